This is an optimization exercise on Yosys and OpenROAD, whose aim is a short achievable clock period and few clock cycles, not a production implementation.
Only simulation tests tie the RTL to the original design; equivalence was not proved.
The runs stand in the order in which they began. Some may have run side by side, so a run need not build on the results above it, and the first need not be the original design.
The series may have gaps, and a smaller design here may also do less where the tests do not look.
Power and IR drop assume default switching activity.

`design/flow/config.mk`:
```
export PLATFORM = sky130hd
export DESIGN_NAME = rv_core_top
export DESIGN_NICKNAME = rv_core_top
export VERILOG_FILES = /design/flow/design.v
export SDC_FILE = /design/flow/constraint.sdc
export NUM_CORES = 4
export LEC_CHECK = 0
export CAP_MARGIN = 20
export CORE_MARGIN = 2
export CORE_UTILIZATION = 40
export PLACE_DENSITY = 0.6
export SLEW_MARGIN = 20
```
`design/flow/constraint.sdc`:
```
create_clock -name core_clock -period 7.0 [get_ports {clk}]
set_input_delay 1.4000 -clock core_clock [delete_from_list [all_inputs] [get_ports {clk}]]
set_output_delay 1.4000 -clock core_clock [all_outputs]
set_load 0.01 [all_outputs]
```
`design/flow/design.v`:
```
package rv_core_pkg;
  typedef logic [32-1:0] word_t;
  typedef logic [5-1:0] reg_addr_t;
  typedef enum logic [3:0] {
    ALU_ADD,
    ALU_SUB,
    ALU_AND,
    ALU_OR,
    ALU_XOR,
    ALU_SLT,
    ALU_SLL,
    ALU_SRL,
    ALU_PASS_B
  } alu_op_e;
  typedef enum logic [1:0] {
    WB_ALU,
    WB_MEM,
    WB_PC4
  } wb_sel_e;
  typedef enum logic [1:0] {
    FWD_RF,
    FWD_EXMEM,
    FWD_MEMWB
  } fwd_sel_e;
  typedef struct packed {
    alu_op_e alu_op;
    logic    use_imm;
    logic    reg_write;
    logic    mem_rd;
    logic    mem_wr;
    logic    branch;
    logic    branch_ne;
    logic    jump;
    wb_sel_e wb_sel;
  } ctrl_t;
  localparam ctrl_t CTRL_NOP = '0;
  localparam logic [6:0] OPC_OP     = 7'b0110011;
  localparam logic [6:0] OPC_OP_IMM = 7'b0010011;
  localparam logic [6:0] OPC_LUI    = 7'b0110111;
  localparam logic [6:0] OPC_LOAD   = 7'b0000011;
  localparam logic [6:0] OPC_STORE  = 7'b0100011;
  localparam logic [6:0] OPC_BRANCH = 7'b1100011;
  localparam logic [6:0] OPC_JAL    = 7'b1101111;
endpackage
module reg_file (
  input  logic      clk,
  input  logic      reset_i,
  input  rv_core_pkg::reg_addr_t rs1_i,
  input  rv_core_pkg::reg_addr_t rs2_i,
  input  rv_core_pkg::reg_addr_t wr_addr_i,
  input  logic      wr_en_i,
  input  rv_core_pkg::word_t     wr_data_i,
  output rv_core_pkg::word_t     rs1_data_o,
  output rv_core_pkg::word_t     rs2_data_o
);
  rv_core_pkg::word_t regs [32];
  logic  we;
  assign we = wr_en_i && !reset_i && (wr_addr_i != '0);
  always_ff @(posedge clk) begin
    if (we) begin
      regs[wr_addr_i] <= wr_data_i;
    end
  end
  always_comb begin
    if (rs1_i == '0) begin
      rs1_data_o = '0;
    end else if (we && (wr_addr_i == rs1_i)) begin
      rs1_data_o = wr_data_i;
    end else begin
      rs1_data_o = regs[rs1_i];
    end
  end
  always_comb begin
    if (rs2_i == '0) begin
      rs2_data_o = '0;
    end else if (we && (wr_addr_i == rs2_i)) begin
      rs2_data_o = wr_data_i;
    end else begin
      rs2_data_o = regs[rs2_i];
    end
  end
endmodule
module fetch_stage (
  input  logic              clk,
  input  logic              reset_i,
  input  rv_core_pkg::word_t             boot_addr_i,
  input  logic              redirect_i,
  input  rv_core_pkg::word_t             target_i,
  input  rv_core_pkg::word_t             imem_rdata_i,
  input  logic              stall_i,
  input  logic              flush_i,
  output rv_core_pkg::word_t             imem_addr_o,
  output rv_core_pkg::word_t             if_pc_o,
  output rv_core_pkg::word_t             if_instr_o
);
  localparam rv_core_pkg::word_t NOP_INSTR = 32'h0000_0013;
  rv_core_pkg::word_t pc_q;
  rv_core_pkg::word_t pc_d;
  always_comb begin
    if (redirect_i) begin
      pc_d = target_i;
    end else if (stall_i) begin
      pc_d = pc_q;
    end else begin
      pc_d = pc_q + 32'd4;
    end
  end
  always_ff @(posedge clk) begin
    if (reset_i) begin
      pc_q <= boot_addr_i;
    end else begin
      pc_q <= pc_d;
    end
  end
  assign imem_addr_o = pc_q;
  always_ff @(posedge clk) begin
    if (reset_i || flush_i) begin
      if_instr_o <= NOP_INSTR;
    end else if (!stall_i) begin
      if_instr_o <= imem_rdata_i;
      if_pc_o    <= pc_q;
    end
  end
endmodule
module decode_stage (
  input  logic        clk,
  input  logic        reset_i,
  input  rv_core_pkg::word_t       pc_i,
  input  rv_core_pkg::word_t       instr_i,
  input  logic        wb_en_i,
  input  rv_core_pkg::reg_addr_t   wb_addr_i,
  input  rv_core_pkg::word_t       wb_data_i,
  input  logic        stall_i,
  input  logic        flush_i,
  output rv_core_pkg::ctrl_t       id_ctrl_o,
  output rv_core_pkg::word_t       id_rs1_data_o,
  output rv_core_pkg::word_t       id_rs2_data_o,
  output rv_core_pkg::word_t       id_imm_o,
  output rv_core_pkg::word_t       id_pc_o,
  output rv_core_pkg::reg_addr_t   id_rs1_o,
  output rv_core_pkg::reg_addr_t   id_rs2_o,
  output rv_core_pkg::reg_addr_t   id_rd_o,
  output rv_core_pkg::reg_addr_t   dec_rs1_o,
  output rv_core_pkg::reg_addr_t   dec_rs2_o
);
  logic [6:0] opcode;
  logic [2:0] funct3;
  logic [6:0] funct7;
  rv_core_pkg::reg_addr_t  rd;
  rv_core_pkg::word_t      imm_i;
  rv_core_pkg::word_t      imm_s;
  rv_core_pkg::word_t      imm_b;
  rv_core_pkg::word_t      imm_u;
  rv_core_pkg::word_t      imm_j;
  rv_core_pkg::word_t      imm_d;
  rv_core_pkg::ctrl_t      ctrl_d;
  rv_core_pkg::word_t      rs1_data;
  rv_core_pkg::word_t      rs2_data;
  assign opcode    = instr_i[6:0];
  assign funct3    = instr_i[14:12];
  assign funct7    = instr_i[31:25];
  assign rd        = instr_i[11:7];
  assign dec_rs1_o = instr_i[19:15];
  assign dec_rs2_o = instr_i[24:20];
  assign imm_i = {{20{instr_i[31]}}, instr_i[31:20]};
  assign imm_s = {{20{instr_i[31]}}, instr_i[31:25], instr_i[11:7]};
  assign imm_b = {{19{instr_i[31]}}, instr_i[31], instr_i[7], instr_i[30:25],
                  instr_i[11:8], 1'b0};
  assign imm_u = {instr_i[31:12], 12'b0};
  assign imm_j = {{11{instr_i[31]}}, instr_i[31], instr_i[19:12], instr_i[20],
                  instr_i[30:21], 1'b0};
  always_comb begin
    ctrl_d = rv_core_pkg::CTRL_NOP;
    imm_d  = imm_i;
    case (opcode)
      rv_core_pkg::OPC_OP: begin
        ctrl_d.reg_write = 1'b1;
        case (funct3)
          3'b000:  ctrl_d.alu_op = (funct7 == 7'b0100000) ? rv_core_pkg::ALU_SUB : rv_core_pkg::ALU_ADD;
          3'b001:  ctrl_d.alu_op = rv_core_pkg::ALU_SLL;
          3'b010:  ctrl_d.alu_op = rv_core_pkg::ALU_SLT;
          3'b100:  ctrl_d.alu_op = rv_core_pkg::ALU_XOR;
          3'b101:  ctrl_d.alu_op = rv_core_pkg::ALU_SRL;
          3'b110:  ctrl_d.alu_op = rv_core_pkg::ALU_OR;
          3'b111:  ctrl_d.alu_op = rv_core_pkg::ALU_AND;
          default: ctrl_d = rv_core_pkg::CTRL_NOP;
        endcase
      end
      rv_core_pkg::OPC_OP_IMM: begin
        ctrl_d.reg_write = 1'b1;
        ctrl_d.use_imm   = 1'b1;
        case (funct3)
          3'b000:  ctrl_d.alu_op = rv_core_pkg::ALU_ADD;
          3'b010:  ctrl_d.alu_op = rv_core_pkg::ALU_SLT;
          3'b100:  ctrl_d.alu_op = rv_core_pkg::ALU_XOR;
          3'b110:  ctrl_d.alu_op = rv_core_pkg::ALU_OR;
          3'b111:  ctrl_d.alu_op = rv_core_pkg::ALU_AND;
          default: ctrl_d = rv_core_pkg::CTRL_NOP;
        endcase
      end
      rv_core_pkg::OPC_LUI: begin
        ctrl_d.alu_op    = rv_core_pkg::ALU_PASS_B;
        ctrl_d.use_imm   = 1'b1;
        ctrl_d.reg_write = 1'b1;
        imm_d            = imm_u;
      end
      rv_core_pkg::OPC_LOAD: begin
        if (funct3 == 3'b010) begin
          ctrl_d.use_imm   = 1'b1;
          ctrl_d.reg_write = 1'b1;
          ctrl_d.mem_rd    = 1'b1;
          ctrl_d.wb_sel    = rv_core_pkg::WB_MEM;
        end
      end
      rv_core_pkg::OPC_STORE: begin
        if (funct3 == 3'b010) begin
          ctrl_d.use_imm = 1'b1;
          ctrl_d.mem_wr  = 1'b1;
        end
        imm_d = imm_s;
      end
      rv_core_pkg::OPC_BRANCH: begin
        ctrl_d.branch    = (funct3[2:1] == 2'b00);
        ctrl_d.branch_ne = funct3[0];
        imm_d            = imm_b;
      end
      rv_core_pkg::OPC_JAL: begin
        ctrl_d.jump      = 1'b1;
        ctrl_d.reg_write = 1'b1;
        ctrl_d.wb_sel    = rv_core_pkg::WB_PC4;
        imm_d            = imm_j;
      end
      default: ctrl_d = rv_core_pkg::CTRL_NOP;
    endcase
  end
  reg_file reg_file_inst (
    .clk        (clk),
    .reset_i    (reset_i),
    .rs1_i      (dec_rs1_o),
    .rs2_i      (dec_rs2_o),
    .wr_addr_i  (wb_addr_i),
    .wr_en_i    (wb_en_i),
    .wr_data_i  (wb_data_i),
    .rs1_data_o (rs1_data),
    .rs2_data_o (rs2_data)
  );
  always_ff @(posedge clk) begin
    if (reset_i || stall_i || flush_i) begin
      id_ctrl_o <= rv_core_pkg::CTRL_NOP;
    end else begin
      id_ctrl_o <= ctrl_d;
    end
  end
  always_ff @(posedge clk) begin
    id_rs1_data_o <= rs1_data;
    id_rs2_data_o <= rs2_data;
    id_imm_o      <= imm_d;
    id_pc_o       <= pc_i;
    id_rs1_o      <= dec_rs1_o;
    id_rs2_o      <= dec_rs2_o;
    id_rd_o       <= rd;
  end
endmodule
module execute_stage (
  input  logic         clk,
  input  logic         reset_i,
  input  rv_core_pkg::ctrl_t        id_ctrl_i,
  input  rv_core_pkg::word_t        id_rs1_data_i,
  input  rv_core_pkg::word_t        id_rs2_data_i,
  input  rv_core_pkg::word_t        id_imm_i,
  input  rv_core_pkg::word_t        id_pc_i,
  input  rv_core_pkg::reg_addr_t    id_rd_i,
  input  rv_core_pkg::word_t        mem_fwd_i,
  input  logic [1:0]           fwd_a_i,
  input  logic [1:0]           fwd_b_i,
  output logic         redirect_o,
  output rv_core_pkg::word_t        target_o,
  output rv_core_pkg::ctrl_t        ex_ctrl_o,
  output rv_core_pkg::word_t        ex_result_o,
  output rv_core_pkg::word_t        ex_store_o,
  output rv_core_pkg::word_t        ex_pc4_o,
  output rv_core_pkg::reg_addr_t    ex_rd_o
);
  rv_core_pkg::word_t op_a;
  rv_core_pkg::word_t rs2_val;
  rv_core_pkg::word_t op_b;
  rv_core_pkg::word_t alu_out;
  rv_core_pkg::word_t exmem_fwd;
  assign exmem_fwd = (ex_ctrl_o.wb_sel == rv_core_pkg::WB_PC4) ? ex_pc4_o : ex_result_o;
  always_comb begin
    case (fwd_a_i)
      rv_core_pkg::FWD_EXMEM: op_a = exmem_fwd;
      rv_core_pkg::FWD_MEMWB: op_a = mem_fwd_i;
      default:   op_a = id_rs1_data_i;
    endcase
    case (fwd_b_i)
      rv_core_pkg::FWD_EXMEM: rs2_val = exmem_fwd;
      rv_core_pkg::FWD_MEMWB: rs2_val = mem_fwd_i;
      default:   rs2_val = id_rs2_data_i;
    endcase
  end
  assign op_b = id_ctrl_i.use_imm ? id_imm_i : rs2_val;
  always_comb begin
    case (id_ctrl_i.alu_op)
      rv_core_pkg::ALU_SUB:    alu_out = op_a - op_b;
      rv_core_pkg::ALU_AND:    alu_out = op_a & op_b;
      rv_core_pkg::ALU_OR:     alu_out = op_a | op_b;
      rv_core_pkg::ALU_XOR:    alu_out = op_a ^ op_b;
      rv_core_pkg::ALU_SLT:    alu_out = rv_core_pkg::word_t'($signed(op_a) < $signed(op_b));
      rv_core_pkg::ALU_SLL:    alu_out = op_a << op_b[4:0];
      rv_core_pkg::ALU_SRL:    alu_out = op_a >> op_b[4:0];
      rv_core_pkg::ALU_PASS_B: alu_out = op_b;
      default:    alu_out = op_a + op_b;
    endcase
  end
  assign redirect_o = id_ctrl_i.jump |
                      (id_ctrl_i.branch & ((op_a == rs2_val) ^ id_ctrl_i.branch_ne));
  assign target_o   = id_pc_i + id_imm_i;
  always_ff @(posedge clk) begin
    if (reset_i) begin
      ex_ctrl_o <= rv_core_pkg::CTRL_NOP;
    end else begin
      ex_ctrl_o <= id_ctrl_i;
    end
  end
  always_ff @(posedge clk) begin
    ex_result_o <= alu_out;
    ex_store_o  <= rs2_val;
    ex_pc4_o    <= id_pc_i + 32'd4;
    ex_rd_o     <= id_rd_i;
  end
endmodule
module mem_wb_stage (
  input  logic      clk,
  input  logic      reset_i,
  input  rv_core_pkg::ctrl_t     ex_ctrl_i,
  input  rv_core_pkg::word_t     ex_result_i,
  input  rv_core_pkg::word_t     ex_store_i,
  input  rv_core_pkg::word_t     ex_pc4_i,
  input  rv_core_pkg::reg_addr_t ex_rd_i,
  input  rv_core_pkg::word_t     dmem_rdata_i,
  output rv_core_pkg::word_t     dmem_addr_o,
  output rv_core_pkg::word_t     dmem_wdata_o,
  output logic      dmem_rd_o,
  output logic      dmem_wr_o,
  output logic      wb_en_o,
  output rv_core_pkg::reg_addr_t wb_addr_o,
  output rv_core_pkg::word_t     wb_data_o
);
  rv_core_pkg::wb_sel_e wb_sel_q;
  rv_core_pkg::word_t   alu_q;
  rv_core_pkg::word_t   load_q;
  rv_core_pkg::word_t   pc4_q;
  assign dmem_addr_o  = ex_result_i;
  assign dmem_wdata_o = ex_store_i;
  assign dmem_rd_o    = ex_ctrl_i.mem_rd;
  assign dmem_wr_o    = ex_ctrl_i.mem_wr;
  always_ff @(posedge clk) begin
    if (reset_i) begin
      wb_en_o  <= 1'b0;
      wb_sel_q <= rv_core_pkg::WB_ALU;
    end else begin
      wb_en_o  <= ex_ctrl_i.reg_write;
      wb_sel_q <= ex_ctrl_i.wb_sel;
    end
  end
  always_ff @(posedge clk) begin
    alu_q     <= ex_result_i;
    load_q    <= dmem_rdata_i;
    pc4_q     <= ex_pc4_i;
    wb_addr_o <= ex_rd_i;
  end
  always_comb begin
    case (wb_sel_q)
      rv_core_pkg::WB_MEM:  wb_data_o = load_q;
      rv_core_pkg::WB_PC4:  wb_data_o = pc4_q;
      default: wb_data_o = alu_q;
    endcase
  end
endmodule
module hazard_unit (
  input  rv_core_pkg::reg_addr_t dec_rs1_i,
  input  rv_core_pkg::reg_addr_t dec_rs2_i,
  input  rv_core_pkg::reg_addr_t id_rs1_i,
  input  rv_core_pkg::reg_addr_t id_rs2_i,
  input  rv_core_pkg::reg_addr_t id_rd_i,
  input  rv_core_pkg::reg_addr_t ex_rd_i,
  input  rv_core_pkg::reg_addr_t wb_addr_i,
  input  logic      id_mem_rd_i,
  input  logic      ex_reg_write_i,
  input  logic      wb_en_i,
  input  logic      redirect_i,
  output logic      stall_o,
  output logic      flush_if_id_o,
  output logic      flush_id_ex_o,
  output logic [1:0]        fwd_a_o,
  output logic [1:0]        fwd_b_o
);
  function automatic logic [1:0] pick_src(input logic [4:0] src, input logic [4:0] ex_rd,
                                          input logic ex_we, input logic [4:0] wb_rd,
                                          input logic wb_we);
    if (src == 5'd0) begin
      pick_src = rv_core_pkg::FWD_RF;
    end else if (ex_we && (ex_rd == src)) begin
      pick_src = rv_core_pkg::FWD_EXMEM;
    end else if (wb_we && (wb_rd == src)) begin
      pick_src = rv_core_pkg::FWD_MEMWB;
    end else begin
      pick_src = rv_core_pkg::FWD_RF;
    end
  endfunction
  assign fwd_a_o = pick_src(id_rs1_i, ex_rd_i, ex_reg_write_i, wb_addr_i, wb_en_i);
  assign fwd_b_o = pick_src(id_rs2_i, ex_rd_i, ex_reg_write_i, wb_addr_i, wb_en_i);
  assign stall_o = id_mem_rd_i && (id_rd_i != '0) &&
                      ((id_rd_i == dec_rs1_i) || (id_rd_i == dec_rs2_i));
  assign flush_if_id_o = redirect_i;
  assign flush_id_ex_o = redirect_i;
endmodule
module rv_core_top (
  input  logic  clk,
  input  logic  reset_i,
  input  rv_core_pkg::word_t boot_addr_i,
  output rv_core_pkg::word_t imem_addr_o,
  input  rv_core_pkg::word_t imem_rdata_i,
  output rv_core_pkg::word_t dmem_addr_o,
  output rv_core_pkg::word_t dmem_wdata_o,
  output logic  dmem_rd_o,
  output logic  dmem_wr_o,
  input  rv_core_pkg::word_t dmem_rdata_i
);
  rv_core_pkg::word_t     if_pc;
  rv_core_pkg::word_t     if_instr;
  logic      redirect;
  rv_core_pkg::word_t     target;
  rv_core_pkg::ctrl_t     id_ctrl;
  rv_core_pkg::word_t     id_rs1_data;
  rv_core_pkg::word_t     id_rs2_data;
  rv_core_pkg::word_t     id_imm;
  rv_core_pkg::word_t     id_pc;
  rv_core_pkg::reg_addr_t id_rs1;
  rv_core_pkg::reg_addr_t id_rs2;
  rv_core_pkg::reg_addr_t id_rd;
  rv_core_pkg::reg_addr_t dec_rs1;
  rv_core_pkg::reg_addr_t dec_rs2;
  rv_core_pkg::ctrl_t     ex_ctrl;
  rv_core_pkg::word_t     ex_result;
  rv_core_pkg::word_t     ex_store;
  rv_core_pkg::word_t     ex_pc4;
  rv_core_pkg::reg_addr_t ex_rd;
  logic      wb_en;
  rv_core_pkg::reg_addr_t wb_addr;
  rv_core_pkg::word_t     wb_data;
  logic      stall;
  logic      flush_if_id;
  logic      flush_id_ex;
  logic [1:0] fwd_a;
  logic [1:0] fwd_b;
  fetch_stage fetch_stage_inst (
    .clk          (clk),
    .reset_i      (reset_i),
    .boot_addr_i  (boot_addr_i),
    .redirect_i   (redirect),
    .target_i     (target),
    .imem_rdata_i (imem_rdata_i),
    .stall_i      (stall),
    .flush_i      (flush_if_id),
    .imem_addr_o  (imem_addr_o),
    .if_pc_o      (if_pc),
    .if_instr_o   (if_instr)
  );
  decode_stage decode_stage_inst (
    .clk           (clk),
    .reset_i       (reset_i),
    .pc_i          (if_pc),
    .instr_i       (if_instr),
    .wb_en_i       (wb_en),
    .wb_addr_i     (wb_addr),
    .wb_data_i     (wb_data),
    .stall_i       (stall),
    .flush_i       (flush_id_ex),
    .id_ctrl_o     (id_ctrl),
    .id_rs1_data_o (id_rs1_data),
    .id_rs2_data_o (id_rs2_data),
    .id_imm_o      (id_imm),
    .id_pc_o       (id_pc),
    .id_rs1_o      (id_rs1),
    .id_rs2_o      (id_rs2),
    .id_rd_o       (id_rd),
    .dec_rs1_o     (dec_rs1),
    .dec_rs2_o     (dec_rs2)
  );
  execute_stage execute_stage_inst (
    .clk           (clk),
    .reset_i       (reset_i),
    .id_ctrl_i     (id_ctrl),
    .id_rs1_data_i (id_rs1_data),
    .id_rs2_data_i (id_rs2_data),
    .id_imm_i      (id_imm),
    .id_pc_i       (id_pc),
    .id_rd_i       (id_rd),
    .mem_fwd_i     (wb_data),
    .fwd_a_i       (fwd_a),
    .fwd_b_i       (fwd_b),
    .redirect_o    (redirect),
    .target_o      (target),
    .ex_ctrl_o     (ex_ctrl),
    .ex_result_o   (ex_result),
    .ex_store_o    (ex_store),
    .ex_pc4_o      (ex_pc4),
    .ex_rd_o       (ex_rd)
  );
  mem_wb_stage mem_wb_stage_inst (
    .clk          (clk),
    .reset_i      (reset_i),
    .ex_ctrl_i    (ex_ctrl),
    .ex_result_i  (ex_result),
    .ex_store_i   (ex_store),
    .ex_pc4_i     (ex_pc4),
    .ex_rd_i      (ex_rd),
    .dmem_rdata_i (dmem_rdata_i),
    .dmem_addr_o  (dmem_addr_o),
    .dmem_wdata_o (dmem_wdata_o),
    .dmem_rd_o    (dmem_rd_o),
    .dmem_wr_o    (dmem_wr_o),
    .wb_en_o      (wb_en),
    .wb_addr_o    (wb_addr),
    .wb_data_o    (wb_data)
  );
  hazard_unit hazard_unit_inst (
    .dec_rs1_i      (dec_rs1),
    .dec_rs2_i      (dec_rs2),
    .id_rs1_i       (id_rs1),
    .id_rs2_i       (id_rs2),
    .id_rd_i        (id_rd),
    .ex_rd_i        (ex_rd),
    .wb_addr_i      (wb_addr),
    .id_mem_rd_i    (id_ctrl.mem_rd),
    .ex_reg_write_i (ex_ctrl.reg_write),
    .wb_en_i        (wb_en),
    .redirect_i     (redirect),
    .stall_o        (stall),
    .flush_if_id_o  (flush_if_id),
    .flush_id_ex_o  (flush_id_ex),
    .fwd_a_o        (fwd_a),
    .fwd_b_o        (fwd_b)
  );
endmodule
```
`design/flow/run.sh`:
```
#!/bin/bash
# synth_recipe.tcl (not shown) runs the flow's synth.tcl, then flattens the netlist and writes it again
# the make line also repeats each setting of config.mk as NAME=value (left out here)
make -C /OpenROAD-flow-scripts/flow DESIGN_CONFIG=/design/flow/config.mk WORK_HOME=/design/flow/orfs CLKGATE_MAP_FILE= SYNTH_SCRIPT=/design/flow/synth_recipe.tcl finish
```
==> summary.txt, run 1 <==
Floorplan
  – I/O pin total: between 150 and 200
  – DIE AREA: 189200 µm²
  – Row Count: 158
  – Core Area: 185000 µm²
  – Die Wd: 435.0 µm
  – Initial Utilization: 0.4015
  – Die height: 435.0 µm

CTS
  – Total CTS buffers: approximately 160
  – H-tree Lvls: 4
  – Hold_buf cts: 0
  – CTS tree: built
  – Worst-skew pair later-pin latency: around 0.82 ns
  – Clock Path Buffers: 3
  – Reg clk slew, reported paths: 0.06 ns
  – Clock Tree Root: clkbuf_16
  – CTS sink cnt: 1485

Yosys
  – Yosys cell types: 96
  – #FFs+latches synth: between 1000 and 1500
  – Mapped Avg Cell Area: 13.80 µm²
  – YS warnings: 6
  – Synthesized area: 74290 µm²
  – Top post-synthesis cells by area: edfxtp_1 (44%), mux4_2 (15%), dfxtp_1 (11%)
  – Mapped Cells: 5385
  – Fraction of registers with async set/reset: 0
  – Sequential fraction of the synthesis area: 0.5467
  – Synth area leader: edfxtp_1
  – Number of flops mapped to enable cells by yosys: 1088
  – Area share of the largest cell type after synthesis: 0.4398
  – Ys flop type: edfxtp_1

Hold path
  – Min-delay worst type: register to register

Timing
  – FMAX: 0.1509 GHz
  – Tcrit/Tclk final: 0.9470
  – Slew Limit Fails: 0
  – Setup Skew: 0.04840 ns
  – Worst relative slew slack: 0.2117
  – RSZ-0062 raised after global routing: false
  – Worst-margin pin slew: 1.176 ns
  – Setup TNS Final: 0 ns
  – Setup violators final: 0
  – Hold Vio Cnt, Final: 0
  – Post-layout min period: 6.629 ns

Worst setup path
  – Reg2Reg Launch Point: decode_stage_inst.id_rs2_o[2]
  – RR Endpoint: execute_stage_inst.ex_result_o[28]
  – CP bufs+invs: 2
  – Critical path depth: 23
  – Delay of the slowest cell on the worst path: 0.48 ns
  – Worst setup SP type: register
  – Setup crit start: decode_stage_inst.id_rs2_o[2]
  – Critical Path Fanout Max: 11
  – CP top delay family: compound AO/OA/AOI/OAI gates
  – CP Cell Sequence: xor2_1 > nor4_1 > and3_1 > nor4_2 > inv_1 > ha_1 > and3_1 > o41a_1 > mux2i_4 > inv_2 > ha_1 > fa_1 > a21o_1 > a21oi_1 > o211ai_1 > a221o_1 > o31a_1 > a41oi_1 > o31ai_1 > a31o_2 > a31o_2 > a2111o_1 > a21bo_2
  – Crit path to: execute_stage_inst.ex_result_o[28]
  – Critical Path AT: 7.35 ns
  – CP required: 7.72 ns
  – WS Path Type: register to register
  – Flop-to-flop setup slack: 0.37 ns
  – Max stage delay cell, worst path: nor4_2
  – Reg2Reg Depth: 23
  – Crit end category: register

Finish
  – Fraction of layout cells with a size suffix above 1: 0.2150
  – Filler Cell Count: 16360
  – Most common cell after layout, fill and taps aside: edfxtp_1
  – Most frequent cells in the layout: edfxtp_1 (1088), mux4_2 (506), dfxtp_1 (386)
  – P&R area growth vs syn: 15.15%
  – Final core utilization: 0.4623
  – Net count, final: approximately 6000

Global routing
  – First-pass GRT wire length: 393200 µm
  – Number of global-route vias before repair: 51270
  – Largest net degree at the start of global routing: 106
  – Initial antenna violation count: 12
  – GRT Util Overall: 0.2907
  – Total gr overflow: 0

Routing
  – DRT antenna net count: 0
  – Routed WL: approximately 280000 µm
  – DRT Pass-1 Iters: 6
  – Via count: approximately 53000
  – Drt via density: ~6.4
  – Initial drt markers: 6989
  – Routed WL per cell: 34.19 µm
  – DRC: 0

Power
  – LEAKAGE: 29.28 nW
  – Total power per unit cell area: 309.2 nW/µm²
  – Peak VDD IR: 0.0002295 V

Placement
  – GPL Wtd Cong: 1.024
  – Post-DP HPWL: ~190000 µm
  – Port buffer count: 195

Status
  – Status: no timing/DRC/antenna violations

Flow run
  – Max cap viols: 0
## cells by family after synthesis
kind of cell,after synthesis,synth area share
AND/OR/NAND/NOR,1020,0.06646
buffers and inverters,550,0.02885
multiplexers,925,0.2113
flip-flops,1485,0.5467
other,1,0.00005048
XOR/XNOR,128,0.01509
adder cells (fa/ha/maj),138,0.02354
AO/OA/AOI/OAI,1138,0.1079
## power breakdown
group | switching (W) | internal [W]
Sequential | 0.000687 | 0.0108
Clock | 0.00367 | 0.00490
Combinational | 0.00426 | 0.00210
Total | 0.00862 | 0.0178
## Yosys cell counts (83+ instances only)
library cell and number:
ha_1 135, nor2_1 318, dfxtp_1 397, inv_1 142, edfxtp_1 1088, clkbuf_1 270, o21ai_0 190, mux4_2 506
nor3_1 91, a211oi_1 94, a21oi_1 148, o22ai_1 83, mux2_2 85, buf_1 94, mux2i_1 333, nand2_1 237
## per-layer routing
metal	global-route usage	part of all wire
met1	0.3882	0.39
met2	0.4498	0.46
met3	0.05562	0.092
met4	0.1544	0.060
met5	0	0.00020
## area by class of cell
| class | instances | area [µm²] | area share |
|---|---|---|---|
| antenna | 9 | 22.52 | 0.0002633 |
| clock buffer | 217 | 4448 | 0.05199 |
| clock inverter | 80 | 830.8 | 0.009711 |
| inverter | 147 | 555.5 | 0.006494 |
| multi-input combinational | 3381 | 32160 | 0.3760 |
| sequential | 1485 | 40660 | 0.4753 |
| tap | 2480 | 3103 | 0.03627 |
| timing repair buffer | 416 | 3769 | 0.04405 |
## per-stage QoR
stage | hold WS [ns] | setup slack, ns | total power [W] | instances | cell area, µm²
2_1_floorplan | 0.3233 | 0.2870 | 0.01472 | 5416 | 74410
3_3_place_gp | 0.3267 | 0.3635 | 0.01779 | 7908 | 80210
3_5_place_dp | 0.3269 | 0.3282 | 0.01782 | 7909 | 80230
4_1_cts | 0.3347 | 0.3083 | 0.02636 | 8206 | 85510
5_1_grt | 0.3461 | 0.005763 | 0.02719 | 8206 | 85530
6_report | 0.3357 | 0.3713 | 0.02645 | 8215 | 85550
## what timing repair did
item,4_1_cts,5_1_grt
endpoints found under the setup margin,0,6
setup buffers,0,0
gates resized for setup,0,3
## worst register-to-register path, stage by stage (launching register included)
cell and delay, ns:
dfxtp_1 0.38, xor2_1 0.19, nor4_1 0.07, and3_1 0.19, nor4_2 0.48, inv_1 0.11
ha_1 0.38, and3_1 0.22, o41a_1 0.43, mux2i_4 0.22, inv_2 0.06, ha_1 0.21
fa_1 0.46, a21o_1 0.20, a21oi_1 0.23, o211ai_1 0.17, a221o_1 0.47, o31a_1 0.32
a41oi_1 0.39, o31ai_1 0.18, a31o_2 0.31, a31o_2 0.27, a2111o_1 0.40, a21bo_2 0.19
## worst min-delay path by stage
stage | endpoint | startpoint | depth (start not counted) | slack [ns]
global placement | decode_stage_inst.id_pc_o[3] | fetch_stage_inst.if_pc_o[3] | 0 | 0.33
CTS | decode_stage_inst.id_pc_o[18] | fetch_stage_inst.if_pc_o[18] | 0 | 0.33
floorplan | decode_stage_inst.id_pc_o[0] | fetch_stage_inst.if_pc_o[0] | 0 | 0.32
finish | decode_stage_inst.id_pc_o[18] | fetch_stage_inst.if_pc_o[18] | 0 | 0.34
global route | decode_stage_inst.id_pc_o[9] | fetch_stage_inst.if_pc_o[9] | 0 | 0.35
detailed placement | decode_stage_inst.id_pc_o[24] | fetch_stage_inst.if_pc_o[24] | 0 | 0.33
## flip-flops by register name, summed over array words and instances (netlist names), 12 cells and up
register and flops:
mem_wb_stage_inst.alu_q 32, decode_stage_inst.id_rs2_data_o 32, mem_wb_stage_inst.pc4_q 32, fetch_stage_inst.if_instr_o 32, execute_stage_inst.ex_result_o 32, fetch_stage_inst.pc_q 32
decode_stage_inst.id_ctrl_o 12, fetch_stage_inst.if_pc_o 32, decode_stage_inst.id_imm_o 32, decode_stage_inst.id_rs1_data_o 32, execute_stage_inst.ex_store_o 32, mem_wb_stage_inst.load_q 32
decode_stage_inst.id_pc_o 32, decode_stage_inst.reg_file_inst.regs 1024, execute_stage_inst.ex_pc4_o 32
Testbench counts, summed over its fixed seeds: cycles 53,261.
==> inputs of run 2 (changes only) <==
==> design/flow/design.v (replaced) <==
package rv_core_pkg;
  typedef logic [32-1:0] word_t;
  typedef logic [5-1:0] reg_addr_t;
  localparam logic [6:0] OPC_OP     = 7'b0110011;
  localparam logic [6:0] OPC_OP_IMM = 7'b0010011;
  localparam logic [6:0] OPC_LUI    = 7'b0110111;
  localparam logic [6:0] OPC_LOAD   = 7'b0000011;
  localparam logic [6:0] OPC_STORE  = 7'b0100011;
  localparam logic [6:0] OPC_BRANCH = 7'b1100011;
  localparam logic [6:0] OPC_JAL    = 7'b1101111;
endpackage
module reg_file (
  input  logic                   clk,
  input  rv_core_pkg::reg_addr_t rs1_i,
  input  rv_core_pkg::reg_addr_t rs2_i,
  input  rv_core_pkg::reg_addr_t wr_addr_i,
  input  logic                   wr_en_i,
  input  rv_core_pkg::word_t     wr_data_i,
  output rv_core_pkg::word_t     rs1_data_o,
  output rv_core_pkg::word_t     rs2_data_o
);
  rv_core_pkg::word_t regs [1:32-1];
  always_ff @(posedge clk) begin
    if (wr_en_i && (wr_addr_i != '0)) begin
      regs[wr_addr_i] <= wr_data_i;
    end
  end
  assign rs1_data_o = (rs1_i == '0) ? '0 : regs[rs1_i];
  assign rs2_data_o = (rs2_i == '0) ? '0 : regs[rs2_i];
endmodule
module fetch_stage (
  input  logic               clk,
  input  logic               reset_i,
  input  rv_core_pkg::word_t boot_addr_i,
  input  rv_core_pkg::word_t imem_rdata_i,
  input  logic               stall_i,
  input  logic               redirect_i,
  input  rv_core_pkg::word_t redirect_pc_i,
  output rv_core_pkg::word_t imem_addr_o,
  output logic               fd_valid_o,
  output rv_core_pkg::word_t fd_instr_o,
  output rv_core_pkg::word_t fd_pc_o,
  output logic               fd_pred_o
);
  rv_core_pkg::word_t pc_q;
  rv_core_pkg::word_t pc_d;
  rv_core_pkg::word_t ins;
  rv_core_pkg::word_t imm_b;
  rv_core_pkg::word_t imm_j;
  rv_core_pkg::word_t tgt_b;
  rv_core_pkg::word_t tgt_j;
  rv_core_pkg::word_t pc4;
  logic is_jal;
  logic pred_br;
  assign ins     = imem_rdata_i;
  assign is_jal  = (ins[6:0] == rv_core_pkg::OPC_JAL);
  assign pred_br = (ins[6:0] == rv_core_pkg::OPC_BRANCH) && (ins[14:13] == 2'b00) &&
                   (ins[31] || ins[12]);
  assign imm_b = {{19{ins[31]}}, ins[31], ins[7], ins[30:25], ins[11:8], 1'b0};
  assign imm_j = {{11{ins[31]}}, ins[31], ins[19:12], ins[20], ins[30:21], 1'b0};
  assign tgt_b = pc_q + imm_b;
  assign tgt_j = pc_q + imm_j;
  assign pc4   = pc_q + 32'd4;
  always_comb begin
    if (redirect_i) begin
      pc_d = redirect_pc_i;
    end else if (stall_i) begin
      pc_d = pc_q;
    end else if (is_jal) begin
      pc_d = tgt_j;
    end else if (pred_br) begin
      pc_d = tgt_b;
    end else begin
      pc_d = pc4;
    end
  end
  always_ff @(posedge clk) begin
    if (reset_i) begin
      pc_q <= boot_addr_i;
    end else begin
      pc_q <= pc_d;
    end
  end
  assign imem_addr_o = pc_q;
  always_ff @(posedge clk) begin
    if (reset_i || redirect_i) begin
      fd_valid_o <= 1'b0;
    end else if (!stall_i) begin
      fd_valid_o <= 1'b1;
    end
  end
  always_ff @(posedge clk) begin
    if (!stall_i) begin
      fd_instr_o <= ins;
      fd_pc_o    <= pc_q;
      fd_pred_o  <= is_jal || pred_br;
    end
  end
endmodule
module decode_stage (
  input  logic                   clk,
  input  logic                   reset_i,
  input  logic                   fd_valid_i,
  input  rv_core_pkg::word_t     fd_instr_i,
  input  rv_core_pkg::word_t     fd_pc_i,
  input  logic                   fd_pred_i,
  input  logic                   redirect_i,
  input  logic                   m_wen_i,
  input  rv_core_pkg::reg_addr_t m_rd_i,
  input  rv_core_pkg::word_t     m_val_i,
  output logic                   stall_o,
  output rv_core_pkg::word_t     e_a_o,
  output rv_core_pkg::word_t     e_b_o,
  output rv_core_pkg::word_t     e_sd_o,
  output logic                   e_fwd_a_o,
  output logic                   e_fwd_b_o,
  output logic                   e_fwd_sd_o,
  output logic                   e_ld_sd_o,
  output logic                   e_op_add_o,
  output logic                   e_op_sub_o,
  output logic                   e_op_and_o,
  output logic                   e_op_or_o,
  output logic                   e_op_xor_o,
  output logic                   e_op_slt_o,
  output logic                   e_op_sll_o,
  output logic                   e_op_srl_o,
  output logic                   e_op_pass_o,
  output logic                   e_wen_o,
  output logic                   e_load_o,
  output logic                   e_store_o,
  output logic                   e_branch_o,
  output logic                   e_br_ne_o,
  output logic                   e_pred_o,
  output rv_core_pkg::word_t     e_rec_pc_o,
  output rv_core_pkg::reg_addr_t e_rd_o
);
  rv_core_pkg::word_t     ins;
  logic [6:0]             opc;
  logic [2:0]             f3;
  logic [6:0]             f7;
  rv_core_pkg::reg_addr_t rs1;
  rv_core_pkg::reg_addr_t rs2;
  rv_core_pkg::reg_addr_t rd;
  rv_core_pkg::word_t     imm_i;
  rv_core_pkg::word_t     imm_s;
  rv_core_pkg::word_t     imm_b;
  rv_core_pkg::word_t     imm_u;
  rv_core_pkg::word_t     pc4;
  rv_core_pkg::word_t     rf_rs1;
  rv_core_pkg::word_t     rf_rs2;
  rv_core_pkg::word_t     rs1_val;
  rv_core_pkg::word_t     rs2_val;
  rv_core_pkg::word_t     b_val;
  logic is_op, is_opi, is_lui, is_ld, is_st, is_br, is_jal;
  logic alu_rr, alu_ri;
  logic op_add, op_sub, op_and, op_or, op_xor, op_slt, op_sll, op_srl, op_pass;
  logic use_rs1, use_rs2, wen;
  logic fwd_rs1, fwd_rs2, ld_rs2;
  logic issue;
  assign ins = fd_instr_i;
  assign opc = ins[6:0];
  assign f3  = ins[14:12];
  assign f7  = ins[31:25];
  assign rs1 = ins[19:15];
  assign rs2 = ins[24:20];
  assign rd  = ins[11:7];
  assign imm_i = {{20{ins[31]}}, ins[31:20]};
  assign imm_s = {{20{ins[31]}}, ins[31:25], ins[11:7]};
  assign imm_b = {{19{ins[31]}}, ins[31], ins[7], ins[30:25], ins[11:8], 1'b0};
  assign imm_u = {ins[31:12], 12'b0};
  assign pc4   = fd_pc_i + 32'd4;
  assign is_op  = (opc == rv_core_pkg::OPC_OP);
  assign is_opi = (opc == rv_core_pkg::OPC_OP_IMM);
  assign is_lui = (opc == rv_core_pkg::OPC_LUI);
  assign is_ld  = (opc == rv_core_pkg::OPC_LOAD) && (f3 == 3'b010);
  assign is_st  = (opc == rv_core_pkg::OPC_STORE) && (f3 == 3'b010);
  assign is_br  = (opc == rv_core_pkg::OPC_BRANCH) && (f3[2:1] == 2'b00);
  assign is_jal = (opc == rv_core_pkg::OPC_JAL);
  assign alu_rr = is_op && (f3 != 3'b011);
  assign alu_ri = is_opi && (f3 != 3'b001) && (f3 != 3'b011) && (f3 != 3'b101);
  assign op_sub  = is_op && (f3 == 3'b000) && (f7 == 7'b0100000);
  assign op_add  = (is_op && (f3 == 3'b000) && (f7 != 7'b0100000)) ||
                   (is_opi && (f3 == 3'b000)) || is_ld || is_st;
  assign op_sll  = is_op && (f3 == 3'b001);
  assign op_slt  = (is_op || is_opi) && (f3 == 3'b010);
  assign op_xor  = (is_op || is_opi) && (f3 == 3'b100);
  assign op_srl  = is_op && (f3 == 3'b101);
  assign op_or   = (is_op || is_opi) && (f3 == 3'b110);
  assign op_and  = (is_op || is_opi) && (f3 == 3'b111);
  assign op_pass = is_lui || is_jal;
  assign use_rs1 = alu_rr || alu_ri || is_ld || is_st || is_br;
  assign use_rs2 = alu_rr || is_st || is_br;
  assign wen     = (alu_rr || alu_ri || is_lui || is_ld || is_jal) && (rd != '0);
  reg_file reg_file_inst (
    .clk        (clk),
    .rs1_i      (rs1),
    .rs2_i      (rs2),
    .wr_addr_i  (m_rd_i),
    .wr_en_i    (m_wen_i),
    .wr_data_i  (m_val_i),
    .rs1_data_o (rf_rs1),
    .rs2_data_o (rf_rs2)
  );
  assign rs1_val = (m_wen_i && (m_rd_i == rs1)) ? m_val_i : rf_rs1;
  assign rs2_val = (m_wen_i && (m_rd_i == rs2)) ? m_val_i : rf_rs2;
  always_comb begin
    if (alu_ri || is_ld) begin
      b_val = imm_i;
    end else if (is_st) begin
      b_val = imm_s;
    end else if (is_lui) begin
      b_val = imm_u;
    end else if (is_jal) begin
      b_val = pc4;
    end else begin
      b_val = rs2_val;
    end
  end
  hazard_unit hazard_unit_inst (
    .d_valid_i   (fd_valid_i),
    .d_rs1_i     (rs1),
    .d_rs2_i     (rs2),
    .d_use_rs1_i (use_rs1),
    .d_use_rs2_i (use_rs2),
    .d_store_i   (is_st),
    .e_wen_i     (e_wen_o),
    .e_load_i    (e_load_o),
    .e_rd_i      (e_rd_o),
    .stall_o     (stall_o),
    .fwd_rs1_o   (fwd_rs1),
    .fwd_rs2_o   (fwd_rs2),
    .ld_rs2_o    (ld_rs2)
  );
  assign issue = fd_valid_i && !stall_o && !redirect_i;
  always_ff @(posedge clk) begin
    if (reset_i || !issue) begin
      e_op_add_o  <= 1'b0;
      e_op_sub_o  <= 1'b0;
      e_op_and_o  <= 1'b0;
      e_op_or_o   <= 1'b0;
      e_op_xor_o  <= 1'b0;
      e_op_slt_o  <= 1'b0;
      e_op_sll_o  <= 1'b0;
      e_op_srl_o  <= 1'b0;
      e_op_pass_o <= 1'b0;
      e_wen_o     <= 1'b0;
      e_load_o    <= 1'b0;
      e_store_o   <= 1'b0;
      e_branch_o  <= 1'b0;
    end else begin
      e_op_add_o  <= op_add;
      e_op_sub_o  <= op_sub;
      e_op_and_o  <= op_and;
      e_op_or_o   <= op_or;
      e_op_xor_o  <= op_xor;
      e_op_slt_o  <= op_slt;
      e_op_sll_o  <= op_sll;
      e_op_srl_o  <= op_srl;
      e_op_pass_o <= op_pass;
      e_wen_o     <= wen;
      e_load_o    <= is_ld;
      e_store_o   <= is_st;
      e_branch_o  <= is_br;
    end
  end
  always_ff @(posedge clk) begin
    e_a_o      <= rs1_val;
    e_b_o      <= b_val;
    e_sd_o     <= rs2_val;
    e_fwd_a_o  <= fwd_rs1;
    e_fwd_b_o  <= fwd_rs2 && (alu_rr || is_br);
    e_fwd_sd_o <= fwd_rs2;
    e_ld_sd_o  <= ld_rs2;
    e_br_ne_o  <= f3[0];
    e_pred_o   <= fd_pred_i;
    e_rec_pc_o <= fd_pred_i ? pc4 : (fd_pc_i + imm_b);
    e_rd_o     <= rd;
  end
endmodule
module execute_stage (
  input  logic                   clk,
  input  logic                   reset_i,
  input  rv_core_pkg::word_t     e_a_i,
  input  rv_core_pkg::word_t     e_b_i,
  input  rv_core_pkg::word_t     e_sd_i,
  input  logic                   e_fwd_a_i,
  input  logic                   e_fwd_b_i,
  input  logic                   e_fwd_sd_i,
  input  logic                   e_ld_sd_i,
  input  logic                   e_op_add_i,
  input  logic                   e_op_sub_i,
  input  logic                   e_op_and_i,
  input  logic                   e_op_or_i,
  input  logic                   e_op_xor_i,
  input  logic                   e_op_slt_i,
  input  logic                   e_op_sll_i,
  input  logic                   e_op_srl_i,
  input  logic                   e_op_pass_i,
  input  logic                   e_wen_i,
  input  logic                   e_load_i,
  input  logic                   e_store_i,
  input  logic                   e_branch_i,
  input  logic                   e_br_ne_i,
  input  logic                   e_pred_i,
  input  rv_core_pkg::word_t     e_rec_pc_i,
  input  rv_core_pkg::reg_addr_t e_rd_i,
  input  rv_core_pkg::word_t     dmem_rdata_i,
  output logic                   redirect_o,
  output rv_core_pkg::word_t     redirect_pc_o,
  output rv_core_pkg::word_t     m_res_o,
  output rv_core_pkg::word_t     m_sd_o,
  output logic                   m_wen_o,
  output logic                   m_load_o,
  output logic                   m_store_o,
  output rv_core_pkg::reg_addr_t m_rd_o
);
  rv_core_pkg::word_t a;
  rv_core_pkg::word_t b;
  rv_core_pkg::word_t sd;
  rv_core_pkg::word_t bx;
  rv_core_pkg::word_t sum;
  rv_core_pkg::word_t res;
  logic [32:0]        sum_c;
  logic               inv;
  logic               lt;
  logic               eq;
  assign a  = e_fwd_a_i ? m_res_o : e_a_i;
  assign b  = e_fwd_b_i ? m_res_o : e_b_i;
  assign sd = e_fwd_sd_i ? m_res_o : e_sd_i;
  assign inv   = e_op_sub_i || e_op_slt_i;
  assign bx    = b ^ {32{inv}};
  assign sum_c = {a, 1'b1} + {bx, inv};
  assign sum   = sum_c[32:1];
  assign lt    = (a[31] ^ b[31]) ? a[31] : sum[31];
  assign res = ({32{e_op_add_i || e_op_sub_i}} & sum) |
               ({32{e_op_and_i}} & (a & b)) |
               ({32{e_op_or_i}} & (a | b)) |
               ({32{e_op_xor_i}} & (a ^ b)) |
               ({32{e_op_slt_i}} & {31'b0, lt}) |
               ({32{e_op_sll_i}} & (a << b[4:0])) |
               ({32{e_op_srl_i}} & (a >> b[4:0])) |
               ({32{e_op_pass_i}} & b);
  assign eq            = (a == b);
  assign redirect_o    = e_branch_i && ((eq ^ e_br_ne_i) != e_pred_i);
  assign redirect_pc_o = e_rec_pc_i;
  always_ff @(posedge clk) begin
    if (reset_i) begin
      m_wen_o   <= 1'b0;
      m_load_o  <= 1'b0;
      m_store_o <= 1'b0;
    end else begin
      m_wen_o   <= e_wen_i;
      m_load_o  <= e_load_i;
      m_store_o <= e_store_i;
    end
  end
  always_ff @(posedge clk) begin
    m_res_o <= res;
    m_sd_o  <= e_ld_sd_i ? dmem_rdata_i : sd;
    m_rd_o  <= e_rd_i;
  end
endmodule
module mem_wb_stage (
  input  logic               m_load_i,
  input  logic               m_store_i,
  input  rv_core_pkg::word_t m_res_i,
  input  rv_core_pkg::word_t m_sd_i,
  input  rv_core_pkg::word_t dmem_rdata_i,
  output rv_core_pkg::word_t dmem_addr_o,
  output rv_core_pkg::word_t dmem_wdata_o,
  output logic               dmem_rd_o,
  output logic               dmem_wr_o,
  output rv_core_pkg::word_t m_val_o
);
  assign dmem_addr_o  = m_res_i;
  assign dmem_wdata_o = m_sd_i;
  assign dmem_rd_o    = m_load_i;
  assign dmem_wr_o    = m_store_i;
  assign m_val_o      = m_load_i ? dmem_rdata_i : m_res_i;
endmodule
module hazard_unit (
  input  logic                   d_valid_i,
  input  rv_core_pkg::reg_addr_t d_rs1_i,
  input  rv_core_pkg::reg_addr_t d_rs2_i,
  input  logic                   d_use_rs1_i,
  input  logic                   d_use_rs2_i,
  input  logic                   d_store_i,
  input  logic                   e_wen_i,
  input  logic                   e_load_i,
  input  rv_core_pkg::reg_addr_t e_rd_i,
  output logic                   stall_o,
  output logic                   fwd_rs1_o,
  output logic                   fwd_rs2_o,
  output logic                   ld_rs2_o
);
  logic hit1;
  logic hit2;
  assign hit1 = e_wen_i && (e_rd_i == d_rs1_i);
  assign hit2 = e_wen_i && (e_rd_i == d_rs2_i);
  assign fwd_rs1_o = hit1 && !e_load_i;
  assign fwd_rs2_o = hit2 && !e_load_i;
  assign ld_rs2_o  = hit2 && e_load_i;
  assign stall_o = d_valid_i && e_load_i &&
                   ((d_use_rs1_i && hit1) || (d_use_rs2_i && hit2 && !d_store_i));
endmodule
module rv_core_top (
  input  logic  clk,
  input  logic  reset_i,
  input  rv_core_pkg::word_t boot_addr_i,
  output rv_core_pkg::word_t imem_addr_o,
  input  rv_core_pkg::word_t imem_rdata_i,
  output rv_core_pkg::word_t dmem_addr_o,
  output rv_core_pkg::word_t dmem_wdata_o,
  output logic  dmem_rd_o,
  output logic  dmem_wr_o,
  input  rv_core_pkg::word_t dmem_rdata_i
);
  logic                   stall;
  logic                   redirect;
  rv_core_pkg::word_t     redirect_pc;
  logic                   fd_valid;
  rv_core_pkg::word_t     fd_instr;
  rv_core_pkg::word_t     fd_pc;
  logic                   fd_pred;
  rv_core_pkg::word_t     e_a, e_b, e_sd, e_rec_pc;
  logic                   e_fwd_a, e_fwd_b, e_fwd_sd, e_ld_sd;
  logic                   e_op_add, e_op_sub, e_op_and, e_op_or, e_op_xor;
  logic                   e_op_slt, e_op_sll, e_op_srl, e_op_pass;
  logic                   e_wen, e_load, e_store, e_branch, e_br_ne, e_pred;
  rv_core_pkg::reg_addr_t e_rd;
  rv_core_pkg::word_t     m_res, m_sd, m_val;
  logic                   m_wen, m_load, m_store;
  rv_core_pkg::reg_addr_t m_rd;
  fetch_stage fetch_stage_inst (
    .clk           (clk),
    .reset_i       (reset_i),
    .boot_addr_i   (boot_addr_i),
    .imem_rdata_i  (imem_rdata_i),
    .stall_i       (stall),
    .redirect_i    (redirect),
    .redirect_pc_i (redirect_pc),
    .imem_addr_o   (imem_addr_o),
    .fd_valid_o    (fd_valid),
    .fd_instr_o    (fd_instr),
    .fd_pc_o       (fd_pc),
    .fd_pred_o     (fd_pred)
  );
  decode_stage decode_stage_inst (
    .clk         (clk),
    .reset_i     (reset_i),
    .fd_valid_i  (fd_valid),
    .fd_instr_i  (fd_instr),
    .fd_pc_i     (fd_pc),
    .fd_pred_i   (fd_pred),
    .redirect_i  (redirect),
    .m_wen_i     (m_wen),
    .m_rd_i      (m_rd),
    .m_val_i     (m_val),
    .stall_o     (stall),
    .e_a_o       (e_a),
    .e_b_o       (e_b),
    .e_sd_o      (e_sd),
    .e_fwd_a_o   (e_fwd_a),
    .e_fwd_b_o   (e_fwd_b),
    .e_fwd_sd_o  (e_fwd_sd),
    .e_ld_sd_o   (e_ld_sd),
    .e_op_add_o  (e_op_add),
    .e_op_sub_o  (e_op_sub),
    .e_op_and_o  (e_op_and),
    .e_op_or_o   (e_op_or),
    .e_op_xor_o  (e_op_xor),
    .e_op_slt_o  (e_op_slt),
    .e_op_sll_o  (e_op_sll),
    .e_op_srl_o  (e_op_srl),
    .e_op_pass_o (e_op_pass),
    .e_wen_o     (e_wen),
    .e_load_o    (e_load),
    .e_store_o   (e_store),
    .e_branch_o  (e_branch),
    .e_br_ne_o   (e_br_ne),
    .e_pred_o    (e_pred),
    .e_rec_pc_o  (e_rec_pc),
    .e_rd_o      (e_rd)
  );
  execute_stage execute_stage_inst (
    .clk           (clk),
    .reset_i       (reset_i),
    .e_a_i         (e_a),
    .e_b_i         (e_b),
    .e_sd_i        (e_sd),
    .e_fwd_a_i     (e_fwd_a),
    .e_fwd_b_i     (e_fwd_b),
    .e_fwd_sd_i    (e_fwd_sd),
    .e_ld_sd_i     (e_ld_sd),
    .e_op_add_i    (e_op_add),
    .e_op_sub_i    (e_op_sub),
    .e_op_and_i    (e_op_and),
    .e_op_or_i     (e_op_or),
    .e_op_xor_i    (e_op_xor),
    .e_op_slt_i    (e_op_slt),
    .e_op_sll_i    (e_op_sll),
    .e_op_srl_i    (e_op_srl),
    .e_op_pass_i   (e_op_pass),
    .e_wen_i       (e_wen),
    .e_load_i      (e_load),
    .e_store_i     (e_store),
    .e_branch_i    (e_branch),
    .e_br_ne_i     (e_br_ne),
    .e_pred_i      (e_pred),
    .e_rec_pc_i    (e_rec_pc),
    .e_rd_i        (e_rd),
    .dmem_rdata_i  (dmem_rdata_i),
    .redirect_o    (redirect),
    .redirect_pc_o (redirect_pc),
    .m_res_o       (m_res),
    .m_sd_o        (m_sd),
    .m_wen_o       (m_wen),
    .m_load_o      (m_load),
    .m_store_o     (m_store),
    .m_rd_o        (m_rd)
  );
  mem_wb_stage mem_wb_stage_inst (
    .m_load_i     (m_load),
    .m_store_i    (m_store),
    .m_res_i      (m_res),
    .m_sd_i       (m_sd),
    .dmem_rdata_i (dmem_rdata_i),
    .dmem_addr_o  (dmem_addr_o),
    .dmem_wdata_o (dmem_wdata_o),
    .dmem_rd_o    (dmem_rd_o),
    .dmem_wr_o    (dmem_wr_o),
    .m_val_o      (m_val)
  );
endmodule
--- a/design/flow/config.mk
+++ b/design/flow/config.mk
@@ -5,8 +5,10 @@
 export SDC_FILE = /design/flow/constraint.sdc
 export NUM_CORES = 4
 export LEC_CHECK = 0
+export ABC_CLOCK_PERIOD_IN_PS = 2500
 export CAP_MARGIN = 20
 export CORE_MARGIN = 2
 export CORE_UTILIZATION = 40
 export PLACE_DENSITY = 0.6
+export SETUP_SLACK_MARGIN = 4.0
 export SLEW_MARGIN = 20
==> run 2 against run 1 <==
Against the previous run: setup slack better by 2.9 ns; largest cell class unchanged; hold slack gained 0.061 ns; still clean; area after synthesis shrank 5.0%.
==> summary.txt, run 2 <==
Status
  – Status: no timing/DRC/antenna violations (unchanged)

Yosys
  – Number of flops mapped to enable cells by yosys: 1089 (was 1088)
  – Top post-synthesis cells by count: edfxtp_1 (1089), mux4_2 (551), nand2_1 (349), mux2i_1 (302), nor2_1 (296) (was edfxtp_1 (1088), mux4_2 (506), dfxtp_1 (397), mux2i_1 (333), nor2_1 (318))
  – Sequential fraction of the synthesis area: 0.5299 (was 0.5467)
  – #FFs+latches synth: 1324 (was 1485)
  – XOR/XNOR Fraction of Synth Area: 0.02490 (was 0.01509)
  – Synthesized area: 70600 µm² (was 74290 µm²)
  – Simple-Gate Fraction of Synth Area: 0.06379 (was 0.06646)
  – Yosys cell types: 86 (was 96)
  – Mapped Cells: 5174 (was 5385)
  – Multiplexer share of the synthesized area: 0.2235 (was 0.2113)
  – Mapped Avg Cell Area: 13.64 µm² (was 13.80 µm²)
  – Largest family of logic cells by synthesized area: multiplexers (unchanged)
  – Synth area leader: edfxtp_1 (unchanged)
  – Post-synthesis adder-cell area fraction: 0.03098 (was 0.02354)
  – Ys flop type: edfxtp_1 (unchanged)
  – Area share of the largest cell type after synthesis: 0.4632 (was 0.4398)
  – Most numerous cell in the Yosys netlist: edfxtp_1 (unchanged)
  – YS warnings: 4 (was 6)
  – Complex-gate fraction of the synthesized area: 0.09844 (was 0.1079)
  – Top post-synthesis cells by area: edfxtp_1 (46%), mux4_2 (18%), dfxtp_1 (6.7%) (was edfxtp_1 (44%), mux4_2 (15%), dfxtp_1 (11%))
  – Fraction of registers with async set/reset: 0 (unchanged)

Timing
  – Hold Vio Cnt, Final: 0 (unchanged)
  – Setup TNS Final: 0 ns (unchanged)
  – RSZ-0062 raised after global routing: true (was false)
  – Worst-margin pin slew: 1.133 ns (was 1.176 ns)
  – Worst relative slew slack: 0.2365 (was 0.2117)
  – Setup violators final: 0 (unchanged)
  – Tcrit/Tclk final: 0.5321 (was 0.9470)
  – Slew Limit Fails: 0 (unchanged)
  – FMAX: 0.2685 GHz (was 0.1509 GHz)
  – Setup Skew: 0.03471 ns (was 0.04840 ns)
  – Post-layout min period: 3.725 ns (was 6.629 ns)

Hold path
  – Hold Startpoint: decode_stage_inst.e_rd_o[1] (was fetch_stage_inst.if_pc_o[18])
  – Hold Crit Endpoint: execute_stage_inst.m_rd_o[1] (was decode_stage_inst.id_pc_o[18])
  – Hold Crit Depth: 0 (unchanged)
  – Min-delay worst type: register to register (unchanged)

Placement
  – Post-DP HPWL: 160700 µm (was 188700 µm)
  – GPL Wtd Cong: 0.9932 (was 1.024)
  – Port buffer count: 195 (unchanged)

Worst setup path
  – Reg2Reg Launch Point: decode_stage_inst.e_fwd_a_o (was decode_stage_inst.id_rs2_o[2])
  – Flop-to-flop setup slack: 3.28 ns (was 0.37 ns)
  – Crit end category: register (unchanged)
  – Reg2Reg Depth: 18 (was 23)
  – WS Path Type: register to register (unchanged)
  – Worst setup SP type: register (unchanged)
  – CP bufs+invs: 6 (was 2)
  – Critical Path AT: 4.34 ns (was 7.35 ns)
  – Delay of the slowest cell on the worst path: 0.37 ns (was 0.48 ns)
  – CP required: 7.61 ns (was 7.72 ns)
  – RR Endpoint: execute_stage_inst.m_res_o[25] (was execute_stage_inst.ex_result_o[28])
  – CP top delay family: compound AO/OA/AOI/OAI gates (unchanged)
  – CP Cell Sequence: buf_6 > buf_12 > buf_8 > mux2i_4 > inv_2 > ha_4 > and3_4 > and3_4 > a22oi_2 > and2_1 > a211oi_2 > o22ai_2 > buf_6 > buf_6 > o31ai_4 > a311oi_1 > a41oi_1 > nand4_1 (was xor2_1 > nor4_1 > and3_1 > nor4_2 > inv_1 > ha_1 > and3_1 > o41a_1 > mux2i_4 > inv_2 > ha_1 > fa_1 > a21o_1 > a21oi_1 > o211ai_1 > a221o_1 > o31a_1 > a41oi_1 > o31ai_1 > a31o_2 > a31o_2 > a2111o_1 > a21bo_2)
  – Critical Path Fanout Max: 8 (was 11)
  – Most frequent CP cell: buf_6
  – Max stage delay cell, worst path: dfxtp_4 (was nor4_2)

Finish
  – Final core utilization: 0.4973 (was 0.4623)
  – Most frequent cells in the layout: edfxtp_1 (1089), mux4_2 (551), nand2_1 (339) (was edfxtp_1 (1088), mux4_2 (506), dfxtp_1 (386))
  – Max FFs per register: 992 (was 1024)
  – Biggest register: decode_stage_inst.reg_file_inst.regs (unchanged)
  – Filler Cell Count: 14920 (was 16360)
  – Most common cell after layout, fill and taps aside: edfxtp_1 (unchanged)
  – P&R area growth vs syn: 23.80% (was 15.15%)
  – Fraction of layout cells with a size suffix above 1: 0.3127 (was 0.2150)
  – Net count, final: 5882 (was 5829)

Floorplan
  – Die height: 424.1 µm (was 435.0 µm)
  – Initial Utilization: 0.4017 (was 0.4015)
  – Row Count: 154 (was 158)
  – Core Area: 175700 µm² (was 185000 µm²)
  – Die Wd: 424.1 µm (was 435.0 µm)
  – I/O pin total: 196 (unchanged)
  – DIE AREA: 179900 µm² (was 189200 µm²)

Routing
  – Via count: 51580 (was 52740)
  – DRT antenna net count: 0 (unchanged)
  – DRC: 0 (unchanged)
  – DRT Pass-1 Iters: 6 (unchanged)
  – Drt via density: 6.389 (was 6.420)
  – Routed WL: 261700 µm (was 280900 µm)
  – Routed WL per cell: 32.42 µm (was 34.19 µm)
  – Initial drt markers: 6537 (was 6989)

Power
  – Peak VDD IR: 0.0002157 V (was 0.0002295 V)
  – Clk network pwr share: 0.384 (was 0.324)
  – Power share of the combinational group: 0.171 (was 0.240)
  – Switching share of power: 0.2758 (was 0.3258)
  – Int Power: 0.01431 W (was 0.01783 W)
  – Switch Pwr: 0.005447 W (was 0.008617 W)
  – Total power per unit cell area: 226.0 nW/µm² (was 309.2 nW/µm²)
  – Part of the power in registers: 0.445 (was 0.435)
  – LEAKAGE: 30.57 nW (was 29.28 nW)

CTS
  – Clock Path Buffers: 3 (unchanged)
  – CTS tree: built (unchanged)
  – Clock Tree Root: clkbuf_16 (unchanged)
  – Reg clk slew, reported paths: 0.07 ns (was 0.06 ns)
  – H-tree Lvls: 4 (unchanged)
  – Hold_buf cts: 0 (unchanged)
  – CTS sink cnt: 1324 (was 1485)
  – Worst-skew pair later-pin latency: 0.81 ns (was 0.82 ns)
  – Total CTS buffers: 145 (was 162)

Global routing
  – First-pass GRT wire length: 365600 µm (was 393200 µm)
  – Total gr overflow: 0 (unchanged)
  – Initial antenna violation count: 6 (was 12)
  – Number of global-route vias before repair: 49760 (was 51270)
  – Largest net degree at the start of global routing: 78 (was 106)
  – GRT Util Overall: 0.2832 (was 0.2907)

Flow run
  – Max cap viols: 0 (unchanged)
[run 2: worst register-to-register path, cell delays in order, from the launching register on]
cell      delay, ns
dfxtp_4        0.37
buf_6          0.10
buf_12         0.14
buf_8          0.14
mux2i_4        0.28
inv_2          0.08
ha_4           0.29
and3_4         0.18
and3_4         0.17
a22oi_2        0.09
and2_1         0.18
a211oi_2       0.28
o22ai_2        0.11
buf_6          0.17
buf_6          0.14
o31ai_4        0.26
a311oi_1       0.13
a41oi_1        0.20
nand4_1        0.20
[run 2: how the worst max path moves through the flow]
stage,from,to,slack [ns],cells after the start
2_1_floorplan,imem_rdata_i[22],fetch_stage_inst.pc_q[22],3.07,11
3_3_place_gp,decode_stage_inst.e_fwd_a_o,decode_stage_inst.e_op_or_o,1.80,14
3_5_place_dp,decode_stage_inst.e_fwd_a_o,decode_stage_inst.e_op_xor_o,1.69,13
4_1_cts,decode_stage_inst.e_fwd_a_o,execute_stage_inst.m_res_o[27],3.37,15
5_1_grt,decode_stage_inst.e_fwd_a_o,execute_stage_inst.m_res_o[22],3.26,18
6_report,decode_stage_inst.e_fwd_a_o,execute_stage_inst.m_res_o[25],3.28,18
[run 2: final cells by class]
type                       count  area [µm²]  area share
sequential                  1324       37580      0.4300
multi-input combinational   3348       34700      0.3971
timing repair buffer         637        6887     0.07880
clock buffer                 190        3889     0.04450
tap                         2340        2928     0.03350
clock inverter                76       800.8    0.009162
inverter                     155       605.6    0.006929
antenna                        3       7.507  0.00008590
[run 2: per-layer routing]
layer / routed length, µm / part of all wire / GRT usage / vias to the layer above
met5: 68 / 0.00026 / 0 / -
met4: 17990 / 0.069 / 0.1630 / 4
met3: 24960 / 0.095 / 0.05645 / 725
met2: 122400 / 0.47 / 0.4495 / 3033
met1: 96360 / 0.37 / 0.3621 / 26350
li1: - / - / - / 21470
[run 2: through the flow]
step	std cells	hold WS (ns)	power [W]	worst slack, ns	cell area [µm²]
after floorplan	5174	0.3478	0.01067	3.075	71480
after global routing	8070	0.4068	0.02035	3.260	87390
after detailed placement	7472	0.3865	0.01161	1.691	76010
after global placement	7468	0.3881	0.01162	1.802	75970
final	8073	0.3970	0.01975	3.275	87400
after CTS	7950	0.3975	0.01951	3.366	84850
[run 2: cell families after synthesis]
logic type	count (synthesis)
compound gates	1097
xor+xnor	199
flops	1324
buf+inv	506
fa+ha+maj	173
mux	881
simple gates	994
[run 2: power groups by stage]
| stage | registers, W | clock network (W) | logic, W |
|---|---|---|---|
| after floorplan | 0.00890 | 0 | 0.00176 |
| after global placement | 0.00903 | 0 | 0.00259 |
| after detailed placement | 0.00903 | 0 | 0.00258 |
| after CTS | 0.00880 | 0.00767 | 0.00304 |
| after global routing | 0.00881 | 0.00799 | 0.00355 |
| final | 0.00880 | 0.00758 | 0.00338 |
[run 2: what timing repair did]
action                                 4_1_cts  5_1_grt
endpoints found under the hold margin        0        0
setup endpoints to repair                  741      374
setup buffers                              188      107
cloned                                      24       13
pin swaps                                   75       98
gates resized for setup                    667      331
Testbench counts for the RTL of run 2, summed over its fixed seeds: cycles 47,067.
==> inputs of run 3 (changes only) <==
--- a/design/flow/design.v
+++ b/design/flow/design.v
@@ -58,9 +58,27 @@
                    (ins[31] || ins[12]);
   assign imm_b = {{19{ins[31]}}, ins[31], ins[7], ins[30:25], ins[11:8], 1'b0};
   assign imm_j = {{11{ins[31]}}, ins[31], ins[19:12], ins[20], ins[30:21], 1'b0};
-  assign tgt_b = pc_q + imm_b;
-  assign tgt_j = pc_q + imm_j;
-  assign pc4   = pc_q + 32'd4;
+  logic [13:0] lo_b;
+  logic [21:0] lo_j;
+  logic [18:0] hi_b_p, hi_b_m;
+  logic [10:0] hi_j_p, hi_j_m;
+  add_lo #(.W(13)) add_b_inst (.a_i(pc_q[12:0]), .b_i(imm_b[12:0]), .y_o(lo_b));
+  add_lo #(.W(21)) add_j_inst (.a_i(pc_q[20:0]), .b_i(imm_j[20:0]), .y_o(lo_j));
+  inc_dec #(.W(19)) hi_b_inst (.a_i(pc_q[31:13]), .p_o(hi_b_p), .m_o(hi_b_m));
+  inc_dec #(.W(11)) hi_j_inst (.a_i(pc_q[31:21]), .p_o(hi_j_p), .m_o(hi_j_m));
+  inc4 inc4_inst (.a_i(pc_q), .y_o(pc4));
+  always_comb begin
+    case ({lo_b[13], ins[31]})
+      2'b10:   tgt_b = {hi_b_p, lo_b[12:0]};
+      2'b01:   tgt_b = {hi_b_m, lo_b[12:0]};
+      default: tgt_b = {pc_q[31:13], lo_b[12:0]};
+    endcase
+    case ({lo_j[21], ins[31]})
+      2'b10:   tgt_j = {hi_j_p, lo_j[20:0]};
+      2'b01:   tgt_j = {hi_j_m, lo_j[20:0]};
+      default: tgt_j = {pc_q[31:21], lo_j[20:0]};
+    endcase
+  end
   always_comb begin
     if (redirect_i) begin
       pc_d = redirect_pc_i;
@@ -97,6 +115,27 @@
     end
   end
 endmodule
+module add_lo #(parameter int W = 13) (
+  input  logic [W-1:0] a_i,
+  input  logic [W-1:0] b_i,
+  output logic [W:0]   y_o
+);
+  assign y_o = {1'b0, a_i} + {1'b0, b_i};
+endmodule
+module inc_dec #(parameter int W = 19) (
+  input  logic [W-1:0] a_i,
+  output logic [W-1:0] p_o,
+  output logic [W-1:0] m_o
+);
+  assign p_o = a_i + 1'b1;
+  assign m_o = a_i - 1'b1;
+endmodule
+module inc4 (
+  input  rv_core_pkg::word_t a_i,
+  output rv_core_pkg::word_t y_o
+);
+  assign y_o = a_i + 32'd4;
+endmodule
 module decode_stage (
   input  logic                   clk,
   input  logic                   reset_i,
@@ -108,13 +147,11 @@
   input  logic                   m_wen_i,
   input  rv_core_pkg::reg_addr_t m_rd_i,
   input  rv_core_pkg::word_t     m_val_i,
+  input  rv_core_pkg::word_t     e_res_i,
   output logic                   stall_o,
   output rv_core_pkg::word_t     e_a_o,
   output rv_core_pkg::word_t     e_b_o,
   output rv_core_pkg::word_t     e_sd_o,
-  output logic                   e_fwd_a_o,
-  output logic                   e_fwd_b_o,
-  output logic                   e_fwd_sd_o,
   output logic                   e_ld_sd_o,
   output logic                   e_op_add_o,
   output logic                   e_op_sub_o,
@@ -264,12 +301,9 @@
     end
   end
   always_ff @(posedge clk) begin
-    e_a_o      <= rs1_val;
-    e_b_o      <= b_val;
-    e_sd_o     <= rs2_val;
-    e_fwd_a_o  <= fwd_rs1;
-    e_fwd_b_o  <= fwd_rs2 && (alu_rr || is_br);
-    e_fwd_sd_o <= fwd_rs2;
+    e_a_o      <= fwd_rs1 ? e_res_i : rs1_val;
+    e_b_o      <= (fwd_rs2 && (alu_rr || is_br)) ? e_res_i : b_val;
+    e_sd_o     <= fwd_rs2 ? e_res_i : rs2_val;
     e_ld_sd_o  <= ld_rs2;
     e_br_ne_o  <= f3[0];
     e_pred_o   <= fd_pred_i;
@@ -283,9 +317,6 @@
   input  rv_core_pkg::word_t     e_a_i,
   input  rv_core_pkg::word_t     e_b_i,
   input  rv_core_pkg::word_t     e_sd_i,
-  input  logic                   e_fwd_a_i,
-  input  logic                   e_fwd_b_i,
-  input  logic                   e_fwd_sd_i,
   input  logic                   e_ld_sd_i,
   input  logic                   e_op_add_i,
   input  logic                   e_op_sub_i,
@@ -307,6 +338,7 @@
   input  rv_core_pkg::word_t     dmem_rdata_i,
   output logic                   redirect_o,
   output rv_core_pkg::word_t     redirect_pc_o,
+  output rv_core_pkg::word_t     e_res_o,
   output rv_core_pkg::word_t     m_res_o,
   output rv_core_pkg::word_t     m_sd_o,
   output logic                   m_wen_o,
@@ -317,30 +349,32 @@
   rv_core_pkg::word_t a;
   rv_core_pkg::word_t b;
   rv_core_pkg::word_t sd;
-  rv_core_pkg::word_t bx;
   rv_core_pkg::word_t sum;
+  rv_core_pkg::word_t diff;
   rv_core_pkg::word_t res;
-  logic [32:0]        sum_c;
-  logic               inv;
   logic               lt;
   logic               eq;
-  assign a  = e_fwd_a_i ? m_res_o : e_a_i;
-  assign b  = e_fwd_b_i ? m_res_o : e_b_i;
-  assign sd = e_fwd_sd_i ? m_res_o : e_sd_i;
-  assign inv   = e_op_sub_i || e_op_slt_i;
-  assign bx    = b ^ {32{inv}};
-  assign sum_c = {a, 1'b1} + {bx, inv};
-  assign sum   = sum_c[32:1];
-  assign lt    = (a[31] ^ b[31]) ? a[31] : sum[31];
-  assign res = ({32{e_op_add_i || e_op_sub_i}} & sum) |
+  assign a  = e_a_i;
+  assign b  = e_b_i;
+  assign sd = e_sd_i;
+  rv_core_pkg::word_t shl;
+  rv_core_pkg::word_t shr;
+  alu_add alu_add_inst (.a_i(a), .b_i(b), .y_o(sum));
+  alu_sub alu_sub_inst (.a_i(a), .b_i(b), .y_o(diff));
+  alu_slt alu_slt_inst (.a_i(a), .b_i(b), .y_o(lt));
+  alu_shl alu_shl_inst (.a_i(a), .sh_i(b[4:0]), .y_o(shl));
+  alu_shr alu_shr_inst (.a_i(a), .sh_i(b[4:0]), .y_o(shr));
+  alu_eq  alu_eq_inst  (.a_i(a), .b_i(b), .y_o(eq));
+  assign res = ({32{e_op_add_i}} & sum) |
+               ({32{e_op_sub_i}} & diff) |
                ({32{e_op_and_i}} & (a & b)) |
                ({32{e_op_or_i}} & (a | b)) |
                ({32{e_op_xor_i}} & (a ^ b)) |
                ({32{e_op_slt_i}} & {31'b0, lt}) |
-               ({32{e_op_sll_i}} & (a << b[4:0])) |
-               ({32{e_op_srl_i}} & (a >> b[4:0])) |
+               ({32{e_op_sll_i}} & shl) |
+               ({32{e_op_srl_i}} & shr) |
                ({32{e_op_pass_i}} & b);
-  assign eq            = (a == b);
+  assign e_res_o       = res;
   assign redirect_o    = e_branch_i && ((eq ^ e_br_ne_i) != e_pred_i);
   assign redirect_pc_o = e_rec_pc_i;
   always_ff @(posedge clk) begin
@@ -360,6 +394,48 @@
     m_rd_o  <= e_rd_i;
   end
 endmodule
+module alu_add (
+  input  rv_core_pkg::word_t a_i,
+  input  rv_core_pkg::word_t b_i,
+  output rv_core_pkg::word_t y_o
+);
+  assign y_o = a_i + b_i;
+endmodule
+module alu_sub (
+  input  rv_core_pkg::word_t a_i,
+  input  rv_core_pkg::word_t b_i,
+  output rv_core_pkg::word_t y_o
+);
+  assign y_o = a_i - b_i;
+endmodule
+module alu_slt (
+  input  rv_core_pkg::word_t a_i,
+  input  rv_core_pkg::word_t b_i,
+  output logic               y_o
+);
+  assign y_o = $signed(a_i) < $signed(b_i);
+endmodule
+module alu_shl (
+  input  rv_core_pkg::word_t a_i,
+  input  logic [4:0]         sh_i,
+  output rv_core_pkg::word_t y_o
+);
+  assign y_o = a_i << sh_i;
+endmodule
+module alu_shr (
+  input  rv_core_pkg::word_t a_i,
+  input  logic [4:0]         sh_i,
+  output rv_core_pkg::word_t y_o
+);
+  assign y_o = a_i >> sh_i;
+endmodule
+module alu_eq (
+  input  rv_core_pkg::word_t a_i,
+  input  rv_core_pkg::word_t b_i,
+  output logic               y_o
+);
+  assign y_o = (a_i == b_i);
+endmodule
 module mem_wb_stage (
   input  logic               m_load_i,
   input  logic               m_store_i,
@@ -423,7 +499,8 @@
   rv_core_pkg::word_t     fd_pc;
   logic                   fd_pred;
   rv_core_pkg::word_t     e_a, e_b, e_sd, e_rec_pc;
-  logic                   e_fwd_a, e_fwd_b, e_fwd_sd, e_ld_sd;
+  logic                   e_ld_sd;
+  rv_core_pkg::word_t     e_res;
   logic                   e_op_add, e_op_sub, e_op_and, e_op_or, e_op_xor;
   logic                   e_op_slt, e_op_sll, e_op_srl, e_op_pass;
   logic                   e_wen, e_load, e_store, e_branch, e_br_ne, e_pred;
@@ -456,13 +533,11 @@
     .m_wen_i     (m_wen),
     .m_rd_i      (m_rd),
     .m_val_i     (m_val),
+    .e_res_i     (e_res),
     .stall_o     (stall),
     .e_a_o       (e_a),
     .e_b_o       (e_b),
     .e_sd_o      (e_sd),
-    .e_fwd_a_o   (e_fwd_a),
-    .e_fwd_b_o   (e_fwd_b),
-    .e_fwd_sd_o  (e_fwd_sd),
     .e_ld_sd_o   (e_ld_sd),
     .e_op_add_o  (e_op_add),
     .e_op_sub_o  (e_op_sub),
@@ -488,9 +563,6 @@
     .e_a_i         (e_a),
     .e_b_i         (e_b),
     .e_sd_i        (e_sd),
-    .e_fwd_a_i     (e_fwd_a),
-    .e_fwd_b_i     (e_fwd_b),
-    .e_fwd_sd_i    (e_fwd_sd),
     .e_ld_sd_i     (e_ld_sd),
     .e_op_add_i    (e_op_add),
     .e_op_sub_i    (e_op_sub),
@@ -512,6 +584,7 @@
     .dmem_rdata_i  (dmem_rdata_i),
     .redirect_o    (redirect),
     .redirect_pc_o (redirect_pc),
+    .e_res_o       (e_res),
     .m_res_o       (m_res),
     .m_sd_o        (m_sd),
     .m_wen_o       (m_wen),
--- a/design/flow/config.mk
+++ b/design/flow/config.mk
@@ -5,10 +5,11 @@
 export SDC_FILE = /design/flow/constraint.sdc
 export NUM_CORES = 4
 export LEC_CHECK = 0
-export ABC_CLOCK_PERIOD_IN_PS = 2500
 export CAP_MARGIN = 20
 export CORE_MARGIN = 2
 export CORE_UTILIZATION = 40
 export PLACE_DENSITY = 0.6
 export SETUP_SLACK_MARGIN = 4.0
 export SLEW_MARGIN = 20
+export SYNTH_HIERARCHICAL = 1
+export SYNTH_MINIMUM_KEEP_SIZE = 0
==> run 3 against run 2 <==
Against the previous run: routed wire length increased by 20%; register-to-register slack improved by 0.43 ns; final cell count up 13%; still clean on timing, DRC and antenna; via count is 15% higher; non-clock buffer count grew 174; area after synthesis increased by 9.0%; hold slack improved by 0.0089 ns; maximum frequency up 13%; largest cell class is now multi-input gates; power rose by 9.9%; critical path depth is 5 lower; first-iteration DRC count increased by 24%.
==> summary.txt, run 3 <==
Power
  – Peak VDD IR: 0.0002136 V (was 0.0002157 V)
  – Pwr Total: 0.02171 W (was 0.01975 W)
  – Switching share of power: 0.3010 (was 0.2758)
  – LEAKAGE: 36.98 nW (was 30.57 nW)
  – Power share of the combinational group: 0.225 (was 0.171)
  – Int Power: 0.01518 W (was 0.01431 W)
  – Clk network pwr share: 0.368 (was 0.384)
  – Switch Pwr: 0.006535 W (was 0.005447 W)
  – Part of the power in registers: 0.407 (was 0.445)
  – Total power per unit cell area: 228.0 nW/µm² (was 226.0 nW/µm²)

Routing
  – Drt via density: 6.517 (was 6.389)
  – DRC: 0 (unchanged)
  – Via count: 59530 (was 51580)
  – DRT Pass-1 Iters: 6 (unchanged)
  – DRT antenna net count: 0 (unchanged)
  – Routed WL: 313900 µm (was 261700 µm)
  – Routed WL per cell: 34.37 µm (was 32.42 µm)
  – Initial drt markers: 8083 (was 6537)

Yosys
  – Most numerous cell in the Yosys netlist: edfxtp_1 (unchanged)
  – Area share of the largest cell type after synthesis: 0.4249 (was 0.4632)
  – Mapped Avg Cell Area: 12.83 µm² (was 13.64 µm²)
  – Sequential fraction of the synthesis area: 0.4826 (was 0.5299)
  – Yosys cell types: 131 (was 86)
  – Ys flop type: edfxtp_1 (unchanged)
  – Synthesized area: 76970 µm² (was 70600 µm²)
  – YS warnings: 10 (was 4)
  – Top post-synthesis cells by area: edfxtp_1 (42%), mux4_2 (11%), mux2i_1 (6.0%) (was edfxtp_1 (46%), mux4_2 (18%), dfxtp_1 (6.7%))
  – Synth area leader: edfxtp_1 (unchanged)
  – Top post-synthesis cells by count: edfxtp_1 (1089), mux2i_1 (462), mux4_2 (386), nand2_1 (328), nor2_1 (302) (was edfxtp_1 (1089), mux4_2 (551), nand2_1 (349), mux2i_1 (302), nor2_1 (296))
  – Mapped Cells: 5999 (was 5174)
  – #FFs+latches synth: 1311 (was 1324)
  – Fraction of registers with async set/reset: 0 (unchanged)
  – Number of flops mapped to enable cells by yosys: 1089 (unchanged)

Timing
  – Worst relative slew slack: 0.2076 (was 0.2365)
  – Setup Skew: 0.05907 ns (was 0.03471 ns)
  – Hold Vio Cnt, Final: 0 (unchanged)
  – FMAX: 0.3035 GHz (was 0.2685 GHz)
  – Post-layout min period: 3.295 ns (was 3.725 ns)
  – Worst-margin pin slew: 1.187 ns (was 1.133 ns)
  – RSZ-0062 raised after global routing: true (unchanged)
  – Setup violators final: 0 (unchanged)
  – Setup TNS Final: 0 ns (unchanged)
  – Slew Limit Fails: 0 (unchanged)
  – Tcrit/Tclk final: 0.4708 (was 0.5321)
  – Min Hold Slack: 0.4059 ns (was 0.3970 ns)

Floorplan
  – Die Wd: 442.7 µm (was 424.1 µm)
  – Die height: 442.7 µm (was 424.1 µm)
  – Row Count: 161 (was 154)
  – I/O pin total: 196 (unchanged)
  – Initial Utilization: 0.4013 (was 0.4017)
  – DIE AREA: 195900 µm² (was 179900 µm²)
  – Core Area: 191800 µm² (was 175700 µm²)

CTS
  – Total CTS buffers: 148 (was 145)
  – H-tree Lvls: 4 (unchanged)
  – Clock Path Buffers: 3 (unchanged)
  – Reg clk slew, reported paths: 0.07 ns (about the same)
  – Clock Tree Root: clkbuf_16 (unchanged)
  – Worst-skew pair later-pin latency: 0.85 ns (was 0.81 ns)
  – CTS tree: built (unchanged)
  – Hold_buf cts: 0 (unchanged)
  – CTS sink cnt: 1311 (was 1324)

Global routing
  – Largest net degree at the start of global routing: 99 (was 78)
  – Initial antenna violation count: 22 (was 6)
  – First-pass GRT wire length: 436200 µm (was 365600 µm)
  – Number of global-route vias before repair: 56990 (was 49760)
  – GRT Util Overall: 0.3098 (was 0.2832)
  – Total gr overflow: 0 (unchanged)

Worst setup path
  – Crit end category: register (unchanged)
  – Worst setup SP type: register (unchanged)
  – Flop-to-flop setup slack: 3.70 ns (was 3.28 ns)
  – Critical Path AT: 4.01 ns (was 4.34 ns)
  – CP required: 7.72 ns (was 7.61 ns)
  – Critical Path Fanout Max: 5 (was 8)
  – WS Path Type: register to register (unchanged)

Finish
  – Biggest register: decode_stage_inst.reg_file_inst.regs (unchanged)
  – Net count, final: 6808 (was 5882)
  – Final core utilization: 0.4965 (was 0.4973)
  – Post-layout instance area: 95220 µm² (was 87400 µm²)
  – Most frequent cells in the layout: edfxtp_1 (1089), buf_4 (409), mux2i_1 (402) (was edfxtp_1 (1089), mux4_2 (551), nand2_1 (339))
  – Fraction of layout cells with a size suffix above 1: 0.3161 (was 0.3127)
  – Sequential cell area: 37380 µm² (was 37580 µm²)
  – Filler Cell Count: 16390 (was 14920)
  – Multi-input logic area: 39730 µm² (was 34700 µm²)
  – Max FFs per register: 992 (unchanged)
  – Most common cell after layout, fill and taps aside: edfxtp_1 (unchanged)
  – P&R area growth vs syn: 23.72% (was 23.80%)

Placement
  – Port buffer count: 195 (unchanged)
  – Placed cell area: 80910 µm² (was 76010 µm²)
  – Post-DP HPWL: 191100 µm (was 160700 µm)
  – GPL Wtd Cong: 1.039 (was 0.9932)

Hold path
  – Min-delay worst type: register to register (unchanged)

Flow run
  – Max cap viols: 0 (unchanged)

Status
  – Status: no timing/DRC/antenna violations (unchanged)
## run 3: layout make-up
type                    count  area share
clock buffers             177     0.04077
clock inverters            95     0.01105
flip-flops and latches   1311      0.3926
well taps                2526     0.03319
multi-input cells        3962      0.4172
inverters                 243    0.009815
diodes                      9   0.0002365
repair buffers            811     0.09513
## run 3: cells by family after synthesis
kind of cell / Yosys count / share of synthesized area
other cells: 1 / 0.00004872
buf+inv: 733 / 0.05083
mux: 1017 / 0.2045
xor+xnor: 258 / 0.02936
simple gates: 1213 / 0.07953
compound gates: 1233 / 0.1147
flops: 1311 / 0.4826
fa+ha+maj: 233 / 0.03837
## run 3: power by group through the flow
| stage | registers (W) | clock network (W) | logic [W] |
|---|---|---|---|
| after floorplan | 0.00890 | 0 | 0.00251 |
| after global placement | 0.00909 | 0 | 0.00351 |
| after detailed placement | 0.00909 | 0 | 0.00351 |
| after CTS | 0.00882 | 0.00804 | 0.00439 |
| after global routing | 0.00884 | 0.00833 | 0.00508 |
| final | 0.00884 | 0.00799 | 0.00489 |
## run 3: per-layer routing
metal | part of all wire | GRT usage | vias up
met4 | 0.067 | 0.1801 | 12
met1 | 0.38 | 0.4036 | 30270
met2 | 0.44 | 0.4665 | 3965
met3 | 0.11 | 0.08091 | 877
met5 | 0.00082 | 0 | -
li1 | - | - | 24410
## run 3: per-module statistics from Yosys, one instance, submodules excluded, a selection
module / cell area, µm² / cells inside / copies in the design / flops+latches
alu_add: 1744 / 241 / 1 / 0
reg_file: 46500 / 2601 / 1 / 992
execute_stage: 4721 / 490 / 1 / 72
alu_shl: 1724 / 176 / 1 / 0
inc4: 580.6 / 83 / 1 / 0
alu_sub: 1839 / 279 / 1 / 0
fetch_stage: 4464 / 323 / 1 / 98
alu_eq: 346.6 / 43 / 1 / 0
hazard_unit: 165.2 / 23 / 1 / 0
alu_slt: 789.5 / 108 / 1 / 0
alu_shr: 1642 / 180 / 1 / 0
mem_wb_stage: 1040 / 102 / 1 / 0
decode_stage: 8372 / 952 / 1 / 149
## run 3: metrics by stage
step	worst slack, ns	std cells
2_1_floorplan	3.358	6000
3_3_place_gp	2.253	8367
3_5_place_dp	2.288	8367
4_1_cts	3.771	8987
5_1_grt	3.695	9126
6_report	3.705	9134
## run 3: path summary, 6_finish.rpt
kind | from | endpoint | depth (start not counted)
hold / removal | decode_stage_inst.e_rd_o[2] | execute_stage_inst.m_rd_o[2] | 0
setup / recovery | decode_stage_inst.e_b_o[0] | decode_stage_inst.e_b_o[18] | 13
setup reg to reg | decode_stage_inst.e_b_o[0] | decode_stage_inst.e_b_o[18] | 13
hold reg to reg | decode_stage_inst.e_rd_o[2] | execute_stage_inst.m_rd_o[2] | 0
## run 3: critical path, stage by stage, from the launching register on
cell	delay, ns
dfxtp_4	0.41
ha_4	0.17
fa_2	0.20
a21o_1	0.18
a31o_4	0.22
nand4_1	0.21
a21oi_4	0.36
nand3_2	0.14
a311oi_2	0.25
xor2_1	0.12
a22oi_2	0.34
nand4_1	0.16
buf_6	0.17
a22o_1	0.22
## run 3: timing repair
item	CTS	global route
pin swaps	162	168
endpoints found under the setup margin	417	338
gates cloned	46	9
setup buffers	302	129
resized for setup	861	379
Testbench counts for the RTL of run 3, summed over its fixed seeds: cycles 47,067.
==> inputs of run 4 (changes only) <==
--- a/design/flow/design.v
+++ b/design/flow/design.v
@@ -144,6 +144,7 @@
   input  rv_core_pkg::word_t     fd_pc_i,
   input  logic                   fd_pred_i,
   input  logic                   redirect_i,
+  input  rv_core_pkg::word_t     f_instr_i,
   input  logic                   m_wen_i,
   input  rv_core_pkg::reg_addr_t m_rd_i,
   input  rv_core_pkg::word_t     m_val_i,
@@ -191,7 +192,7 @@
   logic is_op, is_opi, is_lui, is_ld, is_st, is_br, is_jal;
   logic alu_rr, alu_ri;
   logic op_add, op_sub, op_and, op_or, op_xor, op_slt, op_sll, op_srl, op_pass;
-  logic use_rs1, use_rs2, wen;
+  logic wen;
   logic fwd_rs1, fwd_rs2, ld_rs2;
   logic issue;
   assign ins = fd_instr_i;
@@ -225,8 +226,6 @@
   assign op_or   = (is_op || is_opi) && (f3 == 3'b110);
   assign op_and  = (is_op || is_opi) && (f3 == 3'b111);
   assign op_pass = is_lui || is_jal;
-  assign use_rs1 = alu_rr || alu_ri || is_ld || is_st || is_br;
-  assign use_rs2 = alu_rr || is_st || is_br;
   assign wen     = (alu_rr || alu_ri || is_lui || is_ld || is_jal) && (rd != '0);
   reg_file reg_file_inst (
     .clk        (clk),
@@ -254,12 +253,15 @@
     end
   end
   hazard_unit hazard_unit_inst (
+    .clk         (clk),
+    .reset_i     (reset_i),
+    .redirect_i  (redirect_i),
+    .f_instr_i   (f_instr_i),
     .d_valid_i   (fd_valid_i),
+    .d_load_i    (is_ld),
+    .d_rd_i      (rd),
     .d_rs1_i     (rs1),
     .d_rs2_i     (rs2),
-    .d_use_rs1_i (use_rs1),
-    .d_use_rs2_i (use_rs2),
-    .d_store_i   (is_st),
     .e_wen_i     (e_wen_o),
     .e_load_i    (e_load_o),
     .e_rd_i      (e_rd_o),
@@ -455,12 +457,15 @@
   assign m_val_o      = m_load_i ? dmem_rdata_i : m_res_i;
 endmodule
 module hazard_unit (
+  input  logic                   clk,
+  input  logic                   reset_i,
+  input  logic                   redirect_i,
+  input  rv_core_pkg::word_t     f_instr_i,
   input  logic                   d_valid_i,
+  input  logic                   d_load_i,
+  input  rv_core_pkg::reg_addr_t d_rd_i,
   input  rv_core_pkg::reg_addr_t d_rs1_i,
   input  rv_core_pkg::reg_addr_t d_rs2_i,
-  input  logic                   d_use_rs1_i,
-  input  logic                   d_use_rs2_i,
-  input  logic                   d_store_i,
   input  logic                   e_wen_i,
   input  logic                   e_load_i,
   input  rv_core_pkg::reg_addr_t e_rd_i,
@@ -469,15 +474,48 @@
   output logic                   fwd_rs2_o,
   output logic                   ld_rs2_o
 );
-  logic hit1;
-  logic hit2;
+  logic [6:0]             f_opc;
+  logic [2:0]             f_f3;
+  rv_core_pkg::reg_addr_t f_rs1;
+  rv_core_pkg::reg_addr_t f_rs2;
+  logic                   f_use_rs1;
+  logic                   f_use_rs2;
+  logic                   f_alu_rr;
+  logic                   f_alu_ri;
+  logic                   f_ld;
+  logic                   f_st;
+  logic                   f_br;
+  logic                   stall_d;
+  logic                   stall_q;
+  logic                   hit1;
+  logic                   hit2;
+  assign f_opc = f_instr_i[6:0];
+  assign f_f3  = f_instr_i[14:12];
+  assign f_rs1 = f_instr_i[19:15];
+  assign f_rs2 = f_instr_i[24:20];
+  assign f_alu_rr  = (f_opc == rv_core_pkg::OPC_OP) && (f_f3 != 3'b011);
+  assign f_alu_ri  = (f_opc == rv_core_pkg::OPC_OP_IMM) && (f_f3 != 3'b001) &&
+                     (f_f3 != 3'b011) && (f_f3 != 3'b101);
+  assign f_ld      = (f_opc == rv_core_pkg::OPC_LOAD) && (f_f3 == 3'b010);
+  assign f_st      = (f_opc == rv_core_pkg::OPC_STORE) && (f_f3 == 3'b010);
+  assign f_br      = (f_opc == rv_core_pkg::OPC_BRANCH) && (f_f3[2:1] == 2'b00);
+  assign f_use_rs1 = f_alu_rr || f_alu_ri || f_ld || f_st || f_br;
+  assign f_use_rs2 = f_alu_rr || f_br;
+  assign stall_d = !stall_q && !redirect_i && d_valid_i && d_load_i && (d_rd_i != '0) &&
+                   ((f_use_rs1 && (f_rs1 == d_rd_i)) || (f_use_rs2 && (f_rs2 == d_rd_i)));
+  always_ff @(posedge clk) begin
+    if (reset_i) begin
+      stall_q <= 1'b0;
+    end else begin
+      stall_q <= stall_d;
+    end
+  end
+  assign stall_o = stall_q;
   assign hit1 = e_wen_i && (e_rd_i == d_rs1_i);
   assign hit2 = e_wen_i && (e_rd_i == d_rs2_i);
   assign fwd_rs1_o = hit1 && !e_load_i;
   assign fwd_rs2_o = hit2 && !e_load_i;
   assign ld_rs2_o  = hit2 && e_load_i;
-  assign stall_o = d_valid_i && e_load_i &&
-                   ((d_use_rs1_i && hit1) || (d_use_rs2_i && hit2 && !d_store_i));
 endmodule
 module rv_core_top (
   input  logic  clk,
@@ -530,6 +568,7 @@
     .fd_pc_i     (fd_pc),
     .fd_pred_i   (fd_pred),
     .redirect_i  (redirect),
+    .f_instr_i   (imem_rdata_i),
     .m_wen_i     (m_wen),
     .m_rd_i      (m_rd),
     .m_val_i     (m_val),
==> run 4 against run 3 <==
Against the previous run: clock power grew 2%; register-to-register slack worse by 0.07 ns; critical path type unchanged; hold slack got worse by 0.028 ns; non-clock buffer count increased by 43; highest routed layer unchanged; die area grew 0.21%; cell area is essentially flat.
==> summary.txt, run 4 <==
Status
  – Status: no timing/DRC/antenna violations (unchanged)

Finish
  – Max FFs per register: 992 (unchanged)
  – Final core utilization: 0.4964 (was 0.4965)
  – Most frequent cells in the layout: edfxtp_1 (1089), buf_4 (436), mux2i_1 (421) (was edfxtp_1 (1089), buf_4 (409), mux2i_1 (402))
  – P&R area growth vs syn: 23.57% (was 23.72%)
  – Filler Cell Count: 16430 (was 16390)
  – Biggest register: decode_stage_inst.reg_file_inst.regs (unchanged)
  – Net count, final: 6881 (was 6808)
  – Fraction of layout cells with a size suffix above 1: 0.3171 (was 0.3161)
  – Most common cell after layout, fill and taps aside: edfxtp_1 (unchanged)

Worst setup path
  – Worst setup SP type: register (unchanged)
  – Crit path to: decode_stage_inst.e_b_o[30] (was decode_stage_inst.e_b_o[18])
  – CP required: 7.69 ns (was 7.72 ns)
  – Crit end category: register (unchanged)
  – Max stage delay cell, worst path: mux4_2 (was dfxtp_4)
  – Critical Path AT: 4.05 ns (was 4.01 ns)
  – Delay of the slowest cell on the worst path: 0.53 ns (was 0.41 ns)
  – Flop-to-flop setup slack: 3.64 ns (was 3.70 ns)
  – Setup crit start: decode_stage_inst.e_b_o[0] (unchanged)
  – CP bufs+invs: 4 (was 1)
  – CP Cell Sequence: buf_6 > buf_6 > buf_16 > mux4_2 > mux2_2 > a22oi_1 > o211ai_1 > a22oi_1 > nand4_1 > buf_6 > a22o_1 (was ha_4 > fa_2 > a21o_1 > a31o_4 > nand4_1 > a21oi_4 > nand3_2 > a311oi_2 > xor2_1 > a22oi_2 > nand4_1 > buf_6 > a22o_1)
  – Critical Path Fanout Max: 6 (was 5)
  – Reg2Reg Depth: 11 (was 13)
  – Critical path depth: 11 (was 13)
  – Most frequent CP cell: buf_6 (was nand4_1)
  – CP top delay family: compound AO/OA/AOI/OAI gates (unchanged)
  – RR Endpoint: decode_stage_inst.e_b_o[30] (was decode_stage_inst.e_b_o[18])
  – WS Path Type: register to register (unchanged)
  – Reg2Reg Launch Point: decode_stage_inst.e_b_o[0] (unchanged)

Yosys
  – Yosys cell types: 132 (was 131)
  – Complex-gate fraction of the synthesized area: 0.1140 (was 0.1147)
  – Largest family of logic cells by synthesized area: multiplexers (unchanged)
  – Top post-synthesis cells by count: edfxtp_1 (1089), mux2i_1 (459), mux4_2 (386), nand2_1 (331), nor2_1 (308) (was edfxtp_1 (1089), mux2i_1 (462), mux4_2 (386), nand2_1 (328), nor2_1 (302))
  – XOR/XNOR Fraction of Synth Area: 0.03066 (was 0.02936)
  – Simple-Gate Fraction of Synth Area: 0.08068 (was 0.07953)
  – YS warnings: 11 (was 10)
  – Synth area leader: edfxtp_1 (unchanged)
  – Ys flop type: edfxtp_1 (unchanged)
  – Synthesized area: 77130 µm² (was 76970 µm²)
  – Fraction of registers with async set/reset: 0 (unchanged)
  – Post-synthesis adder-cell area fraction: 0.03829 (was 0.03837)
  – Most numerous cell in the Yosys netlist: edfxtp_1 (unchanged)
  – Number of flops mapped to enable cells by yosys: 1089 (unchanged)
  – Sequential fraction of the synthesis area: 0.4819 (was 0.4826)
  – #FFs+latches synth: 1312 (was 1311)
  – Area share of the largest cell type after synthesis: 0.4240 (was 0.4249)
  – Top post-synthesis cells by area: edfxtp_1 (42%), mux4_2 (11%), mux2i_1 (6.0%) (unchanged)
  – Mapped Avg Cell Area: 12.78 µm² (was 12.83 µm²)
  – Multiplexer share of the synthesized area: 0.2035 (was 0.2045)
  – Mapped Cells: 6034 (was 5999)

Timing
  – Tcrit/Tclk final: 0.4801 (was 0.4708)
  – Setup Skew: 0.05898 ns (was 0.05907 ns)
  – Setup TNS Final: 0 ns (unchanged)
  – FMAX: 0.2976 GHz (was 0.3035 GHz)
  – RSZ-0062 raised after global routing: true (unchanged)
  – Slew Limit Fails: 0 (unchanged)
  – Worst relative slew slack: 0.3065 (was 0.2076)
  – Hold Vio Cnt, Final: 0 (unchanged)
  – Post-layout min period: 3.361 ns (was 3.295 ns)
  – Setup violators final: 0 (unchanged)
  – Worst-margin pin slew: 1.037 ns (was 1.187 ns)

Global routing
  – Number of global-route vias before repair: 57460 (was 56990)
  – Total gr overflow: 0 (unchanged)
  – GRT Util Overall: 0.3051 (was 0.3098)
  – Largest net degree at the start of global routing: 97 (was 99)
  – Initial antenna violation count: 15 (was 22)
  – First-pass GRT wire length: 430800 µm (was 436200 µm)

Routing
  – Drt via density: 6.485 (was 6.517)
  – DRC: 0 (unchanged)
  – Via count: 59690 (was 59530)
  – DRT Pass-1 Iters: 6 (unchanged)
  – Met2 wire len: 134900 µm (was 138900 µm)
  – Routed WL per cell: 33.69 µm (was 34.37 µm)
  – Metal-1 WL: 118200 µm (was 118300 µm)
  – Metal3 WL: 36970 µm (was 35380 µm)
  – Uppermost layer routed: met5 (unchanged)
  – DRT antenna net count: 0 (unchanged)
  – Initial drt markers: 8085 (was 8083)
  – Routed WL: 310100 µm (was 313900 µm)

CTS
  – Worst-skew pair later-pin latency: 0.83 ns (was 0.85 ns)
  – Total CTS buffers: 146 (was 148)
  – Clock Path Buffers: 3 (unchanged)
  – H-tree Lvls: 4 (unchanged)
  – Clock Tree Root: clkbuf_16 (unchanged)
  – CTS sink cnt: 1312 (was 1311)
  – CTS tree: built (unchanged)
  – Reg clk slew, reported paths: 0.06 ns (was 0.07 ns)

Placement
  – GPL Wtd Cong: 1.010 (was 1.039)
  – Post-DP HPWL: 191600 µm (was 191100 µm)
  – Port buffer count: 195 (unchanged)

Power
  – Peak VDD IR: 0.0001754 V (was 0.0002136 V)
  – LEAKAGE: 37.16 nW (was 36.98 nW)
  – Total power per unit cell area: 229.3 nW/µm² (was 228.0 nW/µm²)

Floorplan
  – Die Wd: 443.1 µm (was 442.7 µm)
  – DIE AREA: 196300 µm² (was 195900 µm²)
  – I/O pin total: 196 (unchanged)
  – Die height: 443.1 µm (was 442.7 µm)
  – Initial Utilization: 0.4017 (was 0.4013)
  – Row Count: 161 (unchanged)
  – Core Area: 192000 µm² (was 191800 µm²)

Flow run
  – Max cap viols: 0 (unchanged)

Hold path
  – Min-delay worst type: register to register (unchanged)
run 4: metal layers:
layer | GRT usage | up-vias
met3 | 0.08362 | 880
met2 | 0.4549 | 3943
li1 | - | 24570
met5 | 0 | -
met4 | 0.1680 | 18
met1 | 0.4021 | 30280
run 4: report_power, final:
group	internal, W	switching, W	total [W]	leakage, nW
Clock	0.00471	0.00344	0.00814	2.43
Sequential	0.00856	0.000274	0.00883	14.2
Combinational	0.00213	0.00275	0.00488	20.5
run 4: timing repair:
action,in CTS,in global routing
hold buffers,0,0
endpoints found under the setup margin,430,217
setup buffers,339,133
gates resized for setup,863,356
gates cloned,42,6
pin swaps,182,173
run 4: cell type report:
type,count,area [µm²],share of cell area
Antenna cell,6,15.01,0.0001575
Clock buffer,174,3820,0.04008
Clock inverter,96,1210,0.01270
Inverter,250,963.4,0.01011
Multi-Input combinational cell,3985,39490,0.4144
Sequential cell,1312,37380,0.3923
Tap cell,2526,3161,0.03316
Timing Repair Buffer,854,9249,0.09705
Timing Repair inverter,1,7.507,0.00007877
run 4: kinds of logic after synthesis:
kind of cell | Yosys count
flip-flops | 1312
XOR/XNOR | 270
AO/OA/AOI/OAI | 1230
AND/OR/NAND/NOR | 1229
buffers and inverters | 746
adder cells (fa/ha/maj) | 233
multiplexers | 1013
other | 1
run 4: modules after synthesis, one instance, submodules excluded, a selection:
module,times used,flops+latches,area (µm²)
reg_file,1,992,46500
decode_stage,1,149,8299
execute_stage,1,72,4721
fetch_stage,1,98,4464
alu_sub,1,0,1839
alu_add,1,0,1744
alu_shl,1,0,1724
alu_shr,1,0,1642
mem_wb_stage,1,0,1040
alu_slt,1,0,789.5
inc4,1,0,580.6
hazard_unit,1,1,396.6
alu_eq,1,0,346.6
run 4: worst min-delay path by stage:
stage | depth (start not counted) | slack [ns] | endpoint | start
after global routing | 0 | 0.38 | execute_stage_inst.m_rd_o[2] | decode_stage_inst.e_rd_o[2]
after CTS | 0 | 0.38 | execute_stage_inst.m_rd_o[2] | decode_stage_inst.e_rd_o[2]
final | 0 | 0.38 | execute_stage_inst.m_rd_o[2] | decode_stage_inst.e_rd_o[2]
after floorplan | 0 | 0.35 | decode_stage_inst.e_br_ne_o | fetch_stage_inst.fd_instr_o[12]
after detailed placement | 0 | 0.37 | execute_stage_inst.m_rd_o[2] | decode_stage_inst.e_rd_o[2]
after global placement | 0 | 0.37 | execute_stage_inst.m_rd_o[2] | decode_stage_inst.e_rd_o[2]
run 4: stage by stage:
step / std cells / setup WS, ns / hold slack, ns / power (W) / area, µm²
2_1_floorplan: 6035 / 3.358 / 0.3462 / 0.01143 / 77360
3_3_place_gp: 8403 / 2.220 / 0.3735 / 0.01258 / 81070
3_5_place_dp: 8407 / 2.264 / 0.3690 / 0.01259 / 81130
4_1_cts: 9058 / 3.781 / 0.3776 / 0.02143 / 92690
5_1_grt: 9198 / 3.664 / 0.3842 / 0.02242 / 95290
6_report: 9204 / 3.639 / 0.3778 / 0.02185 / 95300
Testbench counts for the RTL of run 4, summed over its fixed seeds: cycles 47,067.
==> inputs of run 5 (changes only) <==
--- a/design/flow/design.v
+++ b/design/flow/design.v
@@ -36,10 +36,13 @@
   input  logic               stall_i,
   input  logic               redirect_i,
   input  rv_core_pkg::word_t redirect_pc_i,
+  input  logic               redirect_d_i,
+  input  rv_core_pkg::word_t redirect_d_pc_i,
   output rv_core_pkg::word_t imem_addr_o,
   output logic               fd_valid_o,
   output rv_core_pkg::word_t fd_instr_o,
-  output rv_core_pkg::word_t fd_pc_o,
+  output rv_core_pkg::word_t fd_pc4_o,
+  output rv_core_pkg::word_t fd_rec_pc_o,
   output logic               fd_pred_o
 );
   rv_core_pkg::word_t pc_q;
@@ -62,8 +65,8 @@
   logic [21:0] lo_j;
   logic [18:0] hi_b_p, hi_b_m;
   logic [10:0] hi_j_p, hi_j_m;
-  add_lo #(.W(13)) add_b_inst (.a_i(pc_q[12:0]), .b_i(imm_b[12:0]), .y_o(lo_b));
-  add_lo #(.W(21)) add_j_inst (.a_i(pc_q[20:0]), .b_i(imm_j[20:0]), .y_o(lo_j));
+  add_lo #(.W(13), .L(4)) add_b_inst (.a_i(pc_q[12:0]), .b_i(imm_b[12:0]), .y_o(lo_b));
+  add_lo #(.W(21), .L(5)) add_j_inst (.a_i(pc_q[20:0]), .b_i(imm_j[20:0]), .y_o(lo_j));
   inc_dec #(.W(19)) hi_b_inst (.a_i(pc_q[31:13]), .p_o(hi_b_p), .m_o(hi_b_m));
   inc_dec #(.W(11)) hi_j_inst (.a_i(pc_q[31:21]), .p_o(hi_j_p), .m_o(hi_j_m));
   inc4 inc4_inst (.a_i(pc_q), .y_o(pc4));
@@ -80,8 +83,8 @@
     endcase
   end
   always_comb begin
-    if (redirect_i) begin
-      pc_d = redirect_pc_i;
+    if (redirect_i || redirect_d_i) begin
+      pc_d = redirect_i ? redirect_pc_i : redirect_d_pc_i;
     end else if (stall_i) begin
       pc_d = pc_q;
     end else if (is_jal) begin
@@ -101,7 +104,7 @@
   end
   assign imem_addr_o = pc_q;
   always_ff @(posedge clk) begin
-    if (reset_i || redirect_i) begin
+    if (reset_i || redirect_i || redirect_d_i) begin
       fd_valid_o <= 1'b0;
     end else if (!stall_i) begin
       fd_valid_o <= 1'b1;
@@ -109,18 +112,19 @@
   end
   always_ff @(posedge clk) begin
     if (!stall_i) begin
-      fd_instr_o <= ins;
-      fd_pc_o    <= pc_q;
-      fd_pred_o  <= is_jal || pred_br;
+      fd_instr_o  <= ins;
+      fd_pc4_o    <= pc4;
+      fd_rec_pc_o <= pred_br ? pc4 : tgt_b;
+      fd_pred_o   <= is_jal || pred_br;
     end
   end
 endmodule
-module add_lo #(parameter int W = 13) (
+module add_lo #(parameter int W = 13, parameter int L = 4) (
   input  logic [W-1:0] a_i,
   input  logic [W-1:0] b_i,
   output logic [W:0]   y_o
 );
-  assign y_o = {1'b0, a_i} + {1'b0, b_i};
+  ks_adder #(.W(W), .L(L), .SUB(1'b0)) ks_inst (.a_i(a_i), .b_i(b_i), .s_o(y_o[W-1:0]), .c_o(y_o[W]));
 endmodule
 module inc_dec #(parameter int W = 19) (
   input  logic [W-1:0] a_i,
@@ -141,15 +145,20 @@
   input  logic                   reset_i,
   input  logic                   fd_valid_i,
   input  rv_core_pkg::word_t     fd_instr_i,
-  input  rv_core_pkg::word_t     fd_pc_i,
+  input  rv_core_pkg::word_t     fd_pc4_i,
+  input  rv_core_pkg::word_t     fd_rec_pc_i,
   input  logic                   fd_pred_i,
-  input  logic                   redirect_i,
+  input  logic                   redirect_i,    
   input  rv_core_pkg::word_t     f_instr_i,
   input  logic                   m_wen_i,
   input  rv_core_pkg::reg_addr_t m_rd_i,
   input  rv_core_pkg::word_t     m_val_i,
   input  rv_core_pkg::word_t     e_res_i,
   output logic                   stall_o,
+  input  logic                   e_zero_i,
+  input  logic                   redirect_e_i,
+  output logic                   redirect_d_o,
+  output rv_core_pkg::word_t     redirect_d_pc_o,
   output rv_core_pkg::word_t     e_a_o,
   output rv_core_pkg::word_t     e_b_o,
   output rv_core_pkg::word_t     e_sd_o,
@@ -166,9 +175,9 @@
   output logic                   e_wen_o,
   output logic                   e_load_o,
   output logic                   e_store_o,
-  output logic                   e_branch_o,
-  output logic                   e_br_ne_o,
-  output logic                   e_pred_o,
+  output logic                   e_mp_eq_o,
+  output logic                   e_mp_ne_o,
+  output logic                   e_zk_o,
   output rv_core_pkg::word_t     e_rec_pc_o,
   output rv_core_pkg::reg_addr_t e_rd_o
 );
@@ -181,7 +190,6 @@
   rv_core_pkg::reg_addr_t rd;
   rv_core_pkg::word_t     imm_i;
   rv_core_pkg::word_t     imm_s;
-  rv_core_pkg::word_t     imm_b;
   rv_core_pkg::word_t     imm_u;
   rv_core_pkg::word_t     pc4;
   rv_core_pkg::word_t     rf_rs1;
@@ -204,9 +212,8 @@
   assign rd  = ins[11:7];
   assign imm_i = {{20{ins[31]}}, ins[31:20]};
   assign imm_s = {{20{ins[31]}}, ins[31:25], ins[11:7]};
-  assign imm_b = {{19{ins[31]}}, ins[31], ins[7], ins[30:25], ins[11:8], 1'b0};
   assign imm_u = {ins[31:12], 12'b0};
-  assign pc4   = fd_pc_i + 32'd4;
+  assign pc4   = fd_pc4_i;
   assign is_op  = (opc == rv_core_pkg::OPC_OP);
   assign is_opi = (opc == rv_core_pkg::OPC_OP_IMM);
   assign is_lui = (opc == rv_core_pkg::OPC_LUI);
@@ -270,7 +277,18 @@
     .fwd_rs2_o   (fwd_rs2),
     .ld_rs2_o    (ld_rs2)
   );
-  assign issue = fd_valid_i && !stall_o && !redirect_i;
+  assign issue = fd_valid_i && !stall_o && !redirect_e_i;
+  logic early;
+  logic taken_d;
+  rv_core_pkg::word_t rec_pc;
+  assign early   = fd_valid_i && is_br && e_wen_o && !e_load_o && e_zk_o &&
+                   (((rs2 == '0) && (rs1 == e_rd_o)) || ((rs1 == '0) && (rs2 == e_rd_o)));
+  assign taken_d = e_zero_i ^ f3[0];
+  assign redirect_d_o    = early && (taken_d != fd_pred_i);
+  assign rec_pc          = fd_rec_pc_i;
+  logic pred;
+  assign pred = early ? taken_d : fd_pred_i;
+  assign redirect_d_pc_o = rec_pc;
   always_ff @(posedge clk) begin
     if (reset_i || !issue) begin
       e_op_add_o  <= 1'b0;
@@ -285,7 +303,9 @@
       e_wen_o     <= 1'b0;
       e_load_o    <= 1'b0;
       e_store_o   <= 1'b0;
-      e_branch_o  <= 1'b0;
+      e_mp_eq_o   <= 1'b0;
+      e_mp_ne_o   <= 1'b0;
+      e_zk_o      <= 1'b0;
     end else begin
       e_op_add_o  <= op_add;
       e_op_sub_o  <= op_sub;
@@ -299,7 +319,9 @@
       e_wen_o     <= wen;
       e_load_o    <= is_ld;
       e_store_o   <= is_st;
-      e_branch_o  <= is_br;
+      e_mp_eq_o   <= is_br && (f3[0] == pred);
+      e_mp_ne_o   <= is_br && (f3[0] != pred);
+      e_zk_o      <= op_add || op_sub || op_xor;
     end
   end
   always_ff @(posedge clk) begin
@@ -307,9 +329,7 @@
     e_b_o      <= (fwd_rs2 && (alu_rr || is_br)) ? e_res_i : b_val;
     e_sd_o     <= fwd_rs2 ? e_res_i : rs2_val;
     e_ld_sd_o  <= ld_rs2;
-    e_br_ne_o  <= f3[0];
-    e_pred_o   <= fd_pred_i;
-    e_rec_pc_o <= fd_pred_i ? pc4 : (fd_pc_i + imm_b);
+    e_rec_pc_o <= rec_pc;
     e_rd_o     <= rd;
   end
 endmodule
@@ -332,12 +352,12 @@
   input  logic                   e_wen_i,
   input  logic                   e_load_i,
   input  logic                   e_store_i,
-  input  logic                   e_branch_i,
-  input  logic                   e_br_ne_i,
-  input  logic                   e_pred_i,
+  input  logic                   e_mp_eq_i,
+  input  logic                   e_mp_ne_i,
   input  rv_core_pkg::word_t     e_rec_pc_i,
   input  rv_core_pkg::reg_addr_t e_rd_i,
   input  rv_core_pkg::word_t     dmem_rdata_i,
+  output logic                   e_zero_o,
   output logic                   redirect_o,
   output rv_core_pkg::word_t     redirect_pc_o,
   output rv_core_pkg::word_t     e_res_o,
@@ -356,6 +376,7 @@
   rv_core_pkg::word_t res;
   logic               lt;
   logic               eq;
+  logic               sum_zero;
   assign a  = e_a_i;
   assign b  = e_b_i;
   assign sd = e_sd_i;
@@ -367,6 +388,8 @@
   alu_shl alu_shl_inst (.a_i(a), .sh_i(b[4:0]), .y_o(shl));
   alu_shr alu_shr_inst (.a_i(a), .sh_i(b[4:0]), .y_o(shr));
   alu_eq  alu_eq_inst  (.a_i(a), .b_i(b), .y_o(eq));
+  add_zero add_zero_inst (.a_i(a), .b_i(b), .y_o(sum_zero));
+  assign e_zero_o = (e_op_add_i && sum_zero) || ((e_op_sub_i || e_op_xor_i) && eq);
   assign res = ({32{e_op_add_i}} & sum) |
                ({32{e_op_sub_i}} & diff) |
                ({32{e_op_and_i}} & (a & b)) |
@@ -377,7 +400,7 @@
                ({32{e_op_srl_i}} & shr) |
                ({32{e_op_pass_i}} & b);
   assign e_res_o       = res;
-  assign redirect_o    = e_branch_i && ((eq ^ e_br_ne_i) != e_pred_i);
+  assign redirect_o    = eq ? e_mp_eq_i : e_mp_ne_i;
   assign redirect_pc_o = e_rec_pc_i;
   always_ff @(posedge clk) begin
     if (reset_i) begin
@@ -401,14 +424,16 @@
   input  rv_core_pkg::word_t b_i,
   output rv_core_pkg::word_t y_o
 );
-  assign y_o = a_i + b_i;
+  logic c;
+  ks_adder #(.W(32), .L(5), .SUB(1'b0)) ks_inst (.a_i(a_i), .b_i(b_i), .s_o(y_o), .c_o(c));
 endmodule
 module alu_sub (
   input  rv_core_pkg::word_t a_i,
   input  rv_core_pkg::word_t b_i,
   output rv_core_pkg::word_t y_o
 );
-  assign y_o = a_i - b_i;
+  logic c;
+  ks_adder #(.W(32), .L(5), .SUB(1'b1)) ks_inst (.a_i(a_i), .b_i(b_i), .s_o(y_o), .c_o(c));
 endmodule
 module alu_slt (
   input  rv_core_pkg::word_t a_i,
@@ -438,6 +463,104 @@
 );
   assign y_o = (a_i == b_i);
 endmodule
+module add_zero (
+  input  rv_core_pkg::word_t a_i,
+  input  rv_core_pkg::word_t b_i,
+  output logic               y_o
+);
+  rv_core_pkg::word_t x;
+  rv_core_pkg::word_t o;
+  assign x   = a_i ^ b_i;
+  assign o   = a_i | b_i;
+  assign y_o = !x[0] && (x[32-1:1] == o[32-2:0]);
+endmodule
+module ks_adder #(parameter int W = 32, parameter int L = 5, parameter logic SUB = 1'b0) (
+  input  logic [W-1:0] a_i,
+  input  logic [W-1:0] b_i,
+  output logic [W-1:0] s_o,
+  output logic         c_o
+);
+  logic [W-1:0] g [L+1];
+  logic [W-1:0] p [L+1];
+  logic [W-1:0] p0;
+  logic [W-1:0] g0;
+  genvar l, i;
+  generate
+    for (i = 0; i < W; i = i + 1) begin : g_bit
+      ks_gen  #(.INV(SUB)) gen_inst  (.a_i(a_i[i]), .b_i(b_i[i]), .g_o(g0[i]));
+      ks_prop #(.INV(SUB)) prop_inst (.a_i(a_i[i]), .b_i(b_i[i]), .p_o(p0[i]));
+    end
+    if (SUB) begin : g_cin
+      ks_gdot gdot_inst (.gh_i(g0[0]), .ph_i(p0[0]), .gl_i(1'b1), .g_o(g[0][0]));
+    end else begin : g_nocin
+      assign g[0][0] = g0[0];
+    end
+    assign g[0][W-1:1] = g0[W-1:1];
+    assign p[0] = p0;
+    for (l = 0; l < L; l = l + 1) begin : g_lvl
+      for (i = 0; i < W; i = i + 1) begin : g_node
+        if (i >= (1 << l)) begin : g_comb
+          if (i < (2 << l)) begin : g_gonly
+            ks_gdot gdot_inst (.gh_i(g[l][i]), .ph_i(p[l][i]), .gl_i(g[l][i-(1<<l)]),
+                               .g_o(g[l+1][i]));
+            assign p[l+1][i] = 1'b0;
+          end else begin : g_pg
+            ks_dot dot_inst (.gh_i(g[l][i]), .ph_i(p[l][i]), .gl_i(g[l][i-(1<<l)]),
+                             .pl_i(p[l][i-(1<<l)]), .g_o(g[l+1][i]), .p_o(p[l+1][i]));
+          end
+        end else begin : g_pass
+          assign g[l+1][i] = g[l][i];
+          assign p[l+1][i] = p[l][i];
+        end
+      end
+    end
+    ks_sum sum0_inst (.p_i(p0[0]), .c_i(SUB), .s_o(s_o[0]));
+    for (i = 1; i < W; i = i + 1) begin : g_sum
+      ks_sum sum_inst (.p_i(p0[i]), .c_i(g[L][i-1]), .s_o(s_o[i]));
+    end
+  endgenerate
+  assign c_o = g[L][W-1];
+endmodule
+module ks_gen #(parameter logic INV = 1'b0) (
+  input  logic a_i,
+  input  logic b_i,
+  output logic g_o
+);
+  assign g_o = a_i & (b_i ^ INV);
+endmodule
+module ks_prop #(parameter logic INV = 1'b0) (
+  input  logic a_i,
+  input  logic b_i,
+  output logic p_o
+);
+  assign p_o = a_i ^ b_i ^ INV;
+endmodule
+module ks_dot (
+  input  logic gh_i,
+  input  logic ph_i,
+  input  logic gl_i,
+  input  logic pl_i,
+  output logic g_o,
+  output logic p_o
+);
+  assign g_o = gh_i | (ph_i & gl_i);
+  assign p_o = ph_i & pl_i;
+endmodule
+module ks_gdot (
+  input  logic gh_i,
+  input  logic ph_i,
+  input  logic gl_i,
+  output logic g_o
+);
+  assign g_o = gh_i | (ph_i & gl_i);
+endmodule
+module ks_sum (
+  input  logic p_i,
+  input  logic c_i,
+  output logic s_o
+);
+  assign s_o = p_i ^ c_i;
+endmodule
 module mem_wb_stage (
   input  logic               m_load_i,
   input  logic               m_store_i,
@@ -532,16 +655,21 @@
   logic                   stall;
   logic                   redirect;
   rv_core_pkg::word_t     redirect_pc;
+  logic                   redirect_d;
+  rv_core_pkg::word_t     redirect_d_pc;
+  logic                   e_zero;
+  logic                   e_zk;
   logic                   fd_valid;
   rv_core_pkg::word_t     fd_instr;
-  rv_core_pkg::word_t     fd_pc;
+  rv_core_pkg::word_t     fd_pc4;
+  rv_core_pkg::word_t     fd_rec_pc;
   logic                   fd_pred;
   rv_core_pkg::word_t     e_a, e_b, e_sd, e_rec_pc;
   logic                   e_ld_sd;
   rv_core_pkg::word_t     e_res;
   logic                   e_op_add, e_op_sub, e_op_and, e_op_or, e_op_xor;
   logic                   e_op_slt, e_op_sll, e_op_srl, e_op_pass;
-  logic                   e_wen, e_load, e_store, e_branch, e_br_ne, e_pred;
+  logic                   e_wen, e_load, e_store, e_mp_eq, e_mp_ne;
   rv_core_pkg::reg_addr_t e_rd;
   rv_core_pkg::word_t     m_res, m_sd, m_val;
   logic                   m_wen, m_load, m_store;
@@ -554,10 +682,13 @@
     .stall_i       (stall),
     .redirect_i    (redirect),
     .redirect_pc_i (redirect_pc),
+    .redirect_d_i  (redirect_d),
+    .redirect_d_pc_i (redirect_d_pc),
     .imem_addr_o   (imem_addr_o),
     .fd_valid_o    (fd_valid),
     .fd_instr_o    (fd_instr),
-    .fd_pc_o       (fd_pc),
+    .fd_pc4_o      (fd_pc4),
+    .fd_rec_pc_o   (fd_rec_pc),
     .fd_pred_o     (fd_pred)
   );
   decode_stage decode_stage_inst (
@@ -565,10 +696,16 @@
     .reset_i     (reset_i),
     .fd_valid_i  (fd_valid),
     .fd_instr_i  (fd_instr),
-    .fd_pc_i     (fd_pc),
+    .fd_pc4_i    (fd_pc4),
+    .fd_rec_pc_i (fd_rec_pc),
     .fd_pred_i   (fd_pred),
-    .redirect_i  (redirect),
+    .redirect_i  (redirect || redirect_d),
     .f_instr_i   (imem_rdata_i),
+    .e_zero_i    (e_zero),
+    .redirect_e_i (redirect),
+    .redirect_d_o (redirect_d),
+    .redirect_d_pc_o (redirect_d_pc),
+    .e_zk_o      (e_zk),
     .m_wen_i     (m_wen),
     .m_rd_i      (m_rd),
     .m_val_i     (m_val),
@@ -590,9 +727,8 @@
     .e_wen_o     (e_wen),
     .e_load_o    (e_load),
     .e_store_o   (e_store),
-    .e_branch_o  (e_branch),
-    .e_br_ne_o   (e_br_ne),
-    .e_pred_o    (e_pred),
+    .e_mp_eq_o   (e_mp_eq),
+    .e_mp_ne_o   (e_mp_ne),
     .e_rec_pc_o  (e_rec_pc),
     .e_rd_o      (e_rd)
   );
@@ -615,12 +751,12 @@
     .e_wen_i       (e_wen),
     .e_load_i      (e_load),
     .e_store_i     (e_store),
-    .e_branch_i    (e_branch),
-    .e_br_ne_i     (e_br_ne),
-    .e_pred_i      (e_pred),
+    .e_mp_eq_i     (e_mp_eq),
+    .e_mp_ne_i     (e_mp_ne),
     .e_rec_pc_i    (e_rec_pc),
     .e_rd_i        (e_rd),
     .dmem_rdata_i  (dmem_rdata_i),
+    .e_zero_o      (e_zero),
     .redirect_o    (redirect),
     .redirect_pc_o (redirect_pc),
     .e_res_o       (e_res),
==> run 5 against run 4 <==
Against the previous run: global-route usage grew 0.23 points; register-to-register slack worse by 0.03 ns; critical endpoint is now fetch_stage_inst.pc_q[20]; sequential power grew 2%; area after synthesis up 3.7%; critical path depth grew 5; still clean.
==> summary.txt, run 5 <==
Worst setup path
  – CP bufs+invs: 3 (was 4)
  – Worst setup SP type: register (unchanged)
  – Most frequent CP cell: buf_12 (was buf_6)
  – Delay of the slowest cell on the worst path: 0.38 ns (was 0.53 ns)
  – Critical Path AT: 3.95 ns (was 4.05 ns)
  – Max stage delay cell, worst path: dfxtp_4 (was mux4_2)
  – Critical Path Fanout Max: 7 (was 6)
  – CP required: 7.56 ns (was 7.69 ns)
  – WS Path Type: register to register (unchanged)
  – CP Cell Sequence: inv_2 > ha_4 > xnor2_2 > nor4_2 > nand4_1 > nor4_4 > nand2_1 > nand2_2 > xor2_1 > and2_4 > buf_12 > nor2b_4 > buf_12 > a221o_1 > o21ai_1 > o31ai_1 (was buf_6 > buf_6 > buf_16 > mux4_2 > mux2_2 > a22oi_1 > o211ai_1 > a22oi_1 > nand4_1 > buf_6 > a22o_1)
  – CP top delay family: simple AND/OR/NAND/NOR gates (was compound AO/OA/AOI/OAI gates)
  – Crit end category: register (unchanged)

Routing
  – Routed WL: 330800 µm (was 310100 µm)
  – DRT antenna net count: 0 (unchanged)
  – Drt via density: 6.397 (was 6.485)
  – Via count: 62280 (was 59690)
  – Initial drt markers: 8282 (was 8085)
  – Routed WL per cell: 33.97 µm (was 33.69 µm)
  – DRC: 0 (unchanged)
  – DRT Pass-1 Iters: 9 (was 6)

Yosys
  – Mapped Avg Cell Area: 12.48 µm² (was 12.78 µm²)
  – YS warnings: 31 (was 11)
  – Mapped Cells: 6409 (was 6034)
  – Synthesized area: 79980 µm² (was 77130 µm²)

Flow run
  – Max cap viols: 0 (unchanged)

Placement
  – GPL Wtd Cong: 0.9722 (was 1.010)
  – Post-DP HPWL: 202000 µm (was 191600 µm)
  – Port buffer count: 195 (unchanged)

Timing
  – Setup violators final: 0 (unchanged)
  – FMAX: 0.2952 GHz (was 0.2976 GHz)
  – Setup Skew: 0.04413 ns (was 0.05898 ns)
  – Tcrit/Tclk final: 0.4840 (was 0.4801)
  – RSZ-0062 raised after global routing: true (unchanged)
  – Worst-margin pin slew: 1.190 ns (was 1.037 ns)
  – Min Hold Slack: 0.3710 ns (was 0.3778 ns)
  – Setup TNS Final: 0 ns (unchanged)
  – Slew Limit Fails: 0 (unchanged)
  – Post-layout min period: 3.388 ns (was 3.361 ns)
  – Worst relative slew slack: 0.2068 (was 0.3065)
  – Hold Vio Cnt, Final: 0 (unchanged)

Global routing
  – Number of global-route vias before repair: 59360 (was 57460)
  – Largest net degree at the start of global routing: 68 (was 97)
  – Total gr overflow: 0 (unchanged)
  – Initial antenna violation count: 20 (was 15)
  – GRT Util Overall: 0.3074 (was 0.3051)
  – First-pass GRT wire length: 448200 µm (was 430800 µm)

Finish
  – Max FFs per register: 992 (unchanged)
  – Most common cell after layout, fill and taps aside: edfxtp_1 (unchanged)
  – Filler Cell Count: 17140 (was 16430)
  – Final core utilization: 0.4944 (was 0.4964)
  – P&R area growth vs syn: 23.16% (was 23.57%)
  – Fraction of layout cells with a size suffix above 1: 0.2965 (was 0.3171)
  – Net count, final: 7174 (was 6881)
  – Most frequent cells in the layout: edfxtp_1 (1121), buf_4 (451), mux4_2 (375) (was edfxtp_1 (1089), buf_4 (436), mux2i_1 (421))
  – Biggest register: decode_stage_inst.reg_file_inst.regs (unchanged)

CTS
  – Reg clk slew, reported paths: 0.06 ns (about the same)
  – Hold_buf cts: 0 (unchanged)
  – CTS tree: built (unchanged)
  – CTS sink cnt: 1344 (was 1312)
  – H-tree Lvls: 4 (unchanged)
  – Clock Tree Root: clkbuf_16 (unchanged)
  – Worst-skew pair later-pin latency: 0.84 ns (was 0.83 ns)
  – Clock Path Buffers: 3 (unchanged)
  – Total CTS buffers: 146 (unchanged)

Floorplan
  – DIE AREA: 203500 µm² (was 196300 µm²)
  – Die height: 451.2 µm (was 443.1 µm)
  – Core Area: 199200 µm² (was 192000 µm²)
  – Initial Utilization: 0.4014 (was 0.4017)
  – Row Count: 164 (was 161)
  – Die Wd: 451.2 µm (was 443.1 µm)
  – I/O pin total: 196 (unchanged)

Power
  – Pwr Total: 0.02148 W (was 0.02185 W)
  – LEAKAGE: 35.93 nW (was 37.16 nW)
  – Peak VDD IR: 0.0002645 V (was 0.0001754 V)
  – Total power per unit cell area: 218.1 nW/µm² (was 229.3 nW/µm²)

Hold path
  – Min-delay worst type: register to register (unchanged)

Status
  – Status: no timing/DRC/antenna violations (unchanged)
-- run 5: what timing repair did --
item / 4_1_cts / 5_1_grt
setup buffers: 319 / 183
resized for setup: 651 / 482
pin swaps: 91 / 146
gates cloned: 33 / 30
endpoints found under the setup margin: 403 / 284
-- run 5: cell type report --
cell class	instances	area, µm²	area share
Multi-Input combinational cell	4321	41090	0.4172
Clock buffer	180	3891	0.03950
Antenna cell	18	45.04	0.0004573
Inverter	229	879.6	0.008930
Timing Repair Buffer	901	9925	0.1008
Tap cell	2656	3323	0.03374
Sequential cell	1344	38380	0.3896
Clock inverter	88	967.2	0.009819
-- run 5: metrics by stage --
stage / area (µm²) / setup slack, ns / cells
5_1_grt: 98490 / 3.553 / 9732
6_report: 98500 / 3.612 / 9737
3_5_place_dp: 84030 / 1.877 / 8886
2_1_floorplan: 80480 / 3.412 / 6413
4_1_cts: 94290 / 3.688 / 9506
3_3_place_gp: 84010 / 1.851 / 8885
-- run 5: worst paths after layout --
path                                         start                                to  slack (ns)  cells past startpoint
setup / recovery       decode_stage_inst.e_b_o[10]         fetch_stage_inst.pc_q[20]        3.61                     16
hold / removal    fetch_stage_inst.fd_rec_pc_o[13]  decode_stage_inst.e_rec_pc_o[13]        0.37                      0
setup reg to reg       decode_stage_inst.e_b_o[10]         fetch_stage_inst.pc_q[20]        3.61                     16
hold reg to reg   fetch_stage_inst.fd_rec_pc_o[13]  decode_stage_inst.e_rec_pc_o[13]        0.37                      0
-- run 5: report_power, final --
| part | leakage, nW | total, W | internal (W) | switching, W |
|---|---|---|---|---|
| Combinational | 23.0 | 0.00457 | 0.00190 | 0.00267 |
| Sequential | 10.5 | 0.00901 | 0.00881 | 0.000195 |
| Clock | 2.38 | 0.00790 | 0.00449 | 0.00341 |
-- run 5: layer usage --
metal / wire length, µm / GRT usage / vias up / part of all wire
met3: 35750 / 0.06824 / 1025 / 0.11
met5: 158 / 0 / - / 0.00048
met2: 145000 / 0.4643 / 4117 / 0.44
met4: 26220 / 0.1963 / 20 / 0.079
met1: 123600 / 0.3994 / 31600 / 0.37
li1: - / - / 25530 / -
Testbench counts for the RTL of run 5, summed over its fixed seeds: cycles 45,898.

## afterwards: timing with drivers on the ports
In the flow no input, the clock included, has a driving cell. The finished layouts below were timed again as built, in two steps. Step 1 sets driving cells, clkbuf_16 on the clock port and buf_2 on the other inputs (assumed; they add their load-dependent delay and slew). Step 2 moves the port delays by t, midway between the first and last clock arrival at a register: inputs arrive t later, outputs are due t later. That takes back most of the time a late clock gives input paths. Slacks: ideal ports / drivers / drivers and shift; pairs: ideal ports / drivers.
run | t, ns | slack for setup (ns) | latest minus earliest clock arrival (ns)
run 1 | 0.879 | 0.371 / 0.371 / 0.371 | 0.053 / 0.052
run 2 | 0.869 | 3.275 / 3.275 / 2.595 | 0.041 / 0.040
run 3 | 0.918 | 3.705 / 3.705 / 3.032 | 0.065 / 0.065
run 4 | 0.893 | 3.639 / 3.639 / 3.009 | 0.064 / 0.065
run 5 | 0.897 | 3.612 / 3.612 / 2.824 | 0.047 / 0.047
After both steps setup and hold are still met in every run listed. For run 5, which loses most, drivers alone change the setup slack by 0.000 ns; drivers and shift together by -0.788 ns.
